Background: an optimization exercise with open tools, aiming at a short achievable clock period and few clock cycles. Do not read the settings as production practice.
Where RTL was checked, it was by simulation tests only, not by an equivalence proof against the original.
Order is by start time. A run may have started before the one above it ended, and the first run may already hold edits.
Not every run is shown, and edits may drop behaviour that the tests do not exercise.
Only the layout flow was run in runs 1 and 3; the RTL was not checked for function there.
No activity file was given, so power comes from the tool's default toggle rates.

==> config.mk <==
export PLATFORM = sky130hd
export DESIGN_NAME = multiPortSdramCtrl
export DESIGN_NICKNAME = multiPortSdramCtrl
export VERILOG_FILES = /design/flow/design.v
export SDC_FILE = /design/flow/constraint.sdc
export NUM_CORES = 4
export LEC_CHECK = 0
export CAP_MARGIN = 20
export CORE_MARGIN = 2
export CORE_UTILIZATION = 40
export SLEW_MARGIN = 20
==> constraint.sdc <==
create_clock -name core_clock -period 10.0 [get_ports {CLK}]
set_input_delay 2.0000 -clock core_clock [delete_from_list [all_inputs] [get_ports {CLK}]]
set_output_delay 2.0000 -clock core_clock [all_outputs]
set_load 0.01 [all_outputs]
==> design.v <==
`timescale 1ns/1ps
`default_nettype none
module portFifo
#(
	parameter int Depth = 64,	 
	parameter int Width = 16
)
(
	input  logic             CLK,
	input  logic             RESET_N,
	input  logic             clear,
	input  logic             push,
	input  logic [Width-1:0] pushData,
	input  logic             pop,
	output logic [Width-1:0] head
);
	localparam int PtrWidth = $clog2(Depth);
	logic [Width-1:0]    mem [Depth];
	logic [PtrWidth-1:0] wrPtr;
	logic [PtrWidth-1:0] rdPtr;
	always_ff @(posedge CLK or negedge RESET_N)
	begin
		if (!RESET_N)
		begin
			wrPtr <= '0;
			rdPtr <= '0;
		end
		else if (clear)
		begin
			wrPtr <= '0;
			rdPtr <= '0;
		end
		else
		begin
			if (push)
				wrPtr <= wrPtr + 1'b1;
			if (pop)
				rdPtr <= rdPtr + 1'b1;
		end
	end
	always_ff @(posedge CLK)
	begin
		if (push)
			mem[wrPtr] <= pushData;
	end
	assign head = mem[rdPtr];
endmodule
`default_nettype wire
`timescale 1ns/1ps
`default_nettype none
module writeChannel
(
	input  logic        CLK,
	input  logic        RESET_N,
	input  logic [51:0] cfg,	 
	input  logic        clear,	 
	input  logic [16:0] userBeat,	 
	output logic        ready,
	input  logic        emit,	 
	output logic [15:0] memData,	 
	input  logic        issued,	 
	output logic        burstReq,
	output logic [21:0] addr
);
	logic [21:0] startAddr;
	logic [21:0] wrapAddr;
	logic [7:0]  burstLen;
	logic        inValid;	 
	logic [15:0] inData;
	logic [6:0]  pending;	 
	logic [6:0]  pendNext;
	logic        accept;
	logic [6:0]  avail;	 
	logic        started;
	logic [21:0] stepAddr;
	logic [21:0] nextAddr;
	assign startAddr = cfg[51:30];
	assign wrapAddr  = cfg[29:8];
	assign burstLen  = cfg[7:0];
	assign accept = userBeat[16] && ready;
	always_ff @(posedge CLK)
		inData <= userBeat[15:0];
	portFifo #(.Depth(64), .Width(16)) i_fifo
	(
		.CLK      (CLK),
		.RESET_N  (RESET_N),
		.clear    (clear),
		.push     (inValid),
		.pushData (inData),
		.pop      (emit),
		.head     (memData)
	);
	assign pendNext = pending - {6'b0, emit} + {6'b0, accept};
	always_ff @(posedge CLK or negedge RESET_N)
	begin
		if (!RESET_N)
		begin
			inValid <= 1'b0;
			pending <= '0;
			ready   <= 1'b1;
			avail   <= '0;
			started <= 1'b0;
		end
		else if (clear)
		begin
			inValid <= accept;
			pending <= {6'b0, accept};
			ready   <= 1'b1;
			avail   <= '0;
			started <= 1'b1;
		end
		else
		begin
			inValid <= accept;
			pending <= pendNext;
			ready   <= (pendNext != 7'd64);
			avail   <= avail + {6'b0, inValid} - (issued ? burstLen[6:0] : 7'd0);
		end
	end
	assign burstReq = started && (burstLen != '0) && ({1'b0, avail} >= burstLen) && !issued;
	assign stepAddr = addr + {14'b0, burstLen};
	assign nextAddr = (stepAddr + {14'b0, burstLen} > wrapAddr) ? startAddr : stepAddr;
	always_ff @(posedge CLK or negedge RESET_N)
	begin
		if (!RESET_N)
			addr <= '0;
		else if (clear)
			addr <= startAddr;
		else if (issued)
			addr <= nextAddr;
	end
endmodule
`default_nettype wire
`timescale 1ns/1ps
`default_nettype none
module readChannel
#(
	parameter int Room = 64	 
)
(
	input  logic        CLK,
	input  logic        RESET_N,
	input  logic [51:0] cfg,	 
	input  logic        clear,	 
	input  logic        push,	 
	input  logic [15:0] pushData,
	input  logic        pop,	 
	output logic [16:0] userBeat,
	input  logic        issued,	 
	output logic        burstReq,
	output logic [21:0] addr
);
	logic [21:0] startAddr;
	logic [21:0] wrapAddr;
	logic [7:0]  burstLen;
	logic [6:0]  count;	 
	logic [7:0]  reserved;	 
	logic        haveWord;
	logic        doPop;
	logic [15:0] head;
	logic        popSeen;	 
	logic        firstReq;	 
	logic        started;
	logic [21:0] stepAddr;
	logic [21:0] nextAddr;
	assign startAddr = cfg[51:30];
	assign wrapAddr  = cfg[29:8];
	assign burstLen  = cfg[7:0];
	assign haveWord = (count != '0) || push;
	assign doPop    = pop && haveWord;
	portFifo #(.Depth(64), .Width(16)) i_fifo
	(
		.CLK      (CLK),
		.RESET_N  (RESET_N),
		.clear    (clear),
		.push     (push),
		.pushData (pushData),
		.pop      (doPop),
		.head     (head)
	);
	always_ff @(posedge CLK)
		userBeat[15:0] <= (count != '0) ? head : pushData;	 
	always_ff @(posedge CLK or negedge RESET_N)
	begin
		if (!RESET_N)
		begin
			userBeat[16] <= 1'b0;
			count        <= '0;
			reserved     <= '0;
			popSeen      <= 1'b0;
			firstReq     <= 1'b0;
			started      <= 1'b0;
		end
		else if (clear)
		begin
			userBeat[16] <= 1'b0;
			count        <= '0;
			reserved     <= '0;
			popSeen      <= 1'b0;
			firstReq     <= 1'b1;
			started      <= 1'b1;
		end
		else
		begin
			userBeat[16] <= doPop;
			count        <= count + {6'b0, push} - {6'b0, doPop};
			reserved     <= reserved + (issued ? burstLen : 8'd0) - {7'b0, doPop};
			popSeen      <= pop;
			if (issued)
				firstReq <= 1'b0;
		end
	end
	assign burstReq = started && (burstLen != '0) && !issued &&
	                  ({1'b0, reserved} + {1'b0, burstLen} <= 9'(Room)) &&
	                  (popSeen || firstReq);
	assign stepAddr = addr + {14'b0, burstLen};
	assign nextAddr = (stepAddr + {14'b0, burstLen} > wrapAddr) ? startAddr : stepAddr;
	always_ff @(posedge CLK or negedge RESET_N)
	begin
		if (!RESET_N)
			addr <= '0;
		else if (clear)
			addr <= startAddr;
		else if (issued)
			addr <= nextAddr;
	end
endmodule
`default_nettype wire
`timescale 1ns/1ps
`default_nettype none
module burstArbiter
#(
	parameter int Policy = 0	 
)
(
	input  logic         CLK,
	input  logic         RESET_N,
	input  logic [3:0]   req,	 
	input  logic [87:0]  addr,	 
	input  logic [31:0]  len,	 
	input  logic         issue,	 
	input  logic         cmdValid,	 
	input  logic [1:0]   cmdStream,
	output logic         nxtValid,
	output logic [1:0]   nxtStream,
	output logic [29:0]  nxtCmd	 
);
	logic [1:0]  lastStream;
	logic        pickValid;
	logic [1:0]  pick;
	logic [1:0]  idx;
	always_comb
	begin
		pickValid = |req;
		pick      = '0;
		if (Policy == 0)
		begin
			for (int k = 4; k >= 1; k--)
			begin
				idx = lastStream + 2'(k);
				if (req[idx])
					pick = idx;
			end
		end
		else if (Policy == 1)
		begin
			for (int k = 3; k >= 0; k--)
				if (req[k])
					pick = 2'(k);
		end
		else
		begin
			for (int k = 0; k < 4; k++)
				if (req[k])
					pick = 2'(k);
		end
	end
	always_ff @(posedge CLK or negedge RESET_N)
	begin
		if (!RESET_N)
		begin
			nxtValid   <= 1'b0;
			lastStream <= '0;
		end
		else
		begin
			nxtValid <= pickValid && !issue;
			if (cmdValid)
				lastStream <= cmdStream;
		end
	end
	always_ff @(posedge CLK)
	begin
		nxtStream <= pick;
		nxtCmd    <= {addr[22*pick +: 22], len[8*pick +: 8]};
	end
endmodule
`default_nettype wire
`timescale 1ns/1ps
`default_nettype none
module burstSequencer
(
	input  logic        CLK,
	input  logic        RESET_N,
	input  logic        nxtValid,
	input  logic [1:0]  nxtStream,	 
	input  logic [29:0] nxtCmd,	 
	output logic        issue,
	output logic [31:0] memCmd,	 
	output logic [1:0]  cmdStream,
	input  logic [31:0] wrData,	 
	output logic [1:0]  emit,	 
	output logic [16:0] memWrBeat,	 
	input  logic [16:0] memRdBeat,
	output logic [1:0]  rdPush,	 
	output logic [15:0] rdData
);
	logic [5:0] beatsLeft;	 
	logic       busRead;
	logic       busPort;
	logic       freeNow;	 
	logic       freeOnBeat;	 
	logic       wrBeatNow;
	logic       rdValid;
	logic       rdPort;
	assign freeNow    = (beatsLeft == 6'd0) || (beatsLeft == 6'd1 && !busRead);
	assign freeOnBeat = (beatsLeft == 6'd1) && busRead;
	assign issue      = nxtValid && (freeNow || (freeOnBeat && memRdBeat[16]));
	assign wrBeatNow  = !busRead && (beatsLeft != 6'd0);
	always_comb
	begin
		for (int i = 0; i < 2; i++)
		begin
			emit[i]   = wrBeatNow && (busPort == i[0]);
			rdPush[i] = rdValid && (rdPort == i[0]);
		end
	end
	always_ff @(posedge CLK or negedge RESET_N)
	begin
		if (!RESET_N)
		begin
			memCmd[31]    <= 1'b0;
			memWrBeat[16] <= 1'b0;
			beatsLeft     <= '0;
			busRead       <= 1'b0;
			busPort       <= 1'b0;
			rdValid       <= 1'b0;
		end
		else
		begin
			memCmd[31]    <= issue;
			memWrBeat[16] <= wrBeatNow;
			rdValid       <= memRdBeat[16];
			if (issue)
			begin
				beatsLeft <= nxtCmd[5:0];
				busRead   <= nxtStream[1];
				busPort   <= nxtStream[0];
			end
			else if (busRead)
				beatsLeft <= beatsLeft - {5'b0, memRdBeat[16] && (beatsLeft != 6'd0)};
			else if (beatsLeft != 6'd0)
				beatsLeft <= beatsLeft - 6'd1;
		end
	end
	always_ff @(posedge CLK)
	begin
		memCmd[30:0]    <= {!nxtStream[1], nxtCmd};	 
		cmdStream       <= nxtStream;
		memWrBeat[15:0] <= busPort ? wrData[31:16] : wrData[15:0];
		rdData          <= memRdBeat[15:0];
		rdPort          <= busPort;
	end
endmodule
`default_nettype wire
`timescale 1ns/1ps
`default_nettype none
module multiPortSdramCtrl
(
	input  logic         CLK,
	input  logic         RESET_N,
	input  logic [33:0]  wrBeat,
	input  logic [103:0] wrCfg,
	input  logic [1:0]   wrClear,
	output logic [1:0]   wrReady,
	input  logic [103:0] rdCfg,
	input  logic [1:0]   rdClear,
	input  logic [1:0]   rdPop,
	output logic [33:0]  rdBeat,
	output logic [31:0]  memCmd,
	output logic [16:0]  memWrBeat,
	input  logic [16:0]  memRdBeat
);
	logic [103:0] wrCfgReg;	 
	logic [103:0] rdCfgReg;
	logic [1:0]   wrClearReg;
	logic [1:0]   rdClearReg;
	logic [3:0]   req;
	logic [87:0]  addr;
	logic [31:0]  len;
	logic [31:0]  wrMemData;
	logic [1:0]   emit;
	logic [1:0]   rdPush;
	logic [15:0]  rdData;
	logic         issue;
	logic [1:0]   cmdStream;
	logic         nxtValid;
	logic [1:0]   nxtStream;
	logic [29:0]  nxtCmd;
	logic [3:0]   issued;
	always_ff @(posedge CLK)
	begin
		wrCfgReg <= wrCfg;
		rdCfgReg <= rdCfg;
	end
	always_ff @(posedge CLK or negedge RESET_N)
	begin
		if (!RESET_N)
		begin
			wrClearReg <= '0;
			rdClearReg <= '0;
		end
		else
		begin
			wrClearReg <= wrClear;
			rdClearReg <= rdClear;
		end
	end
	always_comb
	begin
		for (int s = 0; s < 4; s++)
			issued[s] = memCmd[31] && (cmdStream == 2'(s));
		for (int i = 0; i < 2; i++)
		begin
			len[8*i +: 8]     = wrCfgReg[52*i +: 8];
			len[8*(i+2) +: 8] = rdCfgReg[52*i +: 8];
		end
	end
	for (genvar i = 0; i < 2; i++)
	begin : genWrite
		writeChannel i_wrChannel
		(
			.CLK      (CLK),
			.RESET_N  (RESET_N),
			.cfg      (wrCfgReg[52*i +: 52]),
			.clear    (wrClearReg[i]),
			.userBeat (wrBeat[17*i +: 17]),
			.ready    (wrReady[i]),
			.emit     (emit[i]),
			.memData  (wrMemData[16*i +: 16]),
			.issued   (issued[i]),
			.burstReq (req[i]),
			.addr     (addr[22*i +: 22])
		);
	end
	for (genvar i = 0; i < 2; i++)
	begin : genRead
		readChannel i_rdChannel
		(
			.CLK      (CLK),
			.RESET_N  (RESET_N),
			.cfg      (rdCfgReg[52*i +: 52]),
			.clear    (rdClearReg[i]),
			.push     (rdPush[i]),
			.pushData (rdData),
			.pop      (rdPop[i]),
			.userBeat (rdBeat[17*i +: 17]),
			.issued   (issued[i+2]),
			.burstReq (req[i+2]),
			.addr     (addr[22*(i+2) +: 22])
		);
	end
	burstArbiter i_arbiter
	(
		.CLK       (CLK),
		.RESET_N   (RESET_N),
		.req       (req),
		.addr      (addr),
		.len       (len),
		.issue     (issue),
		.cmdValid  (memCmd[31]),
		.cmdStream (cmdStream),
		.nxtValid  (nxtValid),
		.nxtStream (nxtStream),
		.nxtCmd    (nxtCmd)
	);
	burstSequencer i_sequencer
	(
		.CLK       (CLK),
		.RESET_N   (RESET_N),
		.nxtValid  (nxtValid),
		.nxtStream (nxtStream),
		.nxtCmd    (nxtCmd),
		.issue     (issue),
		.memCmd    (memCmd),
		.cmdStream (cmdStream),
		.wrData    (wrMemData),
		.emit      (emit),
		.memWrBeat (memWrBeat),
		.memRdBeat (memRdBeat),
		.rdPush    (rdPush),
		.rdData    (rdData)
	);
endmodule
`default_nettype wire
==> run.sh <==
#!/bin/bash
# synth_recipe.tcl (not shown) runs the flow's synth.tcl, then flattens the netlist and writes it again
# the make line also repeats each setting of config.mk as NAME=value (left out here)
make -C /OpenROAD-flow-scripts/flow DESIGN_CONFIG=/design/flow/config.mk WORK_HOME=/design/flow/orfs CLKGATE_MAP_FILE= SYNTH_SCRIPT=/design/flow/synth_recipe.tcl finish
==> results of run 1 <==
[final cells by class]
| cell class | instances | share of cell area (%) |
|---|---|---|
| flip-flops and latches | 4692 | 63.5 |
| multi-input cells | 4596 | 22.2 |
| clock buffers | 610 | 5.96 |
| well taps | 6174 | 3.60 |
| repair buffers | 662 | 2.81 |
| clock inverters | 271 | 1.47 |
| inverters | 263 | 0.460 |
| diodes | 24 | 0.0280 |
[state kept, by name (all words and copies together), names as in the netlist, 17 cells and up]
| register | flops |
|---|---|
| rdCfgReg | 104 |
| genRead.i_rdChannel.userBeat | 34 |
| i_sequencer.memCmd | 32 |
| wrCfgReg | 104 |
| genRead.i_rdChannel.i_fifo.mem | 2048 |
| genWrite.i_wrChannel.addr | 44 |
| genRead.i_rdChannel.addr | 44 |
| genWrite.i_wrChannel.inData | 32 |
| genWrite.i_wrChannel.i_fifo.mem | 2048 |
| i_sequencer.memWrBeat | 17 |
| i_arbiter.nxtCmd | 30 |
[layout by cell type (no fill, tap or decap), drive strengths merged, types with 25 or more instances in the layout]
cell type / netlist / layout
edfxtp: 4096 / 4096
mux4: 969 / 969
clkbuf: 330 / 610
nor2: 495 / 495
mux2i: 437 / 437
a21oi: 428 / 428
nand2: 390 / 390
dfxtp: 370 / 370
clkdlybuf4s50: 0 / 350
buf: 184 / 312
inv: 263 / 281
ha: 279 / 279
o21ai: 249 / 249
dfrtp: 224 / 224
clkinv: 0 / 185
mux2: 157 / 157
xnor2: 153 / 153
o221ai: 124 / 124
o22ai: 123 / 123
a211oi: 99 / 99
a21o: 87 / 87
xor2: 70 / 70
bufinv: 0 / 57
nand3: 47 / 47
nor2b: 42 / 42
nand4: 42 / 42
nor3: 41 / 41
o21a: 33 / 33
a32oi: 26 / 26
nand2b: 25 / 25
[worst register-to-register path, delay by kind of cell (launching register included)]
family / cells / cell delay [ps]
adder cells (fa/ha/maj): 4 / 1060
XOR/XNOR: 2 / 260
buffers and inverters: 2 / 380
AND/OR/NAND/NOR: 8 / 1560
AO/OA/AOI/OAI: 13 / 2780
flip-flops: 1 / 390
[worst max-delay path by stage]
stage                                   start                         endpoint  slack [ps]
4_1_cts                          rdCfgReg[52]  genRead[1].i_rdChannel.addr[14]        3530
5_1_grt                          rdCfgReg[52]  genRead[1].i_rdChannel.addr[15]        2820
2_1_floorplan  genRead[1].i_rdChannel.addr[0]  genRead[1].i_rdChannel.addr[10]        4640
3_5_place_dp                     rdCfgReg[52]  genRead[1].i_rdChannel.addr[14]        3610
3_3_place_gp   genRead[1].i_rdChannel.addr[0]  genRead[1].i_rdChannel.addr[15]        3580
6_report                         rdCfgReg[52]  genRead[1].i_rdChannel.addr[14]        3450
[stage by stage]
step                power [mW]  instances  setup slack, ps  hold WS (ps)
detailed placement        35.6      16400             3610           312
CTS                       53.7      17300             3530           325
global route              55.4      17300             2820           334
floorplan                 31.4      10100             4640           310
finish                    53.2      17300             3450           323
global placement          35.3      16400             3580           315
[cell families (layout without fill, tap and decap cells)]
logic type	count (synthesis)	count (layout)	synth area share (%)
AOI/OAI and AO/OA	1273	1273	4.28
xor gates and xnor gates	223	223	1.05
other	0	24	0
muxes	1563	1563	15.0
adders and majority gates	297	297	2.06
buffers and inverters	777	1806	1.66
DFF	4692	4692	73.0
and+or+nand+nor	1240	1240	2.99
[report_power, final]
group / total (mW) / switching (mW) / internal [mW]
registers: 23.0 / 1.01 / 22.0
logic: 12.1 / 6.60 / 5.47
clock network: 18.1 / 7.62 / 10.5
[metal layers]
metal	global-route usage, %	part of all wire, %
met4	5.54	2.8
met2	34.0	49
met1	28.1	42
met5	0	0.012
met3	2.55	6.2
==> flow_summary.toml, run 1 <==
[setup_path]
crit_arrival_ps = 7460
start_kind = "flip-flop"
r2r-end = "genRead[1].i_rdChannel.addr[14]"
path_delay_family = "compound AO/OA/AOI/OAI gates"
cp_common_cell = "a21oi_1"
cp_slowest_cell = "o31ai_1"
worst-path-buf-inv = 2
r2r-start = "rdCfgReg[52]"
critical_path_class = "reg2reg"
cp.depth = 29
rr_worst_depth = 29
ff2ff_setup_slack_ps = 3450
end_kind = "flip-flop"
critPathMaxFanout = 33
slowest_delay_ps = 640
worstPathRequired_ps = 10920

[synth]
synth_cell_type_count = 84
synth_edf_count = 4096
yosysWarnings = 6
synth_top_area_share_pct = 65.9
ys_ff_latch = 4692
seq_area_frac_synth_pct = 73.0
syn_avg_cell_area_sq_um = 18.5
synth_area_leader_cell = "edfxtp_1"
synth.net_count = 10600
yosysMostFrequentCell = "edfxtp_1"
yosys_most_used_dff = "edfxtp_1"
ys_top_cells_by_area = "edfxtp_1 66%, mux4_2 12%, dfxtp_1 4.0%"
yosys-top-cells-count = "4096 x edfxtp_1, 969 x mux4_2, 495 x nor2_1"
syn-instance-count = 10100
syn_area_sq_um = 187000
async_flop_share_pct = 4.82

[global_routing]
grt_pass1_vias = 98000
antenna_found_initial = 40
gr-total-overflow = 0
grt_start_max_net_pins = 140
grt_first_pass_wirelength_microns = 702000
gr-usage-all-layers_pct = 20.3

[cts]
cts_buffers = 473
cts_setup_buffers = 0
cts.reportedPaths.clkPinSlew_ps = 60
cts_tree = "done"
clk_latency_ps = 1020
cts_root_buf = "clkbuf_16"
cts.sinks = 4692
clockBufferDepth = 4
cts_resized = 0
htree_num_levels = 5
postCtsHoldBufs = 0

[finish]
n_fill_cell = 38600
final_area_sq_um = 215000
drive_above_1_share_pct = 20.8
seqCellArea_sq_um = 136000
final_core_util_pct = 46.3
area_growth_pct = 15.1
final_nets = 11300
multi_input_area_sq_um = 47600

[drt]
ant_nets = 0
drc_errors = 0
dr.pass1.iters = 5
vias = 97000
totalWireLength_microns = 488000
drt_iter0_drc = 9669
wire_per_inst_microns = 28.2
via_per_inst = 5.61

[floorplanning]
core_area_sq_um = 464000
initial_core_util_pct = 40.2
fp.dieArea_sq_um = 472000
die_h_microns = 687
chipWidth_microns = 687
io_pins = 352
num_rows = 250

[power]
power.leakage_nw = 69.3
peakVddDrop_uv = 204
powerDensity_nw_per_um2 = 248

[sta]
slew_headroom_pct = 24.5
layout_min_cycle_time_ps = 6550
timing.fmax_mhz = 153
worstMarginPinSlew_ps = 1130
skew_ps = 61.1
setup_viol = 0
rsz0062_at_grt = "no"
finalHoldViolCount = 0
finalMaxSlewViolations = 0
post-route-period-util_pct = 65.5
timing.setup.tns_ps = 0

[min_path]
hold_end = "i_sequencer.memCmd[27]"
min_path_cells = 0
hold_path.class = "reg2reg"
hp-start = "i_arbiter.nxtCmd[27]"

[placed_design]
portBuffers = 351
dp_hpwl_microns = 296000
post_dp_cell_area_sq_um = 198000
globalplace.congestion = 0.867

[flow_run]
maxCapViolations = 0

[run_status]
status = "no timing/DRC/antenna violations"
==> run 2: changes to the inputs <==
--- a/design.v
+++ b/design.v
@@ -2,7 +2,7 @@
 `default_nettype none
 module portFifo
 #(
-	parameter int Depth = 64,	 
+	parameter int Depth = 64,
 	parameter int Width = 16
 )
 (
@@ -11,39 +11,42 @@
 	input  logic             clear,
 	input  logic             push,
 	input  logic [Width-1:0] pushData,
-	input  logic             pop,
-	output logic [Width-1:0] head
+	input  logic             pop,	 
+	output logic [Width-1:0] head,
+	output logic             empty,
+	output logic             full
 );
-	localparam int PtrWidth = $clog2(Depth);
-	logic [Width-1:0]    mem [Depth];
-	logic [PtrWidth-1:0] wrPtr;
-	logic [PtrWidth-1:0] rdPtr;
+	logic [Width-1:0] mem [Depth];
+	logic [Depth:0]   tail;	 
+	assign head  = mem[0];
+	assign empty = tail[0];
+	assign full  = tail[Depth];
 	always_ff @(posedge CLK or negedge RESET_N)
 	begin
 		if (!RESET_N)
-		begin
-			wrPtr <= '0;
-			rdPtr <= '0;
-		end
+			tail <= {{Depth{1'b0}}, 1'b1};
 		else if (clear)
-		begin
-			wrPtr <= '0;
-			rdPtr <= '0;
-		end
-		else
-		begin
-			if (push)
-				wrPtr <= wrPtr + 1'b1;
-			if (pop)
-				rdPtr <= rdPtr + 1'b1;
-		end
+			tail <= {{Depth{1'b0}}, 1'b1};
+		else if (push && !pop)
+			tail <= {tail[Depth-1:0], 1'b0};
+		else if (pop && !push)
+			tail <= {1'b0, tail[Depth:1]};
 	end
 	always_ff @(posedge CLK)
 	begin
-		if (push)
-			mem[wrPtr] <= pushData;
+		for (int i = 0; i < Depth; i++)
+		begin
+			if (pop)
+			begin
+				if (push && tail[i+1])
+					mem[i] <= pushData;
+				else if (i < Depth - 1)
+					mem[i] <= mem[(i < Depth - 1) ? i + 1 : i];
+			end
+			else if (push && tail[i])
+				mem[i] <= pushData;
+		end
 	end
-	assign head = mem[rdPtr];
 endmodule
 `default_nettype wire
 `timescale 1ns/1ps
@@ -68,12 +71,15 @@
 	logic        inValid;	 
 	logic [15:0] inData;
 	logic [6:0]  pending;	 
-	logic [6:0]  pendNext;
+	logic [6:0]  pendLeft;
 	logic        accept;
 	logic [6:0]  avail;	 
+	logic [6:0]  availNext;
+	logic        hasBurst;	 
 	logic        started;
-	logic [21:0] stepAddr;
-	logic [21:0] nextAddr;
+	logic [21:0] stepAddr;	 
+	logic [21:0] skipAddr;
+	logic        wrapNext;
 	assign startAddr = cfg[51:30];
 	assign wrapAddr  = cfg[29:8];
 	assign burstLen  = cfg[7:0];
@@ -88,38 +94,48 @@
 		.push     (inValid),
 		.pushData (inData),
 		.pop      (emit),
-		.head     (memData)
+		.head     (memData),
+		.empty    (),
+		.full     ()
 	);
-	assign pendNext = pending - {6'b0, emit} + {6'b0, accept};
+	assign pendLeft  = pending - {6'b0, emit};
+	assign availNext = avail + {6'b0, inValid} - (issued ? burstLen[6:0] : 7'd0);
 	always_ff @(posedge CLK or negedge RESET_N)
 	begin
 		if (!RESET_N)
 		begin
-			inValid <= 1'b0;
-			pending <= '0;
-			ready   <= 1'b1;
-			avail   <= '0;
-			started <= 1'b0;
+			inValid  <= 1'b0;
+			pending  <= '0;
+			ready    <= 1'b1;
+			avail    <= '0;
+			hasBurst <= 1'b0;
+			started  <= 1'b0;
 		end
 		else if (clear)
 		begin
-			inValid <= accept;
-			pending <= {6'b0, accept};
-			ready   <= 1'b1;
-			avail   <= '0;
-			started <= 1'b1;
+			inValid  <= accept;
+			pending  <= {6'b0, accept};
+			ready    <= 1'b1;
+			avail    <= '0;
+			hasBurst <= 1'b0;
+			started  <= 1'b1;
 		end
 		else
 		begin
-			inValid <= accept;
-			pending <= pendNext;
-			ready   <= (pendNext != 7'd64);
-			avail   <= avail + {6'b0, inValid} - (issued ? burstLen[6:0] : 7'd0);
+			inValid  <= accept;
+			pending  <= accept ? pendLeft + 7'd1 : pendLeft;
+			ready    <= accept ? (pendLeft != 7'd63) : (pendLeft != 7'd64);
+			avail    <= availNext;
+			hasBurst <= (burstLen != '0) && ({1'b0, availNext} >= burstLen);
 		end
 	end
-	assign burstReq = started && (burstLen != '0) && ({1'b0, avail} >= burstLen) && !issued;
-	assign stepAddr = addr + {14'b0, burstLen};
-	assign nextAddr = (stepAddr + {14'b0, burstLen} > wrapAddr) ? startAddr : stepAddr;
+	assign burstReq = started && hasBurst && !issued;
+	always_ff @(posedge CLK)
+	begin
+		stepAddr <= addr + {14'b0, burstLen};
+		skipAddr <= addr + {13'b0, burstLen, 1'b0};
+		wrapNext <= skipAddr > wrapAddr;
+	end
 	always_ff @(posedge CLK or negedge RESET_N)
 	begin
 		if (!RESET_N)
@@ -127,7 +143,7 @@
 		else if (clear)
 			addr <= startAddr;
 		else if (issued)
-			addr <= nextAddr;
+			addr <= wrapNext ? startAddr : stepAddr;
 	end
 endmodule
 `default_nettype wire
@@ -135,7 +151,7 @@
 `default_nettype none
 module readChannel
 #(
-	parameter int Room = 64	 
+	parameter int Depth = 32	 
 )
 (
 	input  logic        CLK,
@@ -153,22 +169,23 @@
 	logic [21:0] startAddr;
 	logic [21:0] wrapAddr;
 	logic [7:0]  burstLen;
-	logic [6:0]  count;	 
-	logic [7:0]  reserved;	 
-	logic        haveWord;
+	logic        fifoEmpty;
 	logic        doPop;
 	logic [15:0] head;
-	logic        popSeen;	 
+	logic [7:0]  reserved;	 
+	logic [7:0]  resIssued;
+	logic        roomNext;
+	logic        wantBurst;	 
 	logic        firstReq;	 
 	logic        started;
-	logic [21:0] stepAddr;
-	logic [21:0] nextAddr;
+	logic [21:0] stepAddr;	 
+	logic [21:0] skipAddr;
+	logic        wrapNext;
 	assign startAddr = cfg[51:30];
 	assign wrapAddr  = cfg[29:8];
 	assign burstLen  = cfg[7:0];
-	assign haveWord = (count != '0) || push;
-	assign doPop    = pop && haveWord;
-	portFifo #(.Depth(64), .Width(16)) i_fifo
+	assign doPop = pop && (!fifoEmpty || push);
+	portFifo #(.Depth(Depth), .Width(16)) i_fifo
 	(
 		.CLK      (CLK),
 		.RESET_N  (RESET_N),
@@ -176,45 +193,48 @@
 		.push     (push),
 		.pushData (pushData),
 		.pop      (doPop),
-		.head     (head)
+		.head     (head),
+		.empty    (fifoEmpty),
+		.full     ()
 	);
 	always_ff @(posedge CLK)
-		userBeat[15:0] <= (count != '0) ? head : pushData;	 
+		userBeat[15:0] <= fifoEmpty ? pushData : head;	 
+	assign resIssued = reserved + (issued ? burstLen : 8'd0);
+	assign roomNext  = ({1'b0, resIssued} + {1'b0, burstLen} <= 9'(Depth));
 	always_ff @(posedge CLK or negedge RESET_N)
 	begin
 		if (!RESET_N)
 		begin
 			userBeat[16] <= 1'b0;
-			count        <= '0;
 			reserved     <= '0;
-			popSeen      <= 1'b0;
+			wantBurst    <= 1'b0;
 			firstReq     <= 1'b0;
 			started      <= 1'b0;
 		end
 		else if (clear)
 		begin
 			userBeat[16] <= 1'b0;
-			count        <= '0;
 			reserved     <= '0;
-			popSeen      <= 1'b0;
+			wantBurst    <= (burstLen != '0);
 			firstReq     <= 1'b1;
 			started      <= 1'b1;
 		end
 		else
 		begin
 			userBeat[16] <= doPop;
-			count        <= count + {6'b0, push} - {6'b0, doPop};
-			reserved     <= reserved + (issued ? burstLen : 8'd0) - {7'b0, doPop};
-			popSeen      <= pop;
+			reserved     <= doPop ? resIssued - 8'd1 : resIssued;
+			wantBurst    <= (burstLen != '0) && roomNext && (pop || (firstReq && !issued));
 			if (issued)
 				firstReq <= 1'b0;
 		end
 	end
-	assign burstReq = started && (burstLen != '0) && !issued &&
-	                  ({1'b0, reserved} + {1'b0, burstLen} <= 9'(Room)) &&
-	                  (popSeen || firstReq);
-	assign stepAddr = addr + {14'b0, burstLen};
-	assign nextAddr = (stepAddr + {14'b0, burstLen} > wrapAddr) ? startAddr : stepAddr;
+	assign burstReq = started && wantBurst && !issued;
+	always_ff @(posedge CLK)
+	begin
+		stepAddr <= addr + {14'b0, burstLen};
+		skipAddr <= addr + {13'b0, burstLen, 1'b0};
+		wrapNext <= skipAddr > wrapAddr;
+	end
 	always_ff @(posedge CLK or negedge RESET_N)
 	begin
 		if (!RESET_N)
@@ -222,7 +242,7 @@
 		else if (clear)
 			addr <= startAddr;
 		else if (issued)
-			addr <= nextAddr;
+			addr <= wrapNext ? startAddr : stepAddr;
 	end
 endmodule
 `default_nettype wire
==> flow_summary.toml, run 2 <==
[floorplanning]
chipWidth_microns = 622
fp.dieArea_sq_um = 386000
core_area_sq_um = 379000
initial_core_util_pct = 40.2
io_pins = 352
num_rows = 226
die_h_microns = 622

[finish]
final_nets = 17600
largestRegisters = "genWrite.i_wrChannel.i_fifo.mem (2048), genRead.i_rdChannel.i_fifo.mem (1024), genWrite.i_wrChannel.i_fifo.tail (130)"
n_fill_cell = 36500
drive_above_1_share_pct = 7.45
largest_register = "genWrite.i_wrChannel.i_fifo.mem"
seqCellArea_sq_um = 83000
final_core_util_pct = 45.2
multi_input_area_sq_um = 63200
largest_reg_flops = 2048
area_growth_pct = 12.3
layout_commonest_cell = "nor2_1"
final-instance-count-excl-fill = 22500
layout_common_cells = "6103 x nor2_1, 3446 x dfxtp_1, 2946 x o22ai_1"

[drt]
totalWireLength_microns = 411000
wire_per_inst_microns = 18.2
vias = 119000
via_per_inst = 5.30
ant_nets = 0
drc_errors = 0
drt_iter0_drc = 8033
dr.pass1.iters = 5

[synth]
yosysMostFrequentCell = "nor2_1"
synth_area_leader_cell = "dfxtp_1"
syn_avg_cell_area_sq_um = 8.69
syn-instance-count = 17600
ys_ff_latch = 3984
async_flop_share_pct = 9.09
syn_area_sq_um = 153000
yosysWarnings = 9
synth_edf_count = 128
synth_top_area_share_pct = 45.8
synth_cell_type_count = 74
synth.net_count = 18100
yosys-top-cells-count = "6110 x nor2_1, 3494 x dfxtp_1, 2946 x o22ai_1"
ys_top_cells_by_area = "dfxtp_1 46%, nor2_1 15%, o22ai_1 12%"
yosys_most_used_dff = "dfxtp_1"
seq_area_frac_synth_pct = 54.3

[setup_path]
startpoint = "i_sequencer.beatsLeft[0]"
start_kind = "flip-flop"
worstPathRequired_ps = 10830
slowest_delay_ps = 770
worst-path-buf-inv = 3
end_kind = "flip-flop"
critical_path_class = "reg2reg"
cp_slowest_cell = "buf_4"
critPathMaxFanout = 47
ff2ff_setup_slack_ps = 5640
crit_arrival_ps = 5190
r2r-end = "genWrite[0].i_wrChannel.i_fifo.mem[6][4]"
r2r-start = "i_sequencer.beatsLeft[0]"
crit_chain = "inv_1, ha_1, a21oi_2, nand2b_4, inv_4, buf_4, nand2_1, o22ai_1, nor2_1"
rr_worst_depth = 9
path_delay_family = "buffers and inverters"

[sta]
slew_headroom_pct = 21.9
holdWs_ps = 326
layout_min_cycle_time_ps = 4360
worstMarginPinSlew_ps = 1170
rsz0062_at_grt = "no"
finalMaxSlewViolations = 0
timing.setup.tns_ps = 0
post-route-period-util_pct = 43.6
finalHoldViolCount = 0
skew_ps = 57.0
setup_viol = 0
timing.fmax_mhz = 229

[flow_run]
maxCapViolations = 0

[cts]
cts_root_buf = "clkbuf_16"
htree_num_levels = 5
postCtsHoldBufs = 0
clk_latency_ps = 970
cts.sinks = 3984
clockBufferDepth = 4
cts_tree = "done"
cts_buffers = 418
cts_resized = 0
cts.reportedPaths.clkPinSlew_ps = 60
cts_setup_buffers = 0

[min_path]
hp-start = "i_arbiter.nxtCmd[29]"
hold_end = "i_sequencer.memCmd[29]"
hold_path.class = "reg2reg"
min_path_cells = 0

[global_routing]
antenna_found_initial = 16
gr-usage-all-layers_pct = 20.5
grt_start_max_net_pins = 108
grt_first_pass_wirelength_microns = 652000
gr-total-overflow = 0
grt_pass1_vias = 115000

[placed_design]
portBuffers = 351
globalplace.congestion = 0.810
placed_cells = 21700
dp_hpwl_microns = 261000

[run_status]
status = "no timing/DRC/antenna violations"

[power]
powerDensity_nw_per_um2 = 316
peakVddDrop_uv = 163
power.leakage_nw = 67.2
-- run 2: metrics by stage --
stage                     total power, mW  instance area [sq um]  worst slack (ps)
after global routing                 57.4                 171000              5300
after global placement               38.2                 157000              5330
after floorplan                      34.6                 153000              6320
final                                54.2                 171000              5640
after detailed placement             38.6                 157000              5330
after CTS                            54.6                 171000              5580
-- run 2: worst max-delay path by stage --
stage | endpoint | cells past startpoint | slack, ps
after floorplan | genRead[0].i_rdChannel.i_fifo.mem[31][10] | 5 | 6320
after global placement | genRead[0].i_rdChannel.i_fifo.mem[0][4] | 6 | 5330
after detailed placement | genRead[0].i_rdChannel.i_fifo.mem[0][0] | 6 | 5330
after CTS | wrReady[0] | 1 | 5580
after global routing | genWrite[1].i_wrChannel.i_fifo.mem[39][7] | 9 | 5300
final | genWrite[0].i_wrChannel.i_fifo.mem[6][4] | 9 | 5640
-- run 2: cells by family after synthesis --
| group | share of synthesized area [%] |
|---|---|
| mux | 3.61 |
| xor+xnor | 1.23 |
| buf+inv | 4.35 |
| compound gates | 14.7 |
| flops | 54.3 |
| simple gates | 19.7 |
| fa+ha+maj | 2.11 |
-- run 2: routing by layer --
metal  vias up  global-route usage [%]  wire, microns
li1      59500                       -              -
met1     57000                    27.1         187000
met2      2194                    35.2         197000
met3       606                    2.27          15800
met4         6                    5.51          10500
met5         -                       0             38
-- run 2: where the power goes --
group	switching (mW)	leakage, nW	internal [mW]
combinational	8.13	25.4	5.15
sequential	3.63	34.8	21.4
clock	6.56	6.95	9.27
total	18.3	67.2	35.8
-- run 2: area by class of cell --
cell class / count / share of cell area (%)
diodes: 13 / 0.0190
clock buffers: 619 / 7.23
clock inverters: 153 / 1.00
inverters: 187 / 0.412
multi-input cells: 12100 / 36.9
flip-flops and latches: 3984 / 48.5
well taps: 5016 / 3.66
repair buffers: 415 / 2.33
Testbench counts for the RTL of run 2, summed over its fixed seeds: cycles 22,574.
==> run 3: changes to the inputs <==
--- a/design.v
+++ b/design.v
@@ -13,13 +13,17 @@
 	input  logic [Width-1:0] pushData,
 	input  logic             pop,	 
 	output logic [Width-1:0] head,
+	output logic [Width-1:0] second,	 
 	output logic             empty,
+	output logic             one,	 
 	output logic             full
 );
 	logic [Width-1:0] mem [Depth];
 	logic [Depth:0]   tail;	 
-	assign head  = mem[0];
-	assign empty = tail[0];
+	assign head   = mem[0];
+	assign second = mem[1];
+	assign empty  = tail[0];
+	assign one    = tail[1];
 	assign full  = tail[Depth];
 	always_ff @(posedge CLK or negedge RESET_N)
 	begin
@@ -73,6 +77,7 @@
 	logic [6:0]  pending;	 
 	logic [6:0]  pendLeft;
 	logic        accept;
+	logic        full;	 
 	logic [6:0]  avail;	 
 	logic [6:0]  availNext;
 	logic        hasBurst;	 
@@ -83,6 +88,7 @@
 	assign startAddr = cfg[51:30];
 	assign wrapAddr  = cfg[29:8];
 	assign burstLen  = cfg[7:0];
+	assign ready  = !full;
 	assign accept = userBeat[16] && ready;
 	always_ff @(posedge CLK)
 		inData <= userBeat[15:0];
@@ -95,7 +101,9 @@
 		.pushData (inData),
 		.pop      (emit),
 		.head     (memData),
+		.second   (),
 		.empty    (),
+		.one      (),
 		.full     ()
 	);
 	assign pendLeft  = pending - {6'b0, emit};
@@ -106,7 +114,7 @@
 		begin
 			inValid  <= 1'b0;
 			pending  <= '0;
-			ready    <= 1'b1;
+			full     <= 1'b0;
 			avail    <= '0;
 			hasBurst <= 1'b0;
 			started  <= 1'b0;
@@ -115,7 +123,7 @@
 		begin
 			inValid  <= accept;
 			pending  <= {6'b0, accept};
-			ready    <= 1'b1;
+			full     <= 1'b0;
 			avail    <= '0;
 			hasBurst <= 1'b0;
 			started  <= 1'b1;
@@ -124,7 +132,7 @@
 		begin
 			inValid  <= accept;
 			pending  <= accept ? pendLeft + 7'd1 : pendLeft;
-			ready    <= accept ? (pendLeft != 7'd63) : (pendLeft != 7'd64);
+			full     <= accept ? (pendLeft == 7'd63) : (pendLeft == 7'd64);
 			avail    <= availNext;
 			hasBurst <= (burstLen != '0) && ({1'b0, availNext} >= burstLen);
 		end
@@ -151,7 +159,7 @@
 `default_nettype none
 module readChannel
 #(
-	parameter int Depth = 32	 
+	parameter int Room = 32	 
 )
 (
 	input  logic        CLK,
@@ -170,8 +178,12 @@
 	logic [21:0] wrapAddr;
 	logic [7:0]  burstLen;
 	logic        fifoEmpty;
+	logic        fifoOne;
+	logic        popLag;	 
+	logic        haveWord;
 	logic        doPop;
 	logic [15:0] head;
+	logic [15:0] second;
 	logic [7:0]  reserved;	 
 	logic [7:0]  resIssued;
 	logic        roomNext;
@@ -184,28 +196,32 @@
 	assign startAddr = cfg[51:30];
 	assign wrapAddr  = cfg[29:8];
 	assign burstLen  = cfg[7:0];
-	assign doPop = pop && (!fifoEmpty || push);
-	portFifo #(.Depth(Depth), .Width(16)) i_fifo
+	assign haveWord = !(fifoEmpty || (fifoOne && popLag));
+	assign doPop    = pop && (haveWord || push);
+	portFifo #(.Depth(Room + 1), .Width(16)) i_fifo
 	(
 		.CLK      (CLK),
 		.RESET_N  (RESET_N),
 		.clear    (clear),
 		.push     (push),
 		.pushData (pushData),
-		.pop      (doPop),
+		.pop      (popLag),
 		.head     (head),
+		.second   (second),
 		.empty    (fifoEmpty),
+		.one      (fifoOne),
 		.full     ()
 	);
 	always_ff @(posedge CLK)
-		userBeat[15:0] <= fifoEmpty ? pushData : head;	 
+		userBeat[15:0] <= !haveWord ? pushData : (popLag ? second : head);	 
 	assign resIssued = reserved + (issued ? burstLen : 8'd0);
-	assign roomNext  = ({1'b0, resIssued} + {1'b0, burstLen} <= 9'(Depth));
+	assign roomNext  = ({1'b0, resIssued} + {1'b0, burstLen} <= 9'(Room));
 	always_ff @(posedge CLK or negedge RESET_N)
 	begin
 		if (!RESET_N)
 		begin
 			userBeat[16] <= 1'b0;
+			popLag       <= 1'b0;
 			reserved     <= '0;
 			wantBurst    <= 1'b0;
 			firstReq     <= 1'b0;
@@ -214,6 +230,7 @@
 		else if (clear)
 		begin
 			userBeat[16] <= 1'b0;
+			popLag       <= 1'b0;
 			reserved     <= '0;
 			wantBurst    <= (burstLen != '0);
 			firstReq     <= 1'b1;
@@ -222,6 +239,7 @@
 		else
 		begin
 			userBeat[16] <= doPop;
+			popLag       <= doPop;
 			reserved     <= doPop ? resIssued - 8'd1 : resIssued;
 			wantBurst    <= (burstLen != '0) && roomNext && (pop || (firstReq && !issued));
 			if (issued)
==> flow/run.sh (new file) <==
#!/bin/bash
set -euo pipefail
cd "$(dirname "$0")/.."
bash standard.sh SETUP_SLACK_MARGIN=6.9 finish > flow_make.log 2>&1
==> standard.sh (new file) <==
#!/bin/bash
# synth_recipe.tcl (not shown) runs the flow's synth.tcl, then flattens the netlist and writes it again
# the make line also repeats each setting of config.mk as NAME=value (left out here)
make -C /OpenROAD-flow-scripts/flow DESIGN_CONFIG=/design/flow/config.mk WORK_HOME=/design/flow/orfs CLKGATE_MAP_FILE= SYNTH_SCRIPT=/design/flow/synth_recipe.tcl "${@:-finish}"
removed: run.sh
==> flow_summary.toml, run 3 <==
[finish]
seqCellArea_sq_um = 83800
layout_commonest_cell = "dfxtp_1"
final-instance-count-excl-fill = 21000
area_growth_pct = 13.7
n_fill_cell = 36500
drive_above_1_share_pct = 11.8
largestRegisters = "genWrite.i_wrChannel.i_fifo.mem (2048), genRead.i_rdChannel.i_fifo.mem (1056), genWrite.i_wrChannel.i_fifo.tail (130)"
layout_common_cells = "3447 x dfxtp_1, 2558 x a21oi_1, 1988 x o22ai_1"
final_nets = 15900
largest_register = "genWrite.i_wrChannel.i_fifo.mem"
multi_input_area_sq_um = 65900
largest_reg_flops = 2048

[cts]
htree_num_levels = 5
clockBufferDepth = 4
cts.reportedPaths.clkPinSlew_ps = 60
cts_root_buf = "clkbuf_16"
postCtsHoldBufs = 0
clk_latency_ps = 970
cts_buffers = 423
cts.sinks = 4018
cts_tree = "done"

[sta]
rsz0062_at_grt = "yes"
skew_ps = 89.2
setup_viol = 0
holdWs_ps = 317
finalHoldViolCount = 0
post-route-period-util_pct = 36.1
timing.setup.tns_ps = 0
worstMarginPinSlew_ps = 1130
finalMaxSlewViolations = 0
slew_headroom_pct = 24.9
worst_slack_ps = 6390
layout_min_cycle_time_ps = 3610
timing.fmax_mhz = 277

[global_routing]
antenna_found_initial = 16
grt_pass1_vias = 113000
gr-usage-all-layers_pct = 19.4
grt_start_max_net_pins = 213
gr-total-overflow = 0
grt_first_pass_wirelength_microns = 643000

[synth]
synth-compound-area-share_pct = 23.0
yosysWarnings = 9
seq_area_frac_synth_pct = 53.6
yosys.area_share.simple_pct = 6.38
syn_area_sq_um = 156000
synth_top_area_share_pct = 45.3
synthMuxAreaShare_pct = 9.20
syn_avg_cell_area_sq_um = 9.87
syn-instance-count = 15800
synth_edf_count = 128
ys_ff_latch = 4018
synth_comb_area_leader = "compound AO/OA/AOI/OAI gates"
synth_cell_type_count = 81
yosysMostFrequentCell = "dfxtp_1"
yosys-top-cells-count = "3526 x dfxtp_1, 2575 x a21oi_1, 1988 x o22ai_1"
synthAdderAreaFrac_pct = 2.07
synth_area_leader_cell = "dfxtp_1"
async_flop_share_pct = 9.06
ys_top_cells_by_area = "dfxtp_1 45%, mux2i_1 8.3%, a21oi_1 8.3%"
yosys_most_used_dff = "dfxtp_1"
synth.net_count = 16300
synth_xor_area_share_pct = 1.12

[power]
power.leakage_nw = 67.1
power.total_mw = 59.0
powerDensity_nw_per_um2 = 334
peakVddDrop_uv = 204

[floorplanning]
initial_core_util_pct = 40.1
fp.dieArea_sq_um = 394000
io_pins = 352
die_h_microns = 628
num_rows = 229
core_area_sq_um = 388000
chipWidth_microns = 628

[run_status]
status = "no timing/DRC/antenna violations"

[drt]
drc_errors = 0
vias = 117000
dr.pass1.iters = 5
ant_nets = 0
wire_per_inst_microns = 19.1
via_per_inst = 5.58
totalWireLength_microns = 402000
drt_iter0_drc = 8168

[setup_path]
path_delay_family = "flip-flops"
crit_chain = "buf_6"
cp_slowest_cell = "dfrtp_4"
crit_arrival_ps = 1610
start_kind = "flip-flop"
critPathMaxFanout = 2
worstPathRequired_ps = 8000
end_kind = "output pin"
critical_path_class = "reg2out"
worst-path-buf-inv = 1
slowest_delay_ps = 560

[placed_design]
portBuffers = 351
placed_cells = 20100
dp_hpwl_microns = 247000
place_ws_ps = 5750
globalplace.congestion = 0.836

[flow_run]
maxCapViolations = 0

[min_path]
hold_path.class = "reg2reg"
## run 3: changes by cell type after synthesis, sizes merged, moves of 202 or more
cell,before,now
mux2i,283,1299
nand2,882,680
o22ai,2946,1988
o21ai,94,1047
a21oi,324,2727
nor2,6110,898
## run 3: power by group
part | total (mW) | internal [mW] | leakage, nW | switching [mW]
Sequential | 26.6 | 22.9 | 35.5 | 3.77
Clock | 16.1 | 9.38 | 7.13 | 6.68
Combinational | 16.3 | 7.06 | 24.5 | 9.27
## run 3: path summary, 6_finish.rpt
path	from	to	slack [ps]	cells after the start
worst max-delay path	genRead[0].i_rdChannel.userBeat[16]	rdBeat[16]	6390	1
worst min-delay path	i_arbiter.nxtCmd[10]	i_sequencer.memCmd[10]	320	0
worst max register to register	i_sequencer.memCmd[31]	genRead[0].i_rdChannel.wantBurst	6640	13
worst min register to register	i_arbiter.nxtCmd[10]	i_sequencer.memCmd[10]	320	0
max in group asynchronous	RESET_N	genRead[0].i_rdChannel.i_fifo.tail[22]	7130	3
min in group asynchronous	RESET_N	genRead[1].i_rdChannel.addr[17]	1010	1
## run 3: logic make-up (layout without fill, tap and decap cells)
group / after synthesis / in the layout
other: 0 / 12
multiplexers: 1413 / 1413
AND/OR/NAND/NOR: 2085 / 2089
adder cells (fa/ha/maj): 249 / 249
AO/OA/AOI/OAI: 6239 / 6239
flip-flops: 4018 / 4018
XOR/XNOR: 200 / 200
buffers and inverters: 1578 / 1580
## run 3: cell type report
cell class                 count  area share [%]
timing repair inverter         3          0.0163
multi-input combinational  10200            37.2
antenna                       12          0.0170
clock buffer                 642            7.21
timing repair buffer         562            3.06
inverter                     230           0.538
clock inverter               143           0.968
tap                         5197            3.67
sequential                  4018            47.3
## run 3: layer usage
layer	track usage, %	vias to the layer above	wire length (microns)
met5	0	-	0
met1	26.8	57200	188000
met4	6.02	0	11800
met3	2.32	577	15600
met2	31.7	2264	186000
li1	-	57100	-
## run 3: what timing repair did
action,in CTS,in global routing
setup buffers,40,24
pin swaps,20,24
resized for setup,532,119
setup endpoints to repair,2777,1031
gates cloned,7,1
## run 3: metrics by stage
stage | utilization (%) | instance area, sq um
after floorplan | - | 156000
after global placement | 41.5 | 161000
after detailed placement | 41.5 | 161000
after CTS | 45.4 | 176000
after global routing | 45.6 | 177000
final | 45.6 | 177000
==> run 4: changes to the inputs <==
--- a/design.v
+++ b/design.v
@@ -42,12 +42,12 @@
 		begin
 			if (pop)
 			begin
-				if (push && tail[i+1])
+				if (tail[i+1])
 					mem[i] <= pushData;
 				else if (i < Depth - 1)
 					mem[i] <= mem[(i < Depth - 1) ? i + 1 : i];
 			end
-			else if (push && tail[i])
+			else if (tail[i])
 				mem[i] <= pushData;
 		end
 	end
@@ -80,6 +80,7 @@
 	logic        full;	 
 	logic [6:0]  avail;	 
 	logic [6:0]  availNext;
+	logic [7:0]  availIn;
 	logic        hasBurst;	 
 	logic        started;
 	logic [21:0] stepAddr;	 
@@ -108,6 +109,7 @@
 	);
 	assign pendLeft  = pending - {6'b0, emit};
 	assign availNext = avail + {6'b0, inValid} - (issued ? burstLen[6:0] : 7'd0);
+	assign availIn   = {1'b0, avail} + {7'b0, inValid};
 	always_ff @(posedge CLK or negedge RESET_N)
 	begin
 		if (!RESET_N)
@@ -134,7 +136,8 @@
 			pending  <= accept ? pendLeft + 7'd1 : pendLeft;
 			full     <= accept ? (pendLeft == 7'd63) : (pendLeft == 7'd64);
 			avail    <= availNext;
-			hasBurst <= (burstLen != '0) && ({1'b0, availNext} >= burstLen);
+			hasBurst <= (burstLen != '0) &&
+			            (issued ? ({1'b0, availIn} >= {burstLen, 1'b0}) : (availIn >= burstLen));
 		end
 	end
 	assign burstReq = started && hasBurst && !issued;
@@ -181,15 +184,23 @@
 	logic        fifoOne;
 	logic        popLag;	 
 	logic        haveWord;
-	logic        doPop;
+	logic        doPop;	 
+	logic        fifoPop;	 
+	logic        fifoPush;
 	logic [15:0] head;
 	logic [15:0] second;
 	logic [7:0]  reserved;	 
 	logic [7:0]  resIssued;
+	logic [7:0]  resDec;
+	logic [7:0]  limOne;	 
+	logic [7:0]  limTwo;
+	logic        fitsOne;
+	logic        fitsTwo;
 	logic        roomNext;
 	logic        wantBurst;	 
 	logic        firstReq;	 
 	logic        started;
+	logic [1:0]  skipWait;	 
 	logic [21:0] stepAddr;	 
 	logic [21:0] skipAddr;
 	logic        wrapNext;
@@ -198,12 +209,14 @@
 	assign burstLen  = cfg[7:0];
 	assign haveWord = !(fifoEmpty || (fifoOne && popLag));
 	assign doPop    = pop && (haveWord || push);
+	assign fifoPop  = pop && haveWord;
+	assign fifoPush = push && (haveWord || !pop);
 	portFifo #(.Depth(Room + 1), .Width(16)) i_fifo
 	(
 		.CLK      (CLK),
 		.RESET_N  (RESET_N),
 		.clear    (clear),
-		.push     (push),
+		.push     (fifoPush),
 		.pushData (pushData),
 		.pop      (popLag),
 		.head     (head),
@@ -215,7 +228,15 @@
 	always_ff @(posedge CLK)
 		userBeat[15:0] <= !haveWord ? pushData : (popLag ? second : head);	 
 	assign resIssued = reserved + (issued ? burstLen : 8'd0);
-	assign roomNext  = ({1'b0, resIssued} + {1'b0, burstLen} <= 9'(Room));
+	assign resDec    = resIssued - 8'd1;
+	always_ff @(posedge CLK)
+	begin
+		fitsOne <= ({1'b0, burstLen} <= 9'(Room));
+		fitsTwo <= ({burstLen, 1'b0} <= 9'(Room));
+		limOne  <= 8'(Room) - burstLen;
+		limTwo  <= 8'(Room) - {burstLen[6:0], 1'b0};
+	end
+	assign roomNext = issued ? (fitsTwo && (reserved <= limTwo)) : (fitsOne && (reserved <= limOne));
 	always_ff @(posedge CLK or negedge RESET_N)
 	begin
 		if (!RESET_N)
@@ -226,27 +247,31 @@
 			wantBurst    <= 1'b0;
 			firstReq     <= 1'b0;
 			started      <= 1'b0;
+			skipWait     <= '0;
 		end
 		else if (clear)
 		begin
 			userBeat[16] <= 1'b0;
 			popLag       <= 1'b0;
-			reserved     <= '0;
-			wantBurst    <= (burstLen != '0);
-			firstReq     <= 1'b1;
+			reserved     <= issued ? burstLen : 8'd0;
+			wantBurst    <= (burstLen != '0) && !issued;
+			firstReq     <= !issued;
 			started      <= 1'b1;
+			skipWait     <= issued ? 2'd3 : 2'd0;
 		end
 		else
 		begin
 			userBeat[16] <= doPop;
-			popLag       <= doPop;
-			reserved     <= doPop ? resIssued - 8'd1 : resIssued;
+			popLag       <= fifoPop;
+			reserved     <= doPop ? resDec : resIssued;
 			wantBurst    <= (burstLen != '0) && roomNext && (pop || (firstReq && !issued));
 			if (issued)
 				firstReq <= 1'b0;
+			if (skipWait != '0)
+				skipWait <= skipWait - 2'd1;
 		end
 	end
-	assign burstReq = started && wantBurst && !issued;
+	assign burstReq = started && wantBurst && !issued && (skipWait == '0);
 	always_ff @(posedge CLK)
 	begin
 		stepAddr <= addr + {14'b0, burstLen};
@@ -259,7 +284,7 @@
 			addr <= '0;
 		else if (clear)
 			addr <= startAddr;
-		else if (issued)
+		else if (issued || (skipWait == 2'd1))
 			addr <= wrapNext ? startAddr : stepAddr;
 	end
 endmodule
@@ -343,15 +368,18 @@
 	input  logic        nxtValid,
 	input  logic [1:0]  nxtStream,	 
 	input  logic [29:0] nxtCmd,	 
+	input  logic        startSel,	 
+	input  logic        startValid,	 
+	input  logic [29:0] startCmd,	 
 	output logic        issue,
 	output logic [31:0] memCmd,	 
 	output logic [1:0]  cmdStream,
+	output logic [3:0]  issued,	 
 	input  logic [31:0] wrData,	 
 	output logic [1:0]  emit,	 
 	output logic [16:0] memWrBeat,	 
 	input  logic [16:0] memRdBeat,
-	output logic [1:0]  rdPush,	 
-	output logic [15:0] rdData
+	output logic [1:0]  rdPush	 
 );
 	logic [5:0] beatsLeft;	 
 	logic       busRead;
@@ -359,18 +387,28 @@
 	logic       freeNow;	 
 	logic       freeOnBeat;	 
 	logic       wrBeatNow;
-	logic       rdValid;
-	logic       rdPort;
+	logic       issueOnBeat;	 
+	logic       issueNoBeat;
+	logic       issueNormal;
+	logic [5:0] leftOnBeat;	 
+	logic [5:0] leftNoBeat;
+	logic [5:0] leftDec;
 	assign freeNow    = (beatsLeft == 6'd0) || (beatsLeft == 6'd1 && !busRead);
 	assign freeOnBeat = (beatsLeft == 6'd1) && busRead;
-	assign issue      = nxtValid && (freeNow || (freeOnBeat && memRdBeat[16]));
 	assign wrBeatNow  = !busRead && (beatsLeft != 6'd0);
+	assign leftDec    = (beatsLeft != 6'd0) ? beatsLeft - 6'd1 : beatsLeft;
+	assign issueOnBeat = nxtValid && (freeNow || freeOnBeat);
+	assign issueNoBeat = nxtValid && freeNow;
+	assign leftOnBeat  = issueOnBeat ? nxtCmd[5:0] : leftDec;
+	assign leftNoBeat  = issueNoBeat ? nxtCmd[5:0] : (busRead ? beatsLeft : leftDec);
+	assign issueNormal = memRdBeat[16] ? issueOnBeat : issueNoBeat;
+	assign issue       = startSel ? startValid : issueNormal;
 	always_comb
 	begin
 		for (int i = 0; i < 2; i++)
 		begin
 			emit[i]   = wrBeatNow && (busPort == i[0]);
-			rdPush[i] = rdValid && (rdPort == i[0]);
+			rdPush[i] = memRdBeat[16] && busRead && (busPort == i[0]);
 		end
 	end
 	always_ff @(posedge CLK or negedge RESET_N)
@@ -382,32 +420,37 @@
 			beatsLeft     <= '0;
 			busRead       <= 1'b0;
 			busPort       <= 1'b0;
-			rdValid       <= 1'b0;
+			issued        <= '0;
 		end
 		else
 		begin
 			memCmd[31]    <= issue;
 			memWrBeat[16] <= wrBeatNow;
-			rdValid       <= memRdBeat[16];
-			if (issue)
+			if (startSel)
+			begin
+				issued    <= {1'b0, startValid, 2'b0};
+				beatsLeft <= startCmd[5:0];
+				busRead   <= 1'b1;
+				busPort   <= 1'b0;
+			end
+			else
 			begin
-				beatsLeft <= nxtCmd[5:0];
-				busRead   <= nxtStream[1];
-				busPort   <= nxtStream[0];
+				for (int s = 0; s < 4; s++)
+					issued[s] <= issueNormal && (nxtStream == 2'(s));
+				beatsLeft <= memRdBeat[16] ? leftOnBeat : leftNoBeat;
+				if (issueNormal)
+				begin
+					busRead <= nxtStream[1];
+					busPort <= nxtStream[0];
+				end
 			end
-			else if (busRead)
-				beatsLeft <= beatsLeft - {5'b0, memRdBeat[16] && (beatsLeft != 6'd0)};
-			else if (beatsLeft != 6'd0)
-				beatsLeft <= beatsLeft - 6'd1;
 		end
 	end
 	always_ff @(posedge CLK)
 	begin
-		memCmd[30:0]    <= {!nxtStream[1], nxtCmd};	 
-		cmdStream       <= nxtStream;
+		memCmd[30:0]    <= startSel ? {1'b0, startCmd} : {!nxtStream[1], nxtCmd};
+		cmdStream       <= startSel ? 2'd2 : nxtStream;
 		memWrBeat[15:0] <= busPort ? wrData[31:16] : wrData[15:0];
-		rdData          <= memRdBeat[15:0];
-		rdPort          <= busPort;
 	end
 endmodule
 `default_nettype wire
@@ -439,7 +482,9 @@
 	logic [31:0]  wrMemData;
 	logic [1:0]   emit;
 	logic [1:0]   rdPush;
-	logic [15:0]  rdData;
+	logic         startSel;	 
+	logic         startValid;
+	logic [29:0]  startCmd;
 	logic         issue;
 	logic [1:0]   cmdStream;
 	logic         nxtValid;
@@ -464,10 +509,11 @@
 			rdClearReg <= rdClear;
 		end
 	end
+	assign startSel   = rdClear[0];
+	assign startValid = rdClear[0] && (rdCfg[7:0] != '0);
+	assign startCmd   = {rdCfg[51:30], rdCfg[7:0]};
 	always_comb
 	begin
-		for (int s = 0; s < 4; s++)
-			issued[s] = memCmd[31] && (cmdStream == 2'(s));
 		for (int i = 0; i < 2; i++)
 		begin
 			len[8*i +: 8]     = wrCfgReg[52*i +: 8];
@@ -500,7 +546,7 @@
 			.cfg      (rdCfgReg[52*i +: 52]),
 			.clear    (rdClearReg[i]),
 			.push     (rdPush[i]),
-			.pushData (rdData),
+			.pushData (memRdBeat[15:0]),
 			.pop      (rdPop[i]),
 			.userBeat (rdBeat[17*i +: 17]),
 			.issued   (issued[i+2]),
@@ -516,7 +562,7 @@
 		.addr      (addr),
 		.len       (len),
 		.issue     (issue),
-		.cmdValid  (memCmd[31]),
+		.cmdValid  (|issued),
 		.cmdStream (cmdStream),
 		.nxtValid  (nxtValid),
 		.nxtStream (nxtStream),
@@ -529,15 +575,18 @@
 		.nxtValid  (nxtValid),
 		.nxtStream (nxtStream),
 		.nxtCmd    (nxtCmd),
+		.startSel  (startSel),
+		.startValid(startValid),
+		.startCmd  (startCmd),
 		.issue     (issue),
 		.memCmd    (memCmd),
 		.cmdStream (cmdStream),
+		.issued    (issued),
 		.wrData    (wrMemData),
 		.emit      (emit),
 		.memWrBeat (memWrBeat),
 		.memRdBeat (memRdBeat),
-		.rdPush    (rdPush),
-		.rdData    (rdData)
+		.rdPush    (rdPush)
 	);
 endmodule
 `default_nettype wire
==> flow_summary.toml, run 4 <==
[run_status]
status = "no timing/DRC/antenna violations"

[floorplanning]
num_rows = 233
chipWidth_microns = 639
fp.dieArea_sq_um = 408000
io_pins = 352
core_area_sq_um = 402000
die_h_microns = 639
initial_core_util_pct = 40.1

[sta]
finalMaxSlewViolations = 0
timing.fmax_mhz = 280
layout_min_cycle_time_ps = 3570
slew_headroom_pct = 20.9
holdWs_ps = 423
skew_ps = 75.8
finalHoldViolCount = 0
worstMarginPinSlew_ps = 1190
setup_viol = 0
rsz0062_at_grt = "yes"
post-route-period-util_pct = 35.7
timing.setup.tns_ps = 0

[cts]
cts.reportedPaths.clkPinSlew_ps = 70
cts.sinks = 4036
clk_latency_ps = 990
cts_buffers = 425
htree_num_levels = 5
cts_tree = "done"
clockBufferDepth = 4
cts_root_buf = "clkbuf_16"

[synth]
seq_area_frac_synth_pct = 52.1
syn_area_sq_um = 161000
synth_cell_type_count = 83
ys_top_cells_by_area = "dfxtp_1 44%, nor2_1 11%, o22ai_1 7.7%"
yosysWarnings = 9
yosys-top-cells-count = "4930 x nor2_1, 3535 x dfxtp_1, 1991 x o22ai_1"
yosysMostFrequentCell = "nor2_1"
syn_avg_cell_area_sq_um = 9.07
synth_area_leader_cell = "dfxtp_1"
syn-instance-count = 17800
synth.net_count = 18300
synth_edf_count = 128
yosys_most_used_dff = "dfxtp_1"
ys_ff_latch = 4036
synth_top_area_share_pct = 43.9
async_flop_share_pct = 9.24

[placed_design]
globalplace.congestion = 0.854
portBuffers = 351
dp_hpwl_microns = 262000
placed_cells = 22000

[drt]
via_per_inst = 5.36
totalWireLength_microns = 431000
dr.pass1.iters = 5
drt_iter0_drc = 8770
wire_per_inst_microns = 18.8
drc_errors = 0
vias = 123000
ant_nets = 0

[setup_path]
worstPathRequired_ps = 8000
worst-path-buf-inv = 1
slowest_delay_ps = 470
critical_path_class = "reg2out"
crit_chain = "buf_6"
critPathMaxFanout = 1
start_kind = "flip-flop"
path_delay_family = "flip-flops"
cp_slowest_cell = "dfrtp_2"
end_kind = "output pin"
crit_arrival_ps = 1570

[power]
peakVddDrop_uv = 179
powerDensity_nw_per_um2 = 267
power.leakage_nw = 72.5
power.total_mw = 49.0

[finish]
largest_register = "genWrite.i_wrChannel.i_fifo.mem"
largest_reg_flops = 2048
largestRegisters = "genWrite.i_wrChannel.i_fifo.mem (2048), genRead.i_rdChannel.i_fifo.mem (1056), genWrite.i_wrChannel.i_fifo.tail (130)"
layout_commonest_cell = "nor2_1"
area_growth_pct = 13.9
layout_common_cells = "4919 x nor2_1, 3442 x dfxtp_1, 1990 x o22ai_1"
drive_above_1_share_pct = 9.26
final-instance-count-excl-fill = 22900
final_nets = 17800

[global_routing]
grt_pass1_vias = 118000
grt_first_pass_wirelength_microns = 682000
gr-usage-all-layers_pct = 20.3
gr-total-overflow = 0
grt_start_max_net_pins = 199
antenna_found_initial = 21

[min_path]
hold_path.class = "reg2reg"

[flow_run]
maxCapViolations = 0
[run 4: cells by family (layout without fill, tap and decap cells)]
group | Yosys count | count (layout) | share of synthesized area, %
compound gates | 3319 | 3319 | 13.4
xor+xnor | 228 | 228 | 1.24
fa+ha+maj | 282 | 282 | 2.25
buf+inv | 1823 | 1672 | 4.50
flops | 4036 | 4036 | 52.1
mux | 1410 | 1410 | 9.20
other cells | 0 | 11 | 0
simple gates | 6660 | 6662 | 17.3
[run 4: timing repair]
action	4_1_cts	5_1_grt
pin swaps	11	27
setup buffers	96	29
resized for setup	658	116
endpoints found under the setup margin	2764	1694
hold buffers	0	0
gates cloned	10	4
[run 4: final timing paths]
kind,from,to,slack (ps),cells after the start
setup / recovery,genRead[1].i_rdChannel.userBeat[16],rdBeat[33],6430,1
hold / removal,rdCfgReg[52],genRead[1].i_rdChannel.limOne[0],420,0
setup reg to reg,i_sequencer.issued[3],genRead[1].i_rdChannel.reserved[7],6940,12
hold reg to reg,rdCfgReg[52],genRead[1].i_rdChannel.limOne[0],420,0
max in group asynchronous,RESET_N,genWrite[0].i_wrChannel.i_fifo.tail[1],7150,3
min in group asynchronous,RESET_N,genRead[1].i_rdChannel.addr[4],1070,1
[run 4: routing by layer]
metal  track usage [%]  wire (microns)  share of wire, %
met2              33.1          197000                46
met3              2.56           19200               4.4
met1              28.1          203000                47
met4              5.64           11600               2.7
met5                 0               0                 0
[run 4: where the power goes]
group          total (mW)  switching (mW)  internal (mW)  leakage (nW)
Combinational        9.21            5.03           4.17          29.9
Sequential           24.2            2.95           21.2          35.8
Clock                15.6            6.63           8.96          6.80
Total                49.0            14.6           34.4          72.5
[run 4: final cells by class]
| type | count | area [sq um] |
|---|---|---|
| antenna | 11 | 27.5 |
| clock buffer | 671 | 12700 |
| clock inverter | 116 | 1150 |
| fill | 37700 | 218000 |
| inverter | 228 | 940 |
| multi-input combinational | 11900 | 71200 |
| sequential | 4036 | 84200 |
| tap | 5287 | 6620 |
| timing repair buffer | 655 | 6720 |
| timing repair inverter | 2 | 27.5 |
[run 4: stage by stage]
stage / worst slack, ps / util [%] / instance area [sq um]
finish: 6430 / 45.7 / 184000
global route: 6350 / 45.7 / 184000
detailed placement: 5430 / 41.4 / 167000
floorplan: 6540 / - / 161000
CTS: 6320 / 45.5 / 183000
global placement: 5460 / 41.4 / 166000
Testbench counts for the RTL of run 4, summed over its fixed seeds: cycles 22,296.
==> run 5: changes to the inputs <==
--- a/config.mk
+++ b/config.mk
@@ -7,5 +7,8 @@
 export LEC_CHECK = 0
 export CAP_MARGIN = 20
 export CORE_MARGIN = 2
-export CORE_UTILIZATION = 40
+export CORE_UTILIZATION = 60
+export CTS_CLUSTER_DIAMETER = 80
+export CTS_CLUSTER_SIZE = 30
+export PLACE_DENSITY = 0.7
 export SLEW_MARGIN = 20
==> flow_summary.toml, run 5 <==
[sta]
worst_slack_ps = 6490
timing.setup.tns_ps = 0
slew_headroom_pct = 21.0
finalMaxSlewViolations = 0
skew_ps = 48.5
setup_viol = 0
layout_min_cycle_time_ps = 3510
finalHoldViolCount = 0
worstMarginPinSlew_ps = 1180
post-route-period-util_pct = 35.1
rsz0062_at_grt = "yes"
timing.fmax_mhz = 285

[synth]
yosysWarnings = 9
synth_xor_area_share_pct = 1.24
yosys_most_used_dff = "dfxtp_1"
async_flop_share_pct = 9.24
synth.net_count = 18300
synth_cell_type_count = 83
yosys-top-cells-count = "4930 x nor2_1, 3535 x dfxtp_1, 1991 x o22ai_1"
seq_area_frac_synth_pct = 52.1
ys_top_cells_by_area = "dfxtp_1 44%, nor2_1 11%, o22ai_1 7.7%"
synthAdderAreaFrac_pct = 2.25
synth_area_leader_cell = "dfxtp_1"
synthMuxAreaShare_pct = 9.20
syn_area_sq_um = 161000
synth-compound-area-share_pct = 13.4
yosys.area_share.simple_pct = 17.3
syn-instance-count = 17800
synth_top_area_share_pct = 43.9
synth_comb_area_leader = "simple AND/OR/NAND/NOR gates"
synth_edf_count = 128
syn_avg_cell_area_sq_um = 9.07
yosysMostFrequentCell = "nor2_1"
ys_ff_latch = 4036

[cts]
htree_num_levels = 4
cts.sinks = 4036
clk_latency_ps = 910
cts.reportedPaths.clkPinSlew_ps = 120
cts_tree = "done"
cts_root_buf = "clkbuf_16"
cts_buffers = 171
clockBufferDepth = 3

[drt]
top_layer = "met4"
met1_length_microns = 183000
wire_per_inst_microns = 19.1
totalWireLength_microns = 396000
wl_met3_microns = 19600
vias = 122000
dr.pass1.iters = 6
drt_iter0_drc = 9717
drc_errors = 0
via_per_inst = 5.87
dr_wl_met2_microns = 186000
ant_nets = 0

[power]
powerDensity_nw_per_um2 = 244
power.share.switching_pct = 31.5
p_sw_mw = 13.3
peakVddDrop_uv = 232
power.leakage_nw = 68.6
p_seq_share_pct = 56.9
p_comb_share_pct = 21.8
clkPwrFrac_pct = 21.3
p_int_mw = 29.0

[finish]
layout_commonest_cell = "nor2_1"
largest_register = "genWrite.i_wrChannel.i_fifo.mem"
largestRegisters = "genWrite.i_wrChannel.i_fifo.mem (2048), genRead.i_rdChannel.i_fifo.mem (1056), genWrite.i_wrChannel.i_fifo.tail (130)"
n_fill_cell = 22200
final-instance-count-excl-fill = 20700
largest_reg_flops = 2048
drive_above_1_share_pct = 7.47
layout_common_cells = "4921 x nor2_1, 3443 x dfxtp_1, 1991 x o22ai_1"
seqCellArea_sq_um = 84200
multi_input_area_sq_um = 71100
area_growth_pct = 7.71
final_nets = 17600

[global_routing]
gr-usage-all-layers_pct = 28.0
grt_pass1_vias = 114000
grt_start_max_net_pins = 239
antenna_found_initial = 7
gr-total-overflow = 0
grt_first_pass_wirelength_microns = 634000

[min_path]
hold_path.class = "reg2reg"

[setup_path]
cp_slowest_cell = "dfrtp_1"
end_kind = "output pin"
slowest_delay_ps = 390
critPathMaxFanout = 2
start_kind = "flip-flop"
crit_arrival_ps = 1510
critical_path_class = "reg2out"
path_delay_family = "flip-flops"
worstPathRequired_ps = 8000
worst-path-buf-inv = 2
crit_chain = "inv_2, buf_6"

[placed_design]
dp_hpwl_microns = 241000
placed_cells = 20200
portBuffers = 351
place_ws_ps = 5550
globalplace.congestion = 0.861

[floorplanning]
die_h_microns = 522
initial_core_util_pct = 60.2
io_pins = 352
chipWidth_microns = 522
num_rows = 190
core_area_sq_um = 267000
fp.dieArea_sq_um = 273000

[run_status]
status = "no timing/DRC/antenna violations"

[flow_run]
maxCapViolations = 0
## run 5: cell counts after synthesis
No cell type changed its count.
## run 5: cells by family (layout without fill, tap and decap cells)
kind of cell    count (synthesis)  in the layout
buf+inv                      1823           1241
mux                          1410           1410
xor+xnor                      228            228
other cells                     0              8
flops                        4036           4036
fa+ha+maj                     282            282
simple gates                 6660           6663
compound gates               3319           3319
## run 5: worst register-to-register path: stages, from the launching register on
cell	delay, ps
dfrtp_1	410
inv_2	70
ha_4	170
or2b_4	240
nor2_8	50
or3_4	480
buf_12	190
inv_16	90
ha_4	210
nand2b_4	90
nor4_4	290
xnor2_2	130
nor2_1	100
nand2_1	70
or2_2	290
a21oi_2	130
## run 5: power by group through the flow
| stage | Combinational, mW | Sequential [mW] | Clock, mW |
|---|---|---|---|
| 2_1_floorplan | 7.19 | 23.1 | 0 |
| 3_3_place_gp | 8.61 | 24.3 | 0 |
| 3_5_place_dp | 8.91 | 24.3 | 0 |
| 4_1_cts | 9.10 | 24.0 | 9.17 |
| 5_1_grt | 10.4 | 24.5 | 9.74 |
| 6_report | 9.21 | 24.1 | 9.00 |
## run 5: final cells by class
type / instances / area share (%)
antenna: 8 / 0.0115
clock buffer: 231 / 2.70
clock inverter: 81 / 0.575
inverter: 228 / 0.528
multi-input combinational: 11900 / 41.0
sequential: 4036 / 48.5
tap: 3552 / 2.56
timing repair buffer: 698 / 4.10
timing repair inverter: 3 / 0.0195
## run 5: per-stage QoR
stage | util, % | area [sq um] | hold WS, ps | power (mW)
after detailed placement | 61.4 | 164000 | 435 | 33.2
after CTS | 64.5 | 172000 | 437 | 42.3
final | 64.9 | 174000 | 423 | 42.3
after floorplan | - | 161000 | 394 | 30.3
after global routing | 64.9 | 174000 | 432 | 44.7
after global placement | 61.4 | 164000 | 433 | 32.9
## run 5: timing repair
item	CTS	global route
setup endpoints to repair	2561	1081
setup buffers	146	46
hold buffers	0	0
pin swaps	7	16
cloned	9	6
resized for setup	630	92
## run 5: per-layer routing
metal  global-route usage (%)  vias to the layer above
met1                     39.8                    58400
met5                        0                        -
met3                     2.49                      506
met4                     7.05                        0
met2                     46.1                     2963
li1                         -                    59900
## run 5: path summary, 6_finish.rpt
path,end,slack [ps],start,depth (start not counted)
max,wrReady[1],6490,genWrite[1].i_wrChannel.full,2
min,genRead[1].i_rdChannel.limOne[0],420,rdCfgReg[52],0
max reg2reg,genWrite[0].i_wrChannel.pending[6],6950,i_sequencer.beatsLeft[1],15
min reg2reg,genRead[1].i_rdChannel.limOne[0],420,rdCfgReg[52],0
max in group asynchronous,genRead[1].i_rdChannel.i_fifo.tail[33],7420,RESET_N,2
min in group asynchronous,genWrite[0].i_wrChannel.addr[18],1090,RESET_N,1
==> run 6: changes to the inputs <==
==> flow/run.sh (replaced) <==
#!/bin/bash
set -euo pipefail
cd "$(dirname "$0")/.."
MARGIN=SETUP_SLACK_MARGIN=6.9
CTS="CTS_ARGS=-sink_clustering_enable -repair_clock_nets -sink_clustering_size 30 -sink_clustering_max_diameter 80 -apply_ndr full"
bash standard.sh "$MARGIN" synth floorplan place > flow_place.log 2>&1
RESULTS=$PWD/orfs/results/sky130hd/multiPortSdramCtrl/base openroad -no_init -exit flow/move_outputs.tcl > flow_move_outputs.log 2>&1
bash standard.sh "$MARGIN" "$CTS" finish > flow_finish.log 2>&1
==> flow/move_outputs.tcl (new file) <==
# Pull each output port's driving chain (output buffer, any inverter or
# buffer before it, and the flip-flop that starts it) next to the port, so
# the register-to-output paths do not cross the die. Then legalize.
set results $::env(RESULTS)
read_db $results/3_place.odb
set block [ord::get_db_block]
set core [$block getCoreArea]
set cx0 [$core xMin]; set cy0 [$core yMin]; set cx1 [$core xMax]; set cy1 [$core yMax]
set margin 4000

proc driver_inst {net} {
  foreach it [$net getITerms] {
    if {[$it isOutputSignal]} { return [$it getInst] }
  }
  return ""
}

set moved 0
foreach bterm [$block getBTerms] {
  if {[$bterm getIoType] ne "OUTPUT"} { continue }
  set net [$bterm getNet]
  if {$net eq "NULL" || $net eq ""} { continue }
  set bb [$bterm getBBox]
  set px [expr {([$bb xMin] + [$bb xMax]) / 2}]
  set py [expr {([$bb yMin] + [$bb yMax]) / 2}]
  # Point just inside the core, toward the pin
  set tx [expr {min(max($px, $cx0 + $margin), $cx1 - $margin)}]
  set ty [expr {min(max($py, $cy0 + $margin), $cy1 - $margin)}]
  set inst [driver_inst $net]
  set chain {}
  while {$inst ne ""} {
    lappend chain $inst
    set mname [[$inst getMaster] getName]
    if {[string match "*df*" $mname]} { break }
    if {[llength $chain] > 4} { break }
    # Single-input cell: follow its input
    set ins {}
    foreach it [$inst getITerms] {
      if {[$it isInputSignal] && [$it getNet] ne "NULL"} { lappend ins $it }
    }
    if {[llength $ins] != 1} { break }
    set inst [driver_inst [[lindex $ins 0] getNet]]
  }
  foreach inst $chain {
    if {[$inst isFixed]} { continue }
    set w [[$inst getMaster] getWidth]
    $inst setLocation [expr {$tx - $w / 2}] $ty
    $inst setPlacementStatus PLACED
    incr moved
  }
}
puts "moved $moved instances"
detailed_placement
check_placement -verbose
write_db $results/3_place.odb
==> flow_summary.toml, run 6 <==
[finish]
final_core_util_pct = 64.8
final-instance-count-excl-fill = 20700
drive_above_1_share_pct = 7.47
largest_reg_flops = 2048
largest_register = "genWrite.i_wrChannel.i_fifo.mem"
layout_commonest_cell = "nor2_1"
final_nets = 17600
largestRegisters = "genWrite.i_wrChannel.i_fifo.mem (2048), genRead.i_rdChannel.i_fifo.mem (1056), genWrite.i_wrChannel.i_fifo.tail (130)"
area_growth_pct = 7.58
layout_common_cells = "4921 x nor2_1, 3445 x dfxtp_1, 1991 x o22ai_1"

[power]
power.leakage_nw = 68.5
p_comb_share_pct = 21.9
clkPwrFrac_pct = 21.1
p_seq_share_pct = 57.0
power.share.switching_pct = 31.5
p_int_mw = 28.9
powerDensity_nw_per_um2 = 244
p_sw_mw = 13.3
peakVddDrop_uv = 221

[floorplanning]
core_area_sq_um = 267000
initial_core_util_pct = 60.2
chipWidth_microns = 522
fp.dieArea_sq_um = 273000
num_rows = 190
die_h_microns = 522
io_pins = 352

[drt]
totalWireLength_microns = 398000
dr.pass1.iters = 6
drc_errors = 0
wire_per_inst_microns = 19.2
drt_iter0_drc = 9735
via_per_inst = 5.87
ant_nets = 0
vias = 122000

[global_routing]
gr-usage-all-layers_pct = 28.2
gr-total-overflow = 0
grt_pass1_vias = 115000
antenna_found_initial = 7
grt_first_pass_wirelength_microns = 637000
grt_start_max_net_pins = 239

[synth]
synth_area_leader_cell = "dfxtp_1"
async_flop_share_pct = 9.24
synth_xor_area_share_pct = 1.24
ys_ff_latch = 4036
synth_edf_count = 128
ys_top_cells_by_area = "dfxtp_1 44%, nor2_1 11%, o22ai_1 7.7%"
yosys_most_used_dff = "dfxtp_1"
yosys.area_share.simple_pct = 17.3
synth.net_count = 18300
syn-instance-count = 17800
synthAdderAreaFrac_pct = 2.25
syn_area_sq_um = 161000
yosys-top-cells-count = "4930 x nor2_1, 3535 x dfxtp_1, 1991 x o22ai_1"
yosysWarnings = 9
yosysMostFrequentCell = "nor2_1"
synth_cell_type_count = 83
synth_comb_area_leader = "simple AND/OR/NAND/NOR gates"
synth_top_area_share_pct = 43.9
synth-compound-area-share_pct = 13.4
syn_avg_cell_area_sq_um = 9.07
seq_area_frac_synth_pct = 52.1
synthMuxAreaShare_pct = 9.20

[setup_path]
rr_worst_depth = 15
r2r-start = "i_sequencer.beatsLeft[1]"
r2r-end = "genWrite[1].i_wrChannel.full"
critPathMaxFanout = 2
start_kind = "flip-flop"
crit_arrival_ps = 1460
slowest_delay_ps = 390
crit_chain = "inv_1, buf_2"
worstPathRequired_ps = 8000
critical_path_class = "reg2out"
worst-path-buf-inv = 2
cp_slowest_cell = "dfrtp_1"
startpoint = "genWrite[1].i_wrChannel.full"
end_kind = "output pin"
ff2ff_setup_slack_ps = 6840
path_delay_family = "flip-flops"

[sta]
finalMaxSlewViolations = 0
post-route-period-util_pct = 34.6
timing.setup.tns_ps = 0
worstMarginPinSlew_ps = 1190
finalHoldViolCount = 0
timing.fmax_mhz = 289
layout_min_cycle_time_ps = 3460
holdWs_ps = 427
rsz0062_at_grt = "yes"
skew_ps = 69.6
slew_headroom_pct = 20.6
setup_viol = 0

[cts]
htree_num_levels = 4
clockBufferDepth = 3
cts_buffers = 170
clk_latency_ps = 910
cts_tree = "done"
cts_root_buf = "clkbuf_16"
cts.reportedPaths.clkPinSlew_ps = 110
cts.sinks = 4036
postCtsHoldBufs = 0

[placed_design]
portBuffers = 351
globalplace.congestion = 0.861
placed_cells = 20200
dp_hpwl_microns = 241000

[min_path]
hp-start = "rdCfgReg[52]"
hold_path.class = "reg2reg"
min_path_cells = 0
hold_end = "genRead[1].i_rdChannel.limOne[0]"

[flow_run]
maxCapViolations = 0

[run_status]
status = "no timing/DRC/antenna violations"
## run 6: cell counts after synthesis
Identical to the previous run, type by type.
## run 6: per-layer routing
layer	wire (microns)	track usage [%]	vias to the layer above	part of all wire [%]
li1	-	-	59900	-
met1	183000	39.9	58300	46
met2	185000	46.2	2977	46
met3	19800	2.56	526	5.0
met4	10000	7.17	4	2.5
met5	137	0.333	-	0.034
## run 6: cells by family after synthesis
logic type	count (synthesis)
AO/OA/AOI/OAI	3319
multiplexers	1410
flip-flops	4036
AND/OR/NAND/NOR	6660
adder cells (fa/ha/maj)	282
buffers and inverters	1823
XOR/XNOR	228
## run 6: final cells by class
cell class              count  area [sq um]
fillers                 22100         94100
flip-flops and latches   4036         84200
multi-input cells       11900         71200
repair buffers            686          6890
clock buffers             233          4670
well taps                3552          4440
clock inverters            78           952
inverters                 228           912
repair inverters            3          36.3
diodes                      6          15.0
## run 6: per-stage QoR
step	setup slack, ps	total power [mW]	instance area [sq um]
finish	6540	42.2	173000
global route	6450	44.6	173000
CTS	6450	42.2	172000
detailed placement	5550	33.2	164000
global placement	5600	32.9	164000
floorplan	6540	30.3	161000
## run 6: worst max-delay path by stage
| stage | end | slack, ps | cells past startpoint |
|---|---|---|---|
| after floorplan | genRead[1].i_rdChannel.reserved[7] | 6540 | 8 |
| after global placement | genWrite[1].i_wrChannel.i_fifo.tail[3] | 5600 | 11 |
| after detailed placement | genWrite[1].i_wrChannel.i_fifo.tail[3] | 5550 | 11 |
| after CTS | wrReady[1] | 6450 | 2 |
| after global routing | wrReady[1] | 6450 | 2 |
| final | wrReady[1] | 6540 | 2 |
## run 6: power groups by stage
stage                     Sequential, mW  Combinational, mW  Clock [mW]
after detailed placement            24.3               8.91           0
after floorplan                     23.1               7.19           0
after global placement              24.3               8.61           0
after global routing                24.5               10.5        9.64
after CTS                           24.0               9.12        9.08
final                               24.1               9.23        8.92
## run 6: repair_timing
| action | CTS | global route |
|---|---|---|
| pin swaps | 11 | 16 |
| gates cloned | 9 | 7 |
| endpoints found under the setup margin | 2595 | 1520 |
| gates resized for setup | 606 | 116 |
| setup buffers | 147 | 33 |
==> run 7: changes to the inputs <==
--- a/config.mk
+++ b/config.mk
@@ -7,8 +7,8 @@
 export LEC_CHECK = 0
 export CAP_MARGIN = 20
 export CORE_MARGIN = 2
-export CORE_UTILIZATION = 60
+export CORE_UTILIZATION = 70
 export CTS_CLUSTER_DIAMETER = 80
 export CTS_CLUSTER_SIZE = 30
-export PLACE_DENSITY = 0.7
+export PLACE_DENSITY = 0.8
 export SLEW_MARGIN = 20
==> flow_summary.toml, run 7 <==
[finish]
layout_common_cells = "4920 x nor2_1, 3435 x dfxtp_1, 1991 x o22ai_1"
largest_reg_flops = 2048
layout_commonest_cell = "nor2_1"
final_area_sq_um = 171000
largestRegisters = "genWrite.i_wrChannel.i_fifo.mem (2048), genRead.i_rdChannel.i_fifo.mem (1056), genWrite.i_wrChannel.i_fifo.tail (130)"
largest_register = "genWrite.i_wrChannel.i_fifo.mem"
final_nets = 17600
final-instance-count-excl-fill = 20200
drive_above_1_share_pct = 7.37
n_fill_cell = 16600
area_growth_pct = 6.40

[power]
peakVddDrop_uv = 216
p_seq_share_pct = 57.6
powerDensity_nw_per_um2 = 244
clkPwrFrac_pct = 20.0
power.leakage_nw = 67.9
p_comb_share_pct = 22.4
p_sw_mw = 13.1
power.share.switching_pct = 31.4
p_int_mw = 28.6
power.total_mw = 41.8

[setup_path]
worstPathRequired_ps = 8000
path_delay_family = "flip-flops"
cp_slowest_cell = "dfrtp_1"
crit_arrival_ps = 1420
slowest_delay_ps = 390
critical_path_class = "reg2out"
critPathMaxFanout = 2
crit_chain = "inv_2, buf_6"
start_kind = "flip-flop"
worst-path-buf-inv = 2
end_kind = "output pin"

[sta]
timing.fmax_mhz = 292
finalMaxSlewViolations = 0
rsz0062_at_grt = "yes"
timing.setup.tns_ps = 0
skew_ps = 36.6
setup_viol = 0
finalHoldViolCount = 0
layout_min_cycle_time_ps = 3420
slew_headroom_pct = 15.7
post-route-period-util_pct = 34.2
holdWs_ps = 445
worstMarginPinSlew_ps = 1250

[synth]
synth_edf_count = 128
synth.net_count = 18300
yosys_most_used_dff = "dfxtp_1"
syn-instance-count = 17800
synth_area_leader_cell = "dfxtp_1"
yosys-top-cells-count = "4930 x nor2_1, 3535 x dfxtp_1, 1991 x o22ai_1"
ys_ff_latch = 4036
async_flop_share_pct = 9.24
syn_area_sq_um = 161000
syn_avg_cell_area_sq_um = 9.07
synth_top_area_share_pct = 43.9
ys_top_cells_by_area = "dfxtp_1 44%, nor2_1 11%, o22ai_1 7.7%"
seq_area_frac_synth_pct = 52.1
yosysMostFrequentCell = "nor2_1"
yosysWarnings = 9
synth_cell_type_count = 83

[run_status]
status = "no timing/DRC/antenna violations"

[drt]
top_layer = "met5"
wl_met3_microns = 25100
via_per_inst = 6.22
met1_length_microns = 173000
drc_errors = 0
dr_wl_met2_microns = 190000
dr.pass1.iters = 6
totalWireLength_microns = 403000
drt_iter0_drc = 11200
vias = 125000
ant_nets = 0
wire_per_inst_microns = 20.0

[cts]
cts.sinks = 4036
htree_num_levels = 4
cts_tree = "done"
cts_buffers = 160
cts_root_buf = "clkbuf_16"
clockBufferDepth = 3
clk_latency_ps = 880
cts.reportedPaths.clkPinSlew_ps = 110

[floorplanning]
io_pins = 352
die_h_microns = 484
initial_core_util_pct = 70.2
num_rows = 176
chipWidth_microns = 484
fp.dieArea_sq_um = 234000
core_area_sq_um = 229000

[placed_design]
placed_cells = 19700
post_dp_cell_area_sq_um = 164000
portBuffers = 351
dp_hpwl_microns = 244000
globalplace.congestion = 0.888

[global_routing]
grt_pass1_vias = 119000
gr-usage-all-layers_pct = 33.1
antenna_found_initial = 14
grt_start_max_net_pins = 232
grt_first_pass_wirelength_microns = 644000
gr-total-overflow = 0

[min_path]
hold_path.class = "reg2reg"

[flow_run]
maxCapViolations = 0
## run 7: cell counts after synthesis
Identical to the previous run, type by type.
## run 7: power groups by stage
stage	Sequential (mW)	Combinational, mW	Clock, mW
after floorplan	23.1	7.19	0
after global placement	24.2	8.55	0
after detailed placement	24.3	8.98	0
after CTS	24.0	9.20	8.43
after global routing	24.5	10.5	8.97
final	24.1	9.35	8.35
## run 7: repair_timing
action                      CTS  global route
hold buffers                  0             0
cloned                        8             1
gates resized for setup     579           192
setup buffers               131            24
setup endpoints to repair  2851          1917
pin swaps                    11             9
## run 7: path summary, 6_finish.rpt
check                                                  start                                 endpoint  slack [ps]  cells after the start
worst max-delay path            genWrite[1].i_wrChannel.full                               wrReady[1]        6580                      2
worst min-delay path                             rdCfgReg[0]         genRead[0].i_rdChannel.limOne[0]         440                      0
worst max register to register      i_sequencer.beatsLeft[1]   genWrite[1].i_wrChannel.i_fifo.tail[2]        6960                     10
worst min register to register                   rdCfgReg[0]         genRead[0].i_rdChannel.limOne[0]         440                      0
max in group asynchronous                            RESET_N                            wrClearReg[0]        7210                      3
min in group asynchronous                            RESET_N  genWrite[1].i_wrChannel.i_fifo.tail[57]        1090                      1
## run 7: cell families after synthesis
kind of cell | share of synthesized area, %
adders and majority gates | 2.25
DFF | 52.1
and+or+nand+nor | 17.3
muxes | 9.20
xor gates and xnor gates | 1.24
buffers and inverters | 4.50
AOI/OAI and AO/OA | 13.4
## run 7: cell type report
cell class,instances,area [sq um],share of cell area [%]
Sequential cell,4036,84200,49.1
Multi-Input combinational cell,11900,71200,41.5
Timing Repair Buffer,674,6450,3.76
Clock buffer,250,4620,2.70
Tap cell,3026,3790,2.21
Inverter,228,875,0.510
Clock inverter,33,350,0.204
Antenna cell,13,32.5,0.0190
## run 7: per-stage QoR
step,util [%],setup slack [ps]
after floorplan,-,6540
after global placement,71.2,5690
after detailed placement,71.3,5640
after CTS,74.3,6540
after global routing,74.7,6520
final,74.7,6580
## run 7: metal layers
layer / track usage (%) / vias up
met4: 12.9 / 4
met3: 3.62 / 857
met1: 45.3 / 60400
li1: - / 59800
met5: 0 / -
met2: 54.0 / 4260
==> run 8: changes to the inputs <==
--- a/config.mk
+++ b/config.mk
@@ -7,8 +7,8 @@
 export LEC_CHECK = 0
 export CAP_MARGIN = 20
 export CORE_MARGIN = 2
-export CORE_UTILIZATION = 70
+export CORE_UTILIZATION = 78
 export CTS_CLUSTER_DIAMETER = 80
 export CTS_CLUSTER_SIZE = 30
-export PLACE_DENSITY = 0.8
+export PLACE_DENSITY = 0.88
 export SLEW_MARGIN = 20
==> flow_summary.toml, run 8 <==
[drt]
dr.pass1.iters = 9
wire_per_inst_microns = 20.9
drt_iter0_drc = 14500
drc_errors = 0
vias = 130000
totalWireLength_microns = 416000
via_per_inst = 6.53
ant_nets = 0

[floorplanning]
io_pins = 352
fp.dieArea_sq_um = 210000
initial_core_util_pct = 78.6
num_rows = 166
core_area_sq_um = 205000
chipWidth_microns = 458
die_h_microns = 458

[setup_path]
critPathMaxFanout = 2
crit_arrival_ps = 1430
end_kind = "output pin"
slowest_delay_ps = 380
crit_chain = "inv_1, buf_2"
worstPathRequired_ps = 8000
cp_slowest_cell = "dfrtp_1"
path_delay_family = "flip-flops"
critical_path_class = "reg2out"
worst-path-buf-inv = 2
start_kind = "flip-flop"

[placed_design]
portBuffers = 351
globalplace.congestion = 0.881
post_dp_cell_area_sq_um = 163000
place_ws_ps = 5590
dp_hpwl_microns = 244000

[synth]
yosys-top-cells-count = "4930 x nor2_1, 3535 x dfxtp_1, 1991 x o22ai_1"
synth_top_area_share_pct = 43.9
ys_ff_latch = 4036
syn-instance-count = 17800
synth_cell_type_count = 83
yosys_most_used_dff = "dfxtp_1"
synth.net_count = 18300
syn_avg_cell_area_sq_um = 9.07
ys_top_cells_by_area = "dfxtp_1 44%, nor2_1 11%, o22ai_1 7.7%"
yosysMostFrequentCell = "nor2_1"
yosysWarnings = 9
seq_area_frac_synth_pct = 52.1
syn_area_sq_um = 161000
synth_area_leader_cell = "dfxtp_1"
async_flop_share_pct = 9.24
synth_edf_count = 128

[sta]
post-route-period-util_pct = 34.3
worstMarginPinSlew_ps = 1120
finalMaxSlewViolations = 0
setup_viol = 0
skew_ps = 42.9
timing.fmax_mhz = 291
finalHoldViolCount = 0
slew_headroom_pct = 25.6
rsz0062_at_grt = "yes"
timing.setup.tns_ps = 0
worst_slack_ps = 6570
layout_min_cycle_time_ps = 3430

[power]
power.share.switching_pct = 31.7
powerDensity_nw_per_um2 = 243
p_seq_share_pct = 57.5
p_sw_mw = 13.2
power.leakage_nw = 68.4
peakVddDrop_uv = 229
p_comb_share_pct = 22.9
p_int_mw = 28.6
power.total_mw = 41.8
clkPwrFrac_pct = 19.5

[global_routing]
grt_start_max_net_pins = 212
gr-total-overflow = 0
grt_pass1_vias = 125000
antenna_found_initial = 12
grt_first_pass_wirelength_microns = 660000
gr-usage-all-layers_pct = 37.8

[cts]
cts_buffers = 157
cts.reportedPaths.clkPinSlew_ps = 110
cts.sinks = 4036
cts_root_buf = "clkbuf_16"
postCtsHoldBufs = 0
cts_tree = "done"
htree_num_levels = 4
clk_latency_ps = 870
clockBufferDepth = 3

[finish]
largest_reg_flops = 2048
seqCellArea_sq_um = 84100
largest_register = "genWrite.i_wrChannel.i_fifo.mem"
drive_above_1_share_pct = 7.53
n_fill_cell = 11700
final_nets = 17600
largestRegisters = "genWrite.i_wrChannel.i_fifo.mem (2048), genRead.i_rdChannel.i_fifo.mem (1056), genWrite.i_wrChannel.i_fifo.tail (130)"
area_growth_pct = 6.70
layout_commonest_cell = "nor2_1"
final_area_sq_um = 172000
layout_common_cells = "4919 x nor2_1, 3436 x dfxtp_1, 1991 x o22ai_1"
multi_input_area_sq_um = 71200

[run_status]
status = "no timing/DRC/antenna violations"

[flow_run]
maxCapViolations = 0

[min_path]
hold_path.class = "reg2reg"
-- run 8: cell type report --
cell class	instances	area share, %
repair buffers	747	4.36
clock buffers	257	2.65
repair inverters	2	0.0138
clock inverters	23	0.135
flip-flops and latches	4036	48.9
well taps	2688	1.96
diodes	7	0.0102
multi-input cells	11900	41.4
inverters	228	0.531
-- run 8: power groups by stage --
stage / clock network, mW / logic (mW) / registers [mW]
final: 8.18 / 9.59 / 24.1
after global routing: 8.76 / 10.7 / 24.5
after CTS: 8.20 / 9.32 / 23.9
after detailed placement: 0 / 9.01 / 24.2
after global placement: 0 / 8.46 / 24.1
after floorplan: 0 / 7.19 / 23.1
-- run 8: logic make-up after synthesis --
kind of cell / count (synthesis) / synth area share [%]
xor gates and xnor gates: 228 / 1.24
AOI/OAI and AO/OA: 3319 / 13.4
and+or+nand+nor: 6660 / 17.3
muxes: 1410 / 9.20
buffers and inverters: 1823 / 4.50
adders and majority gates: 282 / 2.25
DFF: 4036 / 52.1
-- run 8: final timing paths --
check	to	depth (start not counted)	slack (ps)	from
max	wrReady[0]	2	6570	genWrite[0].i_wrChannel.full
min	genRead[0].i_rdChannel.limOne[0]	0	440	rdCfgReg[0]
max reg2reg	genWrite[1].i_wrChannel.full	15	6860	i_sequencer.beatsLeft[1]
min reg2reg	genRead[0].i_rdChannel.limOne[0]	0	440	rdCfgReg[0]
max in group asynchronous	genWrite[0].i_wrChannel.i_fifo.tail[46]	3	7300	RESET_N
min in group asynchronous	genWrite[1].i_wrChannel.i_fifo.tail[51]	1	1080	RESET_N
-- run 8: per-stage QoR --
| step | util, % | hold WS [ps] | instances |
|---|---|---|---|
| floorplan | - | 394 | 17800 |
| global placement | 79.6 | 427 | 19400 |
| detailed placement | 79.6 | 436 | 19400 |
| CTS | 83.3 | 443 | 19800 |
| global route | 83.9 | 440 | 19900 |
| finish | 83.9 | 437 | 19900 |
-- run 8: timing repair --
action / CTS / global route
pin swaps: 15 / 21
setup buffers: 150 / 67
cloned: 12 / 0
resized for setup: 625 / 134
endpoints found under the setup margin: 2634 / 1163
-- run 8: routing by layer --
| metal | wire (microns) | vias to the layer above | global-route usage [%] |
|---|---|---|---|
| met5 | 55 | - | 0 |
| met3 | 34700 | 1388 | 5.39 |
| met1 | 166000 | 62200 | 49.9 |
| met2 | 195000 | 6453 | 61.8 |
| li1 | - | 60000 | - |
| met4 | 20600 | 8 | 17.6 |
==> run 9: changes to the inputs <==
==> flow/run.sh (replaced) <==
#!/bin/bash
set -euo pipefail
cd "$(dirname "$0")/.."
MARGIN=SETUP_SLACK_MARGIN=6.9
SIZING=MATCH_CELL_FOOTPRINT=0
CTS="CTS_ARGS=-sink_clustering_enable -repair_clock_nets -sink_clustering_size 30 -sink_clustering_max_diameter 80 -apply_ndr full"
bash standard.sh "$MARGIN" "$SIZING" synth floorplan place > flow_place.log 2>&1
RESULTS=$PWD/orfs/results/sky130hd/multiPortSdramCtrl/base openroad -no_init -exit flow/move_outputs.tcl > flow_move_outputs.log 2>&1
bash standard.sh "$MARGIN" "$SIZING" "$CTS" finish > flow_finish.log 2>&1
--- a/config.mk
+++ b/config.mk
@@ -7,8 +7,8 @@
 export LEC_CHECK = 0
 export CAP_MARGIN = 20
 export CORE_MARGIN = 2
-export CORE_UTILIZATION = 78
+export CORE_UTILIZATION = 70
 export CTS_CLUSTER_DIAMETER = 80
 export CTS_CLUSTER_SIZE = 30
-export PLACE_DENSITY = 0.88
+export PLACE_DENSITY = 0.8
 export SLEW_MARGIN = 20
==> flow_summary.toml, run 9 <==
[floorplanning]
num_rows = 176
chipWidth_microns = 484
io_pins = 352
fp.dieArea_sq_um = 234000
core_area_sq_um = 229000
die_h_microns = 484
initial_core_util_pct = 70.2

[cts]
cts.reportedPaths.clkPinSlew_ps = 110
postCtsHoldBufs = 0
cts_root_buf = "clkbuf_16"
clockBufferDepth = 3
cts_buffers = 159
htree_num_levels = 4
cts_tree = "done"
clk_latency_ps = 880
cts.sinks = 4036

[drt]
vias = 125000
drc_errors = 0
ant_nets = 0
wire_per_inst_microns = 20.1
totalWireLength_microns = 406000
dr.pass1.iters = 6
via_per_inst = 6.21
drt_iter0_drc = 12000

[sta]
timing.fmax_mhz = 292
rsz0062_at_grt = "yes"
post-route-period-util_pct = 34.3
slew_headroom_pct = 11.9
timing.setup.tns_ps = 0
finalHoldViolCount = 0
skew_ps = 41.0
layout_min_cycle_time_ps = 3430
setup_viol = 0
finalMaxSlewViolations = 0
worstMarginPinSlew_ps = 1310

[global_routing]
grt_pass1_vias = 118000
grt_start_max_net_pins = 241
antenna_found_initial = 16
gr-total-overflow = 0
grt_first_pass_wirelength_microns = 643000
gr-usage-all-layers_pct = 33.1

[setup_path]
start_kind = "flip-flop"
ff2ff_setup_slack_ps = 6770
worstPathRequired_ps = 8000
r2r-end = "genWrite[1].i_wrChannel.full"
rr_worst_depth = 15
crit_chain = "inv_2, buf_6"
worst-path-buf-inv = 2
critPathMaxFanout = 2
path_delay_family = "flip-flops"
r2r-start = "i_sequencer.beatsLeft[0]"
critical_path_class = "reg2out"
crit_arrival_ps = 1430
slowest_delay_ps = 390
end_kind = "output pin"
cp_slowest_cell = "dfrtp_1"

[finish]
area_growth_pct = 6.92
final_nets = 17600
layout_common_cells = "4919 x nor2_1, 3433 x dfxtp_1, 1991 x o22ai_1"
drive_above_1_share_pct = 7.48
largest_reg_flops = 2048
final-instance-count-excl-fill = 20200
final_core_util_pct = 75.1
largestRegisters = "genWrite.i_wrChannel.i_fifo.mem (2048), genRead.i_rdChannel.i_fifo.mem (1056), genWrite.i_wrChannel.i_fifo.tail (130)"
layout_commonest_cell = "nor2_1"
largest_register = "genWrite.i_wrChannel.i_fifo.mem"
n_fill_cell = 16200

[power]
power.leakage_nw = 68.2
peakVddDrop_uv = 238
powerDensity_nw_per_um2 = 242

[synth]
yosysMostFrequentCell = "nor2_1"
synth_comb_area_leader = "simple AND/OR/NAND/NOR gates"
syn_avg_cell_area_sq_um = 9.07
synth.net_count = 18300
async_flop_share_pct = 9.24
syn_area_sq_um = 161000
synthMuxAreaShare_pct = 9.20
yosysWarnings = 9
synth_area_leader_cell = "dfxtp_1"
yosys_most_used_dff = "dfxtp_1"
synth_xor_area_share_pct = 1.24
yosys-top-cells-count = "4930 x nor2_1, 3535 x dfxtp_1, 1991 x o22ai_1"
ys_ff_latch = 4036
syn-instance-count = 17800
synth-compound-area-share_pct = 13.4
seq_area_frac_synth_pct = 52.1
synth_edf_count = 128
synth_cell_type_count = 83
ys_top_cells_by_area = "dfxtp_1 44%, nor2_1 11%, o22ai_1 7.7%"
synth_top_area_share_pct = 43.9
synthAdderAreaFrac_pct = 2.25
yosys.area_share.simple_pct = 17.3

[min_path]
min_path_cells = 0
hold_path.class = "reg2reg"
hold_end = "genWrite[1].i_wrChannel.skipAddr[0]"
hp-start = "genWrite[1].i_wrChannel.addr[0]"

[flow_run]
maxCapViolations = 0

[placed_design]
placed_cells = 19700
dp_hpwl_microns = 239000
globalplace.congestion = 0.901
portBuffers = 351

[run_status]
status = "no timing/DRC/antenna violations"
-- run 9: what timing repair did --
| item | 4_1_cts | 5_1_grt |
|---|---|---|
| setup buffers | 156 | 51 |
| pin swaps | 13 | 20 |
| gates cloned | 6 | 4 |
| hold endpoints to repair | 0 | 0 |
| setup endpoints to repair | 2637 | 1522 |
| resized for setup | 573 | 158 |
-- run 9: worst max path at each step --
stage                            startpoint                                  to  depth (start not counted)
2_1_floorplan                 memRdBeat[16]  genRead[1].i_rdChannel.reserved[7]                          8
3_5_place_dp                  memRdBeat[16]            i_sequencer.beatsLeft[5]                          9
5_1_grt        genWrite[0].i_wrChannel.full                          wrReady[0]                          2
6_report       genWrite[0].i_wrChannel.full                          wrReady[0]                          2
3_3_place_gp                  memRdBeat[16]            i_sequencer.beatsLeft[5]                          9
4_1_cts        genWrite[1].i_wrChannel.full                          wrReady[1]                          2
-- run 9: layout make-up --
cell class | count | area, sq um | area share (%)
Antenna cell | 14 | 35.0 | 0.0203
Clock buffer | 245 | 4500 | 2.61
Clock inverter | 38 | 398 | 0.231
Inverter | 228 | 913 | 0.530
Multi-Input combinational cell | 11900 | 71300 | 41.4
Sequential cell | 4036 | 84200 | 48.9
Tap cell | 3026 | 3790 | 2.20
Timing Repair Buffer | 707 | 7070 | 4.10
Timing Repair inverter | 1 | 11.3 | 0.00654
-- run 9: power breakdown --
part	leakage, nW	switching (mW)	internal, mW	total, mW
combinational	30.1	5.01	4.20	9.21
clock	2.37	5.07	3.23	8.31
sequential	35.8	3.07	21.2	24.2
-- run 9: cell families after synthesis --
family,after synthesis
adders and majority gates,282
xor gates and xnor gates,228
and+or+nand+nor,6660
muxes,1410
buffers and inverters,1823
AOI/OAI and AO/OA,3319
DFF,4036
-- run 9: metal layers --
metal / vias to the layer above / track usage, % / share of wire (%)
li1: 59800 / - / -
met1: 60200 / 46.5 / 43
met2: 4533 / 53.1 / 46
met3: 805 / 3.80 / 6.9
met4: 6 / 11.4 / 3.4
met5: - / 0 / 0.010
-- run 9: stage by stage --
stage | setup slack (ps) | total power, mW | cell area, sq um | hold WS [ps]
after floorplan | 6540 | 30.3 | 161000 | 394
after global placement | 5650 | 32.7 | 163000 | 426
after detailed placement | 5590 | 33.2 | 163000 | 430
after CTS | 6500 | 41.5 | 171000 | 453
after global routing | 6500 | 44.0 | 172000 | 463
final | 6570 | 41.8 | 172000 | 457
==> run 10: changes to the inputs <==
--- a/design.v
+++ b/design.v
@@ -473,7 +473,9 @@
 	input  logic [16:0]  memRdBeat
 );
 	logic [103:0] wrCfgReg;	 
-	logic [103:0] rdCfgReg;
+	logic [103:0] rdCfgReg;	 
+	logic [15:0]  wrLenReg;
+	logic [15:0]  rdLenReg;
 	logic [1:0]   wrClearReg;
 	logic [1:0]   rdClearReg;
 	logic [3:0]   req;
@@ -493,9 +495,11 @@
 	logic [3:0]   issued;
 	always_ff @(posedge CLK)
 	begin
-		wrCfgReg <= wrCfg;
-		rdCfgReg <= rdCfg;
+		wrLenReg <= {wrCfg[59:52], wrCfg[7:0]};
+		rdLenReg <= {rdCfg[59:52], rdCfg[7:0]};
 	end
+	assign wrCfgReg = {wrCfg[103:60], wrLenReg[15:8], wrCfg[51:8], wrLenReg[7:0]};
+	assign rdCfgReg = {rdCfg[103:60], rdLenReg[15:8], rdCfg[51:8], rdLenReg[7:0]};
 	always_ff @(posedge CLK or negedge RESET_N)
 	begin
 		if (!RESET_N)
==> flow_summary.toml, run 10 <==
[drt]
totalWireLength_microns = 399000
ant_nets = 0
vias = 124000
via_per_inst = 6.21
drt_iter0_drc = 11100
dr.pass1.iters = 6
drc_errors = 0
wire_per_inst_microns = 20.0

[synth]
yosysWarnings = 9
ys_ff_latch = 3860
async_flop_share_pct = 9.66
yosys-top-cells-count = "4923 x nor2_1, 3359 x dfxtp_1, 1992 x o22ai_1"
ys_top_cells_by_area = "dfxtp_1 42%, nor2_1 12%, o22ai_1 7.9%"
synth_edf_count = 128
seq_area_frac_synth_pct = 50.8
yosys_most_used_dff = "dfxtp_1"
synth_area_leader_cell = "dfxtp_1"
synth_cell_type_count = 78
syn-instance-count = 17600
syn_area_sq_um = 158000
yosysMostFrequentCell = "nor2_1"
syn_avg_cell_area_sq_um = 9.01
synth_top_area_share_pct = 42.5
synth.net_count = 18100

[power]
peakVddDrop_uv = 179
power.share.switching_pct = 31.6
p_seq_share_pct = 57.1
powerDensity_nw_per_um2 = 240
power.leakage_nw = 66.7
clkPwrFrac_pct = 20.6
p_comb_share_pct = 22.3
p_int_mw = 27.7
p_sw_mw = 12.7

[setup_path]
start_kind = "flip-flop"
worstPathRequired_ps = 8000
crit_arrival_ps = 1510
critPathMaxFanout = 2
rr_worst_depth = 7
critical_path_class = "reg2out"
end_kind = "output pin"

[sta]
post-route-period-util_pct = 35.1
finalMaxSlewViolations = 0
slew_headroom_pct = 21.6
worstMarginPinSlew_ps = 1180
layout_min_cycle_time_ps = 3510
skew_ps = 32.7
setup_viol = 0
timing.fmax_mhz = 285
rsz0062_at_grt = "yes"
timing.setup.tns_ps = 0
finalHoldViolCount = 0

[global_routing]
antenna_found_initial = 39
grt_first_pass_wirelength_microns = 634000
grt_start_max_net_pins = 268
grt_pass1_vias = 116000
gr-total-overflow = 0
gr-usage-all-layers_pct = 33.2

[placed_design]
dp_hpwl_microns = 244000
portBuffers = 351
placed_cells = 19500
globalplace.congestion = 0.979

[finish]
layout_common_cells = "4912 x nor2_1, 3262 x dfxtp_1, 1992 x o22ai_1"
layout_commonest_cell = "nor2_1"
largest_reg_flops = 2048
final-instance-count-excl-fill = 19900
largestRegisters = "genWrite.i_wrChannel.i_fifo.mem (2048), genRead.i_rdChannel.i_fifo.mem (1056), genWrite.i_wrChannel.i_fifo.tail (130)"
largest_register = "genWrite.i_wrChannel.i_fifo.mem"
area_growth_pct = 6.52
final_nets = 17300
drive_above_1_share_pct = 7.48
n_fill_cell = 16000

[min_path]
hold_path.class = "reg2reg"
min_path_cells = 0

[cts]
clockBufferDepth = 3
cts_buffers = 158
cts.reportedPaths.clkPinSlew_ps = 110
cts.sinks = 3860
htree_num_levels = 4
postCtsHoldBufs = 0
cts_tree = "done"
clk_latency_ps = 870
cts_root_buf = "clkbuf_16"

[floorplanning]
fp.dieArea_sq_um = 230000
io_pins = 352
die_h_microns = 480
core_area_sq_um = 225000
num_rows = 174
initial_core_util_pct = 70.4
chipWidth_microns = 480

[flow_run]
maxCapViolations = 0

[run_status]
status = "no timing/DRC/antenna violations"
-- run 10: cell types whose count changed after synthesis, moves of 16 or more --
cell      change
mux2i_2      -54
clkbuf_1     -56
mux2i_4      +57
buf_2        +17
dfxtp_1     -176
nand2b_1     -16
a211oi_1     -17
-- run 10: cell type report --
class,instances,area [sq um],share of cell area [%]
sequential,3860,80700,47.8
multi-input combinational,11900,71600,42.4
timing repair buffer,632,6510,3.86
clock buffer,233,4530,2.69
tap,2992,3740,2.22
inverter,232,961,0.570
clock inverter,47,572,0.339
antenna,28,70.1,0.0415
timing repair inverter,3,27.5,0.0163
-- run 10: repair_timing --
action | in CTS | in global routing
gates resized for setup | 498 | 168
setup buffers | 40 | 104
endpoints found under the hold margin | 0 | 0
endpoints found under the setup margin | 2770 | 1240
pin swaps | 39 | 22
gates cloned | 9 | 1
-- run 10: worst max-delay path, stage by stage (launching register included) --
cell and delay (ps):
dfrtp_1 430, inv_2 100, buf_6 110
-- run 10: metrics by stage --
step | power [mW] | setup slack [ps] | util, % | hold WS (ps) | cell area, sq um
3_3_place_gp | 31.3 | 5560 | 71.3 | 429 | 160000
6_report | 40.4 | 6490 | 75.0 | 444 | 169000
4_1_cts | 40.1 | 6450 | 74.1 | 453 | 167000
2_1_floorplan | 29.1 | 6510 | - | 394 | 159000
5_1_grt | 42.6 | 6460 | 75.0 | 458 | 169000
3_5_place_dp | 31.8 | 5410 | 71.4 | 431 | 160000
-- run 10: path summary, 6_finish.rpt --
check,start,endpoint,slack [ps]
hold / removal,rdLenReg[0],genRead[0].i_rdChannel.limOne[0],440
setup reg to reg,i_sequencer.busRead,genWrite[0].i_wrChannel.i_fifo.mem[37][1],6910
hold reg to reg,rdLenReg[0],genRead[0].i_rdChannel.limOne[0],440
max in group asynchronous,RESET_N,genRead[0].i_rdChannel.popLag,7230
setup / recovery,genWrite[1].i_wrChannel.full,wrReady[1],6490
min in group asynchronous,RESET_N,genWrite[0].i_wrChannel.addr[3],1180
-- run 10: kinds of logic after synthesis --
group / synth area share, %
AND/OR/NAND/NOR: 17.5
flip-flops: 50.8
AO/OA/AOI/OAI: 13.7
buffers and inverters: 4.72
multiplexers: 9.71
adder cells (fa/ha/maj): 2.29
XOR/XNOR: 1.28
-- run 10: power groups by stage --
stage                     sequential [mW]  combinational, mW  clock [mW]
final                                23.1               8.99        8.32
after global placement               23.2               8.15           0
after detailed placement             23.3               8.53           0
after CTS                            23.0               8.73        8.39
after global routing                 23.5               10.1        8.95
after floorplan                      22.1               6.96           0
-- run 10: routing by layer --
| layer | global-route usage, % | part of all wire, % |
|---|---|---|
| met2 | 53.2 | 46 |
| met4 | 12.6 | 3.9 |
| met3 | 4.46 | 6.8 |
| met5 | 0 | 0.025 |
| met1 | 45.9 | 43 |
Testbench counts for the RTL of run 10, summed over its fixed seeds: cycles 22,296.

re-timing with driven ports:
How much do the figures lean on ideal ports? The routed layouts below were timed once more, with nothing changed but the port constraints.
Step 1 sets driving cells, clkbuf_16 on the clock port and buf_2 on the other inputs (assumed; they add their load-dependent delay and slew).
Step 2, shift: input delay + t, output delay - t, t = (earliest + latest rising clock arrival at the registers) / 2. This alone moves slack from input paths to output paths.
Three values: no drivers, after step 1, after step 2; two values: the first two.
run	t (ns)	slack for setup (ns)	clock arrival spread, ns
run 1	1.110	3.454 / 3.454 / 3.454	0.098 / 0.098
run 2	1.048	5.638 / 5.619 / 5.340	0.065 / 0.065
run 3	1.050	6.395 / 6.275 / 5.841	0.099 / 0.098
run 4	1.080	6.429 / 6.306 / 5.889	0.090 / 0.090
run 5	0.989	6.490 / 6.387 / 5.925	0.058 / 0.058
run 6	0.974	6.538 / 6.438 / 6.022	0.070 / 0.070
run 7	0.956	6.579 / 6.479 / 5.961	0.042 / 0.041
run 8	0.940	6.568 / 6.479 / 6.051	0.046 / 0.046
run 9	0.967	6.575 / 6.471 / 6.058	0.050 / 0.050
run 10	0.962	6.487 / 6.385 / 6.001	0.040 / 0.041
After both steps setup and hold are still met in every run listed. The setup slack of run 7, which loses most, moves by -0.100 ns with the drivers and by -0.618 ns with both steps.
